This design comes from an exercise in tuning for small area on the open sky130 flow, not from production work. Only simulation tests tie the RTL to the original design; equivalence was not proved. The runs stand in the order in which they began. Some may have run side by side, so a run need not build on the results above it, and the first need not be the original design. Not every run is shown, and edits may drop behaviour that the tests do not exercise. The clock port is modelled as an ideal driver; clocking choices that lean on that would not hold on a real chip. Power figures rest on the tool's default switching activity, not on a simulated workload.

<file path="design/flow/design.v">
`default_nettype none
package lsq_pkg;
    localparam int addr_w = 32;
    localparam int data_w = 32;
    localparam int op_w = 3;
    localparam logic [op_w-1:0] op_none  = 3'd0;
    localparam logic [op_w-1:0] op_load  = 3'd1;
    localparam logic [op_w-1:0] op_store = 3'd2;
    localparam int size_w = 2;
    localparam logic [size_w-1:0] size_byte = 2'd0;
    localparam logic [size_w-1:0] size_half = 2'd1;
    localparam int mshr_idx_w   = 3;
    localparam int bank_meta_w  = 1 + mshr_idx_w;
    localparam int meta_rdy_bit = 0;
    localparam int meta_idx_lsb = 1;
    localparam int line_w = addr_w - 3;
    typedef union packed {
        logic [2*bank_meta_w-1:0]      raw;
        logic [1:0][bank_meta_w-1:0]   banks;
    } lsq_meta_u;
endpackage
`default_nettype wire
`timescale 1ns/1ns
`default_nettype none
module qnm #(
    parameter int n_width  = 8,
    parameter int m_width  = 8,
    parameter int q_length = 8
) (
    input  wire                         clk,
    input  wire                         arst_n,
    input  wire                         wr,
    input  wire                         rd,
    input  wire  [n_width-1:0]          n_din,
    input  wire  [m_width-1:0]          m_din,
    input  wire  [q_length-1:0]         modify_vector,
    input  wire  [m_width*q_length-1:0] new_m_vector,
    output logic [n_width+m_width-1:0]  dout,
    output logic [m_width*q_length-1:0] old_m_vector,
    output logic                        full,
    output logic                        empty
);
    localparam int ptr_w = (q_length > 1) ? $clog2(q_length) : 1;
    localparam int cnt_w = $clog2(q_length + 1);
    logic [n_width-1:0] payload_mem [q_length];
    logic [m_width-1:0] meta_mem [q_length];
    logic [ptr_w-1:0] wr_ptr;
    logic [ptr_w-1:0] rd_ptr;
    logic [cnt_w-1:0] count;
    logic             do_push;
    logic             do_pop;
    function automatic logic [ptr_w-1:0] ptr_inc(input logic [ptr_w-1:0] p);
        if (p == ptr_w'(q_length - 1)) begin
            ptr_inc = '0;
        end else begin
            ptr_inc = p + 1'b1;
        end
    endfunction
    assign full  = (count == cnt_w'(q_length));
    assign empty = (count == '0);
    assign do_push = wr && !full;
    assign do_pop  = rd && !empty;
    always_ff @(posedge clk or negedge arst_n) begin
        if (!arst_n) begin
            wr_ptr <= '0;
            rd_ptr <= '0;
            count  <= '0;
        end else begin
            if (do_push) begin
                wr_ptr <= ptr_inc(wr_ptr);
            end
            if (do_pop) begin
                rd_ptr <= ptr_inc(rd_ptr);
            end
            case ({do_push, do_pop})
                2'b10:   count <= count + cnt_w'(1);
                2'b01:   count <= count - cnt_w'(1);
                default: count <= count;
            endcase
        end
    end
    always_ff @(posedge clk) begin
        if (do_push) begin
            payload_mem[wr_ptr] <= n_din;
        end
    end
    for (genvar i = 0; i < q_length; i++) begin : g_meta
        always_ff @(posedge clk) begin
            if (do_push && wr_ptr == ptr_w'(i)) begin
                meta_mem[i] <= m_din;
            end else if (modify_vector[i]) begin
                meta_mem[i] <= new_m_vector[i*m_width +: m_width];
            end
        end
        assign old_m_vector[i*m_width +: m_width] = meta_mem[i];
    end
    assign dout = {payload_mem[rd_ptr], meta_mem[rd_ptr]};
endmodule
`default_nettype wire
`timescale 1ns/1ns
`default_nettype none
import lsq_pkg::*;
module cache_bank #(
    parameter int fill_latency = 6,
    parameter int bank_lines   = 16
) (
    input  wire                    clk,
    input  wire                    arst_n,
    input  wire                    lookup,
    input  wire  [line_w-1:0]      line_addr,
    output logic                   hit,
    output logic [mshr_idx_w-1:0]  mshr_wr_idx,
    output logic                   fin,
    output logic [mshr_idx_w-1:0]  fin_idx
);
    localparam int idx_w  = $clog2(bank_lines);
    localparam int ctag_w = line_w - idx_w;
    localparam int n_mshr = 1 << mshr_idx_w;
    localparam int cnt_w  = $clog2(fill_latency + 1);
    logic [ctag_w-1:0]     tag_mem [bank_lines];
    logic [bank_lines-1:0] line_valid;
    logic [n_mshr-1:0] mshr_busy;
    logic [line_w-1:0] mshr_line [n_mshr];
    logic [cnt_w-1:0]  mshr_cnt [n_mshr];
    logic [n_mshr-1:0] mshr_done;
    logic [idx_w-1:0]  look_idx;
    logic [ctag_w-1:0] look_tag;
    logic [idx_w-1:0]  fill_idx;
    logic              miss;
    logic              have_free;
    assign look_idx = line_addr[idx_w-1:0];
    assign look_tag = line_addr[line_w-1:idx_w];
    assign hit  = lookup && line_valid[look_idx] && (tag_mem[look_idx] == look_tag);
    assign miss = lookup && !hit;
    always_comb begin
        mshr_wr_idx = '0;
        have_free   = 1'b0;
        for (int i = n_mshr - 1; i >= 0; i--) begin
            if (!mshr_busy[i]) begin
                mshr_wr_idx = mshr_idx_w'(i);
                have_free   = 1'b1;
            end
        end
    end
    always_comb begin
        fin     = 1'b0;
        fin_idx = '0;
        for (int i = n_mshr - 1; i >= 0; i--) begin
            mshr_done[i] = mshr_busy[i] && (mshr_cnt[i] == '0);
            if (mshr_done[i]) begin
                fin     = 1'b1;
                fin_idx = mshr_idx_w'(i);
            end
        end
    end
    assign fill_idx = mshr_line[fin_idx][idx_w-1:0];
    always_ff @(posedge clk or negedge arst_n) begin
        if (!arst_n) begin
            mshr_busy  <= '0;
            line_valid <= '0;
            for (int i = 0; i < n_mshr; i++) begin
                mshr_cnt[i] <= '0;
            end
        end else begin
            for (int i = 0; i < n_mshr; i++) begin
                if (fin && fin_idx == mshr_idx_w'(i)) begin
                    mshr_busy[i] <= 1'b0;
                end else if (miss && have_free && mshr_wr_idx == mshr_idx_w'(i)) begin
                    mshr_busy[i] <= 1'b1;
                    mshr_cnt[i]  <= cnt_w'(fill_latency);
                end else if (mshr_busy[i] && mshr_cnt[i] != '0) begin
                    mshr_cnt[i] <= mshr_cnt[i] - cnt_w'(1);
                end
            end
            if (fin) begin
                line_valid[fill_idx] <= 1'b1;
            end
        end
    end
    always_ff @(posedge clk) begin
        if (miss && have_free) begin
            mshr_line[mshr_wr_idx] <= line_addr;
        end
        if (fin) begin
            tag_mem[fill_idx] <= mshr_line[fin_idx][line_w-1:idx_w];
        end
    end
endmodule
`default_nettype wire
`timescale 1ns/1ns
`default_nettype none
import lsq_pkg::*;
module lsq #(
    parameter int q_length = 8,
    parameter int tag_bits = 6,
    parameter int rob_bits = 6
) (
    input  wire                   clk,
    input  wire                   arst_n,
    input  wire                   alloc,
    input  wire                   dealloc,
    input  wire  [op_w-1:0]       operation_in,
    input  wire  [addr_w-1:0]     addr_in,
    input  wire  [data_w-1:0]     data_in,
    input  wire  [size_w-1:0]     size_in,
    input  wire  [tag_bits-1:0]   ooo_tag_in,
    input  wire  [rob_bits-1:0]   ooo_rob_in,
    input  wire                   hit_even,
    input  wire                   hit_odd,
    input  wire  [mshr_idx_w-1:0] mshr_wr_idx_even,
    input  wire  [mshr_idx_w-1:0] mshr_wr_idx_odd,
    input  wire                   mshr_fin_even,
    input  wire  [mshr_idx_w-1:0] mshr_fin_idx_even,
    input  wire                   mshr_fin_odd,
    input  wire  [mshr_idx_w-1:0] mshr_fin_idx_odd,
    output logic [op_w-1:0]       operation_out,
    output logic [addr_w-1:0]     addr_out,
    output logic [data_w-1:0]     data_out,
    output logic [size_w-1:0]     size_out,
    output logic [tag_bits-1:0]   ooo_tag_out,
    output logic [rob_bits-1:0]   ooo_rob_out,
    output logic                  valid_out,
    output logic                  lsq_full
);
    localparam int n_w = op_w + addr_w + data_w + size_w + tag_bits + rob_bits;
    localparam int m_w = 2 * bank_meta_w;
    lsq_pkg::lsq_meta_u                    meta_in;
    lsq_pkg::lsq_meta_u                    head_meta;
    logic [n_w+m_w-1:0]           q_dout;
    logic [n_w-1:0]               head_payload;
    logic [m_w*q_length-1:0]      old_m_vector;
    logic [m_w*q_length-1:0]      new_m_vector;
    logic [q_length-1:0]          modify_vector;
    logic                         q_empty;
    logic [1:0]                   bank_hit;
    logic [1:0]                   bank_fin;
    logic [1:0][mshr_idx_w-1:0]   bank_wr_idx;
    logic [1:0][mshr_idx_w-1:0]   bank_fin_idx;
    assign bank_hit     = {hit_odd, hit_even};
    assign bank_fin     = {mshr_fin_odd, mshr_fin_even};
    assign bank_wr_idx  = {mshr_wr_idx_odd, mshr_wr_idx_even};
    assign bank_fin_idx = {mshr_fin_idx_odd, mshr_fin_idx_even};
    always_comb begin
        for (int b = 0; b < 2; b++) begin
            meta_in.banks[b][meta_rdy_bit] = bank_hit[b] ||
                (bank_fin[b] && bank_fin_idx[b] == bank_wr_idx[b]);
            meta_in.banks[b][bank_meta_w-1:meta_idx_lsb] = bank_wr_idx[b];
        end
    end
    qnm #(
        .n_width  (n_w),
        .m_width  (m_w),
        .q_length (q_length)
    ) u_qnm (
        .clk           (clk),
        .arst_n        (arst_n),
        .wr            (alloc),
        .rd            (dealloc),
        .n_din         ({operation_in, addr_in, data_in, size_in, ooo_tag_in, ooo_rob_in}),
        .m_din         (meta_in.raw),
        .modify_vector (modify_vector),
        .new_m_vector  (new_m_vector),
        .dout          (q_dout),
        .old_m_vector  (old_m_vector),
        .full          (lsq_full),
        .empty         (q_empty)
    );
    for (genvar i = 0; i < q_length; i++) begin : g_slot
        lsq_pkg::lsq_meta_u  cur_meta;
        lsq_pkg::lsq_meta_u  nxt_meta;
        logic [1:0] fin_match;
        always_comb begin
            cur_meta.raw = old_m_vector[i*m_w +: m_w];
            nxt_meta     = cur_meta;
            for (int b = 0; b < 2; b++) begin
                fin_match[b] = !cur_meta.banks[b][meta_rdy_bit] && bank_fin[b] &&
                    (cur_meta.banks[b][bank_meta_w-1:meta_idx_lsb] == bank_fin_idx[b]);
                if (fin_match[b]) begin
                    nxt_meta.banks[b][meta_rdy_bit] = 1'b1;
                end
            end
        end
        assign modify_vector[i]             = |fin_match;
        assign new_m_vector[i*m_w +: m_w]   = nxt_meta.raw;
    end
    assign head_payload = q_dout[n_w+m_w-1:m_w];
    assign head_meta    = q_dout[m_w-1:0];
    assign {operation_out, addr_out, data_out, size_out, ooo_tag_out, ooo_rob_out} =
        head_payload;
    assign valid_out = !q_empty && head_meta.banks[0][meta_rdy_bit] &&
        head_meta.banks[1][meta_rdy_bit];
endmodule
`default_nettype wire
`timescale 1ns/1ns
`default_nettype none
import lsq_pkg::*;
module lsq_subsystem #(
    parameter int q_length     = 8,
    parameter int tag_bits     = 6,
    parameter int rob_bits     = 6,
    parameter int fill_latency = 6,
    parameter int bank_lines   = 16
) (
    input  wire                  clk,
    input  wire                  arst_n,
    input  wire                  alloc,
    input  wire  [op_w-1:0]      operation_in,
    input  wire  [addr_w-1:0]    addr_in,
    input  wire  [data_w-1:0]    data_in,
    input  wire  [size_w-1:0]    size_in,
    input  wire  [tag_bits-1:0]  ooo_tag_in,
    input  wire  [rob_bits-1:0]  ooo_rob_in,
    input  wire                  dealloc,
    output logic                 valid_out,
    output logic                 lsq_full,
    output logic [op_w-1:0]      operation_out,
    output logic [addr_w-1:0]    addr_out,
    output logic [data_w-1:0]    data_out,
    output logic [size_w-1:0]    size_out,
    output logic [tag_bits-1:0]  ooo_tag_out,
    output logic [rob_bits-1:0]  ooo_rob_out
);
    logic [2:0]            byte_cnt;
    logic [2:0]            last_off;
    logic                  first_odd;
    logic                  split;
    logic                  touch_even;
    logic                  touch_odd;
    logic                  do_lookup;
    logic [line_w-1:0]     line_even;
    logic [line_w-1:0]     line_odd;
    logic                  bank_hit_even;
    logic                  bank_hit_odd;
    logic [mshr_idx_w-1:0] wr_idx_even;
    logic [mshr_idx_w-1:0] wr_idx_odd;
    logic                  fin_even;
    logic                  fin_odd;
    logic [mshr_idx_w-1:0] fin_idx_even;
    logic [mshr_idx_w-1:0] fin_idx_odd;
    always_comb begin
        case (size_in)
            size_byte: byte_cnt = 3'd1;
            size_half: byte_cnt = 3'd2;
            default:   byte_cnt = 3'd4;
        endcase
    end
    assign last_off   = {1'b0, addr_in[1:0]} + byte_cnt - 3'd1;
    assign split      = (last_off > 3'd3);
    assign first_odd  = addr_in[2];
    assign touch_even = !first_odd || split;
    assign touch_odd  = first_odd || split;
    assign line_odd  = addr_in[addr_w-1:3];
    assign line_even = first_odd ? addr_in[addr_w-1:3] + 1'b1 : addr_in[addr_w-1:3];
    assign do_lookup = alloc && !lsq_full;
    cache_bank #(
        .fill_latency (fill_latency),
        .bank_lines   (bank_lines)
    ) u_bank_even (
        .clk         (clk),
        .arst_n      (arst_n),
        .lookup      (do_lookup && touch_even),
        .line_addr   (line_even),
        .hit         (bank_hit_even),
        .mshr_wr_idx (wr_idx_even),
        .fin         (fin_even),
        .fin_idx     (fin_idx_even)
    );
    cache_bank #(
        .fill_latency (fill_latency),
        .bank_lines   (bank_lines)
    ) u_bank_odd (
        .clk         (clk),
        .arst_n      (arst_n),
        .lookup      (do_lookup && touch_odd),
        .line_addr   (line_odd),
        .hit         (bank_hit_odd),
        .mshr_wr_idx (wr_idx_odd),
        .fin         (fin_odd),
        .fin_idx     (fin_idx_odd)
    );
    lsq #(
        .q_length (q_length),
        .tag_bits (tag_bits),
        .rob_bits (rob_bits)
    ) u_lsq (
        .clk               (clk),
        .arst_n            (arst_n),
        .alloc             (alloc),
        .dealloc           (dealloc),
        .operation_in      (operation_in),
        .addr_in           (addr_in),
        .data_in           (data_in),
        .size_in           (size_in),
        .ooo_tag_in        (ooo_tag_in),
        .ooo_rob_in        (ooo_rob_in),
        .hit_even          (bank_hit_even || !touch_even),
        .hit_odd           (bank_hit_odd || !touch_odd),
        .mshr_wr_idx_even  (wr_idx_even),
        .mshr_wr_idx_odd   (wr_idx_odd),
        .mshr_fin_even     (fin_even),
        .mshr_fin_idx_even (fin_idx_even),
        .mshr_fin_odd      (fin_odd),
        .mshr_fin_idx_odd  (fin_idx_odd),
        .operation_out     (operation_out),
        .addr_out          (addr_out),
        .data_out          (data_out),
        .size_out          (size_out),
        .ooo_tag_out       (ooo_tag_out),
        .ooo_rob_out       (ooo_rob_out),
        .valid_out         (valid_out),
        .lsq_full          (lsq_full)
    );
endmodule
`default_nettype wire
</file>
<file path="design/flow/run.sh">
#!/bin/bash
# synth_recipe.tcl (not shown) runs the flow's synth.tcl, then flattens the netlist and writes it again
# the make line also repeats each setting of config.mk as NAME=value (left out here)
make -C /OpenROAD-flow-scripts/flow DESIGN_CONFIG=/design/flow/config.mk WORK_HOME=/design/flow/orfs CLKGATE_MAP_FILE= SYNTH_SCRIPT=/design/flow/synth_recipe.tcl finish
</file>
<file path="design/flow/config.mk">
export PLATFORM = sky130hd
export DESIGN_NAME = lsq_subsystem
export DESIGN_NICKNAME = lsq_subsystem
export VERILOG_FILES = /design/flow/design.v
export SDC_FILE = /design/flow/constraint.sdc
export NUM_CORES = 4
export LEC_CHECK = 0
export CAP_MARGIN = 20
export CORE_MARGIN = 2
export CORE_UTILIZATION = 40
export PLACE_DENSITY = 0.6
export SLEW_MARGIN = 20
</file>
<file path="design/flow/constraint.sdc">
create_clock -name core_clock -period 6.0 [get_ports {clk}]
set_input_delay 1.2000 -clock core_clock [delete_from_list [all_inputs] [get_ports {clk}]]
set_output_delay 1.2000 -clock core_clock [all_outputs]
set_load 0.01 [all_outputs]
</file>
==> results of run 1 <==
==> power by group <==
part / leakage [nW] / internal (mW) / total [mW] / switching (mW)
logic: 11.5 / 6.88 / 21.1 / 14.3
registers: 19.1 / 22.6 / 23.7 / 1.17
clock network: 3.35 / 7.56 / 13.1 / 5.50
==> per-stage QoR <==
step / area [um2] / utilization (%) / total power, mW / setup TNS, ns / cells
detailed placement: 93300 / 43.5 / 45.2 / 0 / 8237
finish: 100000 / 46.7 / 57.9 / 0 / 8630
global route: 100000 / 46.7 / 60.8 / 0 / 8625
global placement: 93300 / 43.5 / 44.6 / 0 / 8237
floorplan: 86400 / - / 35.9 / -479.44 / 5228
CTS: 100000 / 46.7 / 58.3 / 0 / 8621
==> per-layer routing <==
| layer | up-vias | wire length, um | global-route usage (%) |
|---|---|---|---|
| met5 | - | 42 | 0 |
| met1 | 25118 | 91800 | 26.5 |
| met4 | 8 | 6340 | 6.39 |
| li1 | 21179 | - | - |
| met2 | 1513 | 107000 | 33.1 |
| met3 | 336 | 14500 | 3.15 |
==> state kept, by name, indices dropped and copies added, names as in the netlist <==
| signal | flops |
|---|---|
| u_bank_even.line_valid | 16 |
| u_lsq.u_qnm.count | 4 |
| u_bank_odd.mshr_busy | 8 |
| u_bank_odd.mshr_cnt | 24 |
| u_lsq.u_qnm.wr_ptr | 3 |
| u_lsq.u_qnm.rd_ptr | 3 |
| u_bank_even.tag_mem | 400 |
| u_lsq.u_qnm.meta_mem | 64 |
| u_bank_odd.mshr_line | 232 |
| u_bank_even.mshr_cnt | 24 |
| u_bank_even.mshr_line | 232 |
| u_bank_even.mshr_busy | 8 |
| u_bank_odd.tag_mem | 400 |
| u_bank_odd.line_valid | 16 |
| u_lsq.u_qnm.payload_mem | 648 |
==> path summary, 6_finish.rpt <==
kind	from	to	slack, ns	depth (start not counted)
hold reg to reg	u_bank_odd.line_valid[11]$_DFFE_PN0N_	u_bank_odd.line_valid[11]$_DFFE_PN0N_	0.46	1
max in group asynchronous	arst_n	u_bank_odd.mshr_cnt[4][2]$_DFFE_PN0P_	4.27	2
min in group asynchronous	arst_n	u_bank_even.mshr_cnt[6][1]$_DFFE_PN0P_	0.47	1
setup / recovery	u_lsq.u_qnm.rd_ptr[2]$_DFFE_PN0P_	addr_out[16]	0.90	6
hold / removal	u_bank_odd.line_valid[11]$_DFFE_PN0N_	u_bank_odd.line_valid[11]$_DFFE_PN0N_	0.46	1
setup reg to reg	u_bank_even.mshr_cnt[0][0]$_DFFE_PN0P_	u_bank_even.tag_mem[8][1]$_DFFE_PP_	1.03	11
==> Yosys cell counts (all sizes together), types with 16 or more instances <==
cell type	number
mux2i	275
edfxtp	1976
xnor2	83
o21ai	162
mux2	17
clkbuf	145
a22oi	19
a21oi	112
xor2	49
nand3b	16
nor2	214
nor3	48
dfrtp	106
nand3	187
a21o	23
inv	105
o41ai	21
o211ai	80
mux4	355
nand2b	16
nand2	702
buf	132
nand4	29
nor2b	22
ha	57
nor4	21
==> layout make-up <==
type                            count  area share, %
Antenna cell                        7         0.0175
Multi-Input combinational cell   2763           23.1
Timing Repair Buffer              450           4.22
Clock inverter                    132           1.38
Inverter                          106          0.398
Tap cell                         2838           3.54
Sequential cell                  2082           61.8
Clock buffer                      252           5.46
==> cell families (layout without fill, tap and decap cells) <==
kind of cell,after synthesis,count (layout),share of synthesized area (%)
buffers and inverters,383,940,1.95
multiplexers,647,647,12.7
XOR/XNOR,132,132,1.36
adder cells (fa/ha/maj),58,58,0.849
flip-flops,2082,2082,71.7
AND/OR/NAND/NOR,1334,1334,6.88
AO/OA/AOI/OAI,592,592,4.55
other,0,7,0
==> notes.md, run 1 <==
Worst setup EP type=output port; fmax=between 150 and 200 MHz; Tightest Pin Transition=1.11 ns; CP top delay family=buffers and inverters; Worst Hold Class=reg2reg; drt drc=0; Fin. Hold Viols=0; initial antenna violation count=13; Yosys top cell by area=edfxtp_1; Worst EP arrival=slightly below 4 ns; Die Ht=between 400 and 500 um; Post-synth EDFFs=about 2000; vias in the first global route=between 40000 and 50000; clock root buffer=clkbuf_16; unrepaired setup endpoints after global routing=false; core area=0.215 mm2; FF+latch count, synth=2082; Pwr Density=approximately 580 mW/mm2; global-route wire length before repair=323000 um; Starting Density=around 40%; critical path, cell by cell=clkinv_2 -> buf_4 -> buf_4 -> nand2_1 -> nand2_1 -> clkdlybuf4s50_1; worst setup slack after layout=0.903 ns; total gr overflow=0; total wire length=220000 um; final RePlAce weighted congestion=~0.80; LEAKAGE=approximately 34 nW; CP peak stage delay=roughly 0.70 ns; H-tree Lvls=4; Port Buffer Count=roughly 170; commonest non-fill, non-tap cells in the layout=1976 x edfxtp_1, 700 x nand2_1, 355 x mux4_2; Max IR drop VDD=around 0.45 mV; First-pass DRT Iterations=7; share of post-route cells with drive strength above 1=between 10% and 20%; synth unique cells=between 90 and 100; DIE AREA=~0.22 mm2; worst skew pair latency=roughly 0.86 ns; crit share post-route=a little over four fifths; final hold slack=around 0.46 ns; Required @ worst endpoint=4.80 ns; Async SR Flop Fraction=about 5.1%; worst clock skew=0.0352 ns; DRT iter0 DRCs=4574; prevailing post-synth register cell=edfxtp_1; Layout area overhead=16.0%; num rows=between 150 and 200; Area contributors post-synth=edfxtp_1 69%, mux4_2 9.3%, mux2i_1 3.2%, dfrtp_1 3.1%, nand2_1 3.0%; status=no timing/DRC/antenna violations; CP max FO=between 40 and 50; Post-DRT Antenna Nets=0; Synthesized Nets=around 5400; CP Class=reg2out; nets@finish=~5800; final setup violation count=0; via count=48154; crit path launch type=register; post-detailed-placement half-perimeter wirelength=approximately 130000 um; IO Pins=approximately 170; vias per cell=5.58; CTS Sinks=2082; slowest CP cell=dfrtp_4; average wire per standard cell=between 20 and 30 um; synth warn=6; DP Worst Slack=between 0.2 and 0.25 ns; Post-Syn Area=around 0.086 mm2; commonest non-fill, non-tap cell in the layout=edfxtp_1; Mapped Cells=roughly 5200; CTS hold repair buffers=0; post-synthesis sequential area ratio=71.7%; cts bufs inserted=roughly 210; area share of the largest cell type after synthesis=between 60% and 70%; TritonCTS clock tree=built; post-layout minimum cycle time=5.10 ns; Seq. cell area=slightly above 0.06 mm2; syn_area_per_cell=16.5 um2; Slew HR=a little over a quarter; Buf/Inv on CP=4; die width=between 400 and 500 um; pin count of the biggest net entering global routing=a little over 90; Final Max Tran Viols=0; cts repair resizes=0; area occupied by multi-input gates=0.0232 mm2; filler instances=~18000; clock buffer depth=3; CTS clock-pin slew for the worst setup and hold paths=around 0.060 ns; Max-cap violations=0; post-CTS setup buffer count=0; GRT Overall Usage=between 10% and 20%
==> run 2: changes to the inputs <==
==> design/flow/design.v (replaced) <==
`default_nettype none
package lsq_pkg;
    localparam int addr_w = 32;
    localparam int data_w = 32;
    localparam int op_w = 3;
    localparam logic [op_w-1:0] op_none  = 3'd0;
    localparam logic [op_w-1:0] op_load  = 3'd1;
    localparam logic [op_w-1:0] op_store = 3'd2;
    localparam int size_w = 2;
    localparam logic [size_w-1:0] size_byte = 2'd0;
    localparam logic [size_w-1:0] size_half = 2'd1;
    localparam int mshr_idx_w   = 3;
    localparam int bank_meta_w  = 1 + mshr_idx_w;
    localparam int meta_rdy_bit = 0;
    localparam int meta_idx_lsb = 1;
    localparam int line_w = addr_w - 3;
    typedef union packed {
        logic [2*bank_meta_w-1:0]      raw;
        logic [1:0][bank_meta_w-1:0]   banks;
    } lsq_meta_u;
endpackage
`default_nettype wire
`timescale 1ns/1ns
`default_nettype none
module qnm #(
    parameter int n_width  = 8,
    parameter int q_length = 8
) (
    input  wire                         clk,
    input  wire                         arst_n,
    input  wire                         wr,
    input  wire                         rd,
    input  wire  [n_width-1:0]          n_din,
    input  wire  [2:0]                  rd2_ptr,
    output logic [n_width-1:0]          dout,
    output logic [n_width-1:0]          dout2,
    output logic [2:0]                  wr_slot,
    output logic [2:0]                  rd_slot,
    output logic                        full,
    output logic                        empty,
    output logic                        do_push
);
    logic [n_width-1:0] payload_mem [q_length];
    logic [3:0] wr_ptr;
    logic [3:0] rd_ptr;
    logic       do_pop;
    assign full    = (wr_ptr == {~rd_ptr[3], rd_ptr[2:0]});
    assign empty   = (wr_ptr == rd_ptr);
    assign do_push = wr && !full;
    assign do_pop  = rd && !empty;
    assign wr_slot = wr_ptr[2:0];
    assign rd_slot = rd_ptr[2:0];
    always_ff @(posedge clk or negedge arst_n) begin
        if (!arst_n) begin
            wr_ptr <= '0;
            rd_ptr <= '0;
        end else begin
            if (do_push) wr_ptr <= wr_ptr + 4'd1;
            if (do_pop)  rd_ptr <= rd_ptr + 4'd1;
        end
    end
    always_ff @(posedge clk) begin
        if (do_push) begin
            payload_mem[wr_ptr[2:0]] <= n_din;
        end
    end
    assign dout  = payload_mem[rd_ptr[2:0]];
    assign dout2 = payload_mem[rd2_ptr];
endmodule
`default_nettype wire
`timescale 1ns/1ns
`default_nettype none
import lsq_pkg::*;
module cache_bank #(
    parameter int bank_lines = 16
) (
    input  wire                    clk,
    input  wire                    arst_n,
    input  wire  [line_w-1:0]      line_addr,
    output logic                   hit,
    input  wire                    fill,
    input  wire  [line_w-1:0]      fill_line
);
    localparam int idx_w  = $clog2(bank_lines);
    localparam int ctag_w = line_w - idx_w;
    logic [ctag_w-1:0]     tag_mem [bank_lines];
    logic [bank_lines-1:0] line_valid;
    logic [idx_w-1:0]  look_idx;
    logic [idx_w-1:0]  fill_idx;
    assign look_idx = line_addr[idx_w-1:0];
    assign fill_idx = fill_line[idx_w-1:0];
    assign hit = line_valid[look_idx] && (tag_mem[look_idx] == line_addr[line_w-1:idx_w]);
    always_ff @(posedge clk or negedge arst_n) begin
        if (!arst_n) begin
            line_valid <= '0;
        end else if (fill) begin
            line_valid[fill_idx] <= 1'b1;
        end
    end
    always_ff @(posedge clk) begin
        if (fill) begin
            tag_mem[fill_idx] <= fill_line[line_w-1:idx_w];
        end
    end
endmodule
`default_nettype wire
`timescale 1ns/1ns
`default_nettype none
module lsq #(
    parameter int n_stage = 7
) (
    input  wire        clk,
    input  wire        arst_n,
    input  wire        miss_even,
    input  wire        miss_odd,
    input  wire  [2:0] wr_slot,
    input  wire  [2:0] head_slot,
    output logic       fill_even,
    output logic       fill_odd,
    output logic [2:0] fill_slot,
    output logic       head_pending
);
    logic [n_stage-1:0] st_even;
    logic [n_stage-1:0] st_odd;
    logic [2:0]         st_slot [n_stage];
    always_ff @(posedge clk or negedge arst_n) begin
        if (!arst_n) begin
            st_even <= '0;
            st_odd  <= '0;
        end else begin
            st_even <= {st_even[n_stage-2:0], miss_even};
            st_odd  <= {st_odd[n_stage-2:0], miss_odd};
        end
    end
    always_ff @(posedge clk) begin
        st_slot[0] <= wr_slot;
        for (int k = 1; k < n_stage; k++) begin
            st_slot[k] <= st_slot[k-1];
        end
    end
    assign fill_even = st_even[n_stage-1];
    assign fill_odd  = st_odd[n_stage-1];
    assign fill_slot = st_slot[n_stage-1];
    always_comb begin
        head_pending = 1'b0;
        for (int k = 0; k < n_stage; k++) begin
            if ((st_even[k] || st_odd[k]) && st_slot[k] == head_slot) begin
                head_pending = 1'b1;
            end
        end
    end
endmodule
`default_nettype wire
`timescale 1ns/1ns
`default_nettype none
import lsq_pkg::*;
module lsq_subsystem #(
    parameter int q_length     = 8,
    parameter int tag_bits     = 6,
    parameter int rob_bits     = 6,
    parameter int fill_latency = 6,
    parameter int bank_lines   = 16
) (
    input  wire                  clk,
    input  wire                  arst_n,
    input  wire                  alloc,
    input  wire  [op_w-1:0]      operation_in,
    input  wire  [addr_w-1:0]    addr_in,
    input  wire  [data_w-1:0]    data_in,
    input  wire  [size_w-1:0]    size_in,
    input  wire  [tag_bits-1:0]  ooo_tag_in,
    input  wire  [rob_bits-1:0]  ooo_rob_in,
    input  wire                  dealloc,
    output logic                 valid_out,
    output logic                 lsq_full,
    output logic [op_w-1:0]      operation_out,
    output logic [addr_w-1:0]    addr_out,
    output logic [data_w-1:0]    data_out,
    output logic [size_w-1:0]    size_out,
    output logic [tag_bits-1:0]  ooo_tag_out,
    output logic [rob_bits-1:0]  ooo_rob_out
);
    localparam int n_w = op_w + addr_w + data_w + size_w + tag_bits + rob_bits;
    localparam int addr_lsb = size_w + tag_bits + rob_bits;
    logic [2:0]        byte_cnt;
    logic [2:0]        last_off;
    logic              split;
    logic              touch_even;
    logic              touch_odd;
    logic              do_push;
    logic              q_empty;
    logic [line_w-1:0] line_even;
    logic [line_w-1:0] line_odd;
    logic              hit_even;
    logic              hit_odd;
    logic [n_w-1:0]    head_payload;
    logic [n_w-1:0]    fill_payload;
    logic [2:0]        wr_slot;
    logic [2:0]        rd_slot;
    logic              fill_even;
    logic              fill_odd;
    logic [2:0]        fill_slot;
    logic              head_pending;
    logic [addr_w-1:0] fill_addr;
    logic [line_w-1:0] fill_line_even;
    function automatic logic [line_w-1:0] even_line(input logic [addr_w-1:0] a);
        even_line = a[addr_w-1:3] + {{(line_w-1){1'b0}}, a[2]};
    endfunction
    always_comb begin
        case (size_in)
            size_byte: byte_cnt = 3'd1;
            size_half: byte_cnt = 3'd2;
            default:   byte_cnt = 3'd4;
        endcase
    end
    assign last_off   = {1'b0, addr_in[1:0]} + byte_cnt - 3'd1;
    assign split      = (last_off > 3'd3);
    assign touch_even = !addr_in[2] || split;
    assign touch_odd  = addr_in[2] || split;
    assign line_odd  = addr_in[addr_w-1:3];
    assign line_even = even_line(addr_in);
    qnm #(
        .n_width  (n_w),
        .q_length (q_length)
    ) u_qnm (
        .clk     (clk),
        .arst_n  (arst_n),
        .wr      (alloc),
        .rd      (dealloc),
        .n_din   ({operation_in, addr_in, data_in, size_in, ooo_tag_in, ooo_rob_in}),
        .rd2_ptr (fill_slot),
        .dout    (head_payload),
        .dout2   (fill_payload),
        .wr_slot (wr_slot),
        .rd_slot (rd_slot),
        .full    (lsq_full),
        .empty   (q_empty),
        .do_push (do_push)
    );
    assign fill_addr      = fill_payload[addr_lsb+data_w +: addr_w];
    assign fill_line_even = even_line(fill_addr);
    cache_bank #(
        .bank_lines (bank_lines)
    ) u_bank_even (
        .clk       (clk),
        .arst_n    (arst_n),
        .line_addr (line_even),
        .hit       (hit_even),
        .fill      (fill_even),
        .fill_line (fill_line_even)
    );
    cache_bank #(
        .bank_lines (bank_lines)
    ) u_bank_odd (
        .clk       (clk),
        .arst_n    (arst_n),
        .line_addr (line_odd),
        .hit       (hit_odd),
        .fill      (fill_odd),
        .fill_line (fill_addr[addr_w-1:3])
    );
    lsq #(
        .n_stage (fill_latency + 1)
    ) u_lsq (
        .clk          (clk),
        .arst_n       (arst_n),
        .miss_even    (do_push && touch_even && !hit_even),
        .miss_odd     (do_push && touch_odd && !hit_odd),
        .wr_slot      (wr_slot),
        .head_slot    (rd_slot),
        .fill_even    (fill_even),
        .fill_odd     (fill_odd),
        .fill_slot    (fill_slot),
        .head_pending (head_pending)
    );
    assign {operation_out, addr_out, data_out, size_out, ooo_tag_out, ooo_rob_out} =
        head_payload;
    assign valid_out = !q_empty && !head_pending;
endmodule
`default_nettype wire
==> notes.md, run 2 <==
Mapped Cells=2972; Slew HR=about a quarter; slowest CP cell=nor2_4; CTS clock-pin slew for the worst setup and hold paths=around 0.06 ns; Post-Syn Area=between 0.06 and 0.07 mm2; Max IR drop VDD=around 0.32 mV; Critical Path Stages=9; Final TNS setup=0 ns; clock root buffer=clkbuf_16; post-synthesis sequential area ratio=roughly three quarters; CTS hold repair buffers=0; Reg2Reg Setup Slack=a little over 1 ns; Critical Path Sink=u_bank_even.tag_mem[5][20]$_DFFE_PP_; Finished Cell Area=0.0721 mm2; Final Max Tran Viols=0; most numerous cell in the Yosys netlist=edfxtp_1; Worst EP arrival=between 5 and 6 ns; Async SR Flop Fraction=~3.5%; combinational family with the most area after synthesis=multiplexers; cts repair resizes=0; syn_area_per_cell=between 20 and 25 um2; CTS Sinks=between 1500 and 2000; worst clock skew=0.0687 ns; initial antenna violation count=4; Fin. Hold Viols=0; Starting Density=40.2%; Cells after DPL=around 5200; filler instances=12589; num rows=around 140; Adder-Cell Fraction of Synth Area=0.304%; IO Pins=168; DIE AREA=between 0.15 and 0.2 mm2; area occupied by multi-input gates=between 0.015 and 0.02 mm2; prevailing post-synth register cell=edfxtp_1; Synthesized Nets=between 3000 and 4000; CP peak stage delay=around 0.70 ns; Worst Hold Class=reg2reg; Tightest Pin Transition=approximately 1.1 ns; CP Class=reg2reg; FF-to-FF End=u_bank_even.tag_mem[5][20]$_DFFE_PP_; LEAKAGE=23.3 nW; post-CTS setup buffer count=0; total wire length=157000 um; max FFs per register=648; Layout area overhead=16.8%; GRT Overall Usage=approximately a fifth; status=no timing/DRC/antenna violations; total gr overflow=0; crit path launch type=register; Post-DRT Antenna Nets=0; clock buffer depth=3; unrepaired setup endpoints after global routing=false; core area=between 0.15 and 0.2 mm2; H-tree Lvls=4; dpl cell area=about 0.067 mm2; First-pass DRT Iterations=7; post-layout minimum cycle time=4.97 ns; vias in the first global route=31728; Area contributors post-synth=edfxtp_1 70%, mux4_2 14%, mux2i_1 2.3%, dfrtp_1 2.2%, mux2_2 1.8%; xor and xnor area share after synthesis=approximately 1.8%; cts bufs inserted=between 150 and 200; beginning of the critical path=u_lsq.st_slot[6][0]$_DFF_P_; drt drc=0; fin util=a little under half; worst skew pair latency=approximately 0.82 ns; DRT iter0 DRCs=around 3100; Buf/Inv on CP=2; Port Buffer Count=167; R2R depth=9; Layout Cells excl Fill=about 5500; Max-cap violations=0; nets@finish=~3400; share of post-route cells with drive strength above 1=roughly 27%; Compound-Gate Fraction of Synth Area=between 2 and 2.5%; average wire per standard cell=about 29 um; portion of netlist area occupied by mux cells=18.6%; Simple-Gate Fraction of Synth Area=approximately 2.6%; Post-synth EDFFs=around 1400; fmax=201 MHz; die width=slightly below 400 um; pin count of the biggest net entering global routing=63; vias per cell=5.71; final setup violation count=0; crit share post-route=between 80% and 90%; TritonCTS clock tree=built; global-route wire length before repair=227000 um; Seq. cell area=0.0453 mm2; reg2reg start=u_lsq.st_slot[6][0]$_DFF_P_; via count=31267; CP top delay family=multiplexers; Die Ht=approximately 400 um; commonest non-fill, non-tap cell in the layout=edfxtp_1; Worst setup EP type=register; final RePlAce weighted congestion=0.851; Yosys top cell by area=edfxtp_1; Pwr Density=518 mW/mm2; post-detailed-placement half-perimeter wirelength=between 90000 and 100000 um; synth unique cells=64; area share of the largest cell type after synthesis=slightly above 70%; FF+latch count, synth=~1500; synth warn=5; Required @ worst endpoint=~6.5 ns; critical path, cell by cell=mux4_2 -> mux2i_1 -> inv_1 -> ha_1 -> ha_1 -> xnor2_1 -> nand2b_1 -> nor2_4 -> buf_12; commonest non-fill, non-tap cells in the layout=1448 x edfxtp_1, 386 x mux4_2, 162 x clkdlybuf4s50_1; CP max FO=20; Synth top cells by count=1448 x edfxtp_1, 386 x mux4_2, 141 x mux2i_1, 105 x nand2_1, 98 x mux2_2; CP dominant cell by count=ha_1
[run 2: changes by cell type in the layout (fill, tap and decap cells not counted), moves of 43 or more]
| cell | previous run | this run |
|---|---|---|
| nand3_1 | 185 | 25 |
| nand2_1 | 700 | 105 |
| a21oi_1 | 110 | 16 |
| o211ai_1 | 80 | 1 |
| nor2_1 | 173 | 30 |
| clkbuf_16 | 210 | 159 |
| o21ai_0 | 145 | 29 |
| edfxtp_1 | 1976 | 1448 |
| ha_1 | 56 | 13 |
| mux2i_1 | 274 | 141 |
| buf_4 | 252 | 128 |
| dfrtp_1 | 103 | 51 |
| inv_1 | 100 | 21 |
| mux2_2 | 17 | 98 |
[run 2: final cells by class]
| class | instances | share of cell area [%] |
|---|---|---|
| Antenna cell | 1 | 0.00347 |
| Clock buffer | 202 | 5.74 |
| Clock inverter | 91 | 1.22 |
| Inverter | 23 | 0.120 |
| Multi-Input combinational cell | 1270 | 22.3 |
| Sequential cell | 1523 | 62.8 |
| Tap cell | 2044 | 3.55 |
| Timing Repair Buffer | 318 | 4.28 |
[run 2: report_power, final]
part / internal, mW / switching (mW) / total, mW
registers: 15.2 / 0.798 / 16.0
clock network: 5.26 / 4.21 / 9.47
logic: 4.68 / 7.17 / 11.9
[run 2: worst min path at each step]
stage	endpoint	startpoint	depth (start not counted)	slack, ns
floorplan	u_lsq.st_slot[0][2]$_DFF_P_	u_qnm.wr_ptr[2]$_DFFE_PN0P_	0	0.35
global placement	u_lsq.st_slot[6][1]$_DFF_P_	u_lsq.st_slot[5][1]$_DFF_P_	0	0.34
detailed placement	u_lsq.st_slot[6][1]$_DFF_P_	u_lsq.st_slot[5][1]$_DFF_P_	0	0.35
CTS	u_lsq.st_slot[1][0]$_DFF_P_	u_lsq.st_slot[0][0]$_DFF_P_	0	0.31
global route	u_lsq.st_slot[1][0]$_DFF_P_	u_lsq.st_slot[0][0]$_DFF_P_	0	0.33
finish	u_lsq.st_slot[1][0]$_DFF_P_	u_lsq.st_slot[0][0]$_DFF_P_	0	0.32
[run 2: kinds of logic after synthesis]
family                     after synthesis
AOI/OAI and AO/OA                      174
xor gates and xnor gates               125
adders and majority gates               15
buffers and inverters                  179
DFF                                   1523
muxes                                  635
and+or+nand+nor                        321
[run 2: layer usage]
| layer | track usage [%] | part of all wire, % |
|---|---|---|
| met1 | 28.4 | 43 |
| met2 | 31.7 | 48 |
| met3 | 4.13 | 7.2 |
| met4 | 4.73 | 2.0 |
| met5 | 0 | 0.0083 |
[run 2: through the flow]
stage               hold slack, ns  setup slack (ns)  power, mW
finish                       0.322              1.03       37.3
CTS                          0.314              1.05       37.6
floorplan                    0.345             0.354       22.7
global placement             0.344             0.958       28.0
detailed placement           0.348             0.962       28.2
global route                 0.333             0.791       38.9
==> run 3: changes to the inputs <==
--- a/design/flow/config.mk
+++ b/design/flow/config.mk
@@ -9,4 +9,6 @@
 export CORE_MARGIN = 2
 export CORE_UTILIZATION = 40
+export CTS_BUF_LIST = sky130_fd_sc_hd__clkbuf_8
+export CTS_CLUSTER_SIZE = 30
 export PLACE_DENSITY = 0.6
 export SLEW_MARGIN = 20
==> notes.md, run 3 <==
status=no timing/DRC/antenna violations; synth warn=5; DP Worst Slack=0.962 ns; CP Class=reg2out; Yosys top cell by area=edfxtp_1; DRT iter0 DRCs=2934; final hold slack=~0.34 ns; post-CTS setup buffer count=0; Starting Density=40.2%; prevailing post-synth register cell=edfxtp_1; vias per cell=5.61; syn_area_per_cell=approximately 21 um2; num rows=around 140; IO Pins=approximately 170; clock buffer depth=3; Cells after DPL=between 5000 and 6000; via count=between 30000 and 40000; cts bufs inserted=approximately 240; Worst setup EP type=output port; cts repair resizes=0; total wire length=approximately 160000 um; post-synthesis sequential area ratio=between 70% and 80%; initial antenna violation count=6; final RePlAce weighted congestion=roughly 0.85; worst setup slack after layout=slightly above 1 ns; Mapped Cells=approximately 3000; unrepaired setup endpoints after global routing=false; CTS Sinks=between 1500 and 2000; Slew HR=roughly 25%; GRT Overall Usage=roughly a fifth; post-layout minimum cycle time=roughly 5 ns; commonest non-fill, non-tap cell in the layout=edfxtp_1; Worst EP arrival=between 3 and 4 ns; worst clock skew=between 0.1 and 0.15 ns; CP max FO=28; Compound-Gate Fraction of Synth Area=2.07%; Synthesized Nets=between 3000 and 4000; xor and xnor area share after synthesis=approximately 1.8%; Post-synth EDFFs=roughly 1400; portion of netlist area occupied by mux cells=18.6%; nets@finish=3474; Adder-Cell Fraction of Synth Area=less than 1%; First-pass DRT Iterations=5; pin count of the biggest net entering global routing=63; Pwr Density=about 500 mW/mm2; Final TNS setup=0 ns; Post-DRT Antenna Nets=0; Area contributors post-synth=edfxtp_1 70%, mux4_2 14%, mux2i_1 2.3%, dfrtp_1 2.2%, mux2_2 1.8%; share of post-route cells with drive strength above 1=between 20 and 30%; vias in the first global route=32384; Max IR drop VDD=slightly below 0.3 mV; Simple-Gate Fraction of Synth Area=roughly 2.6%; LEAKAGE=about 24 nW; CTS hold repair buffers=0; crit path launch type=register; Layout Cells excl Fill=about 5600; DIE AREA=approximately 0.16 mm2; drt drc=0; commonest non-fill, non-tap cells in the layout=1448 x edfxtp_1, 386 x mux4_2, 250 x clkbuf_8; Final Max Tran Viols=0; max FFs per register=around 650; Async SR Flop Fraction=about 3.5%; die width=roughly 400 um; combinational family with the most area after synthesis=multiplexers; critical path, cell by cell=buf_4 -> mux4_2 -> mux2_2 -> clkdlybuf4s50_1; Post-Syn Area=0.0617 mm2; TritonCTS clock tree=built; worst skew pair latency=0.99 ns; most numerous cell in the Yosys netlist=edfxtp_1; CP peak stage delay=between 0.8 and 0.9 ns; average wire per standard cell=28.0 um; Port Buffer Count=roughly 170; Worst Hold Class=reg2reg; fmax=between 200 and 250 MHz; Synth top cells by count=1448 x edfxtp_1, 386 x mux4_2, 141 x mux2i_1, 105 x nand2_1, 98 x mux2_2; final setup violation count=0; Layout area overhead=15.9%; Die Ht=397 um; total gr overflow=0; area share of the largest cell type after synthesis=a little over two thirds; crit share post-route=between 80% and 90%; post-detailed-placement half-perimeter wirelength=approximately 94000 um; global-route wire length before repair=around 230000 um; Max-cap violations=0; Required @ worst endpoint=between 4 and 5 ns; clock root buffer=clkbuf_8; H-tree Lvls=4; FF+latch count, synth=approximately 1500; synth unique cells=64; Fin. Hold Viols=0; filler instances=approximately 13000; slowest CP cell=dfrtp_4; core area=~0.15 mm2; CTS clock-pin slew for the worst setup and hold paths=about 0.060 ns; Tightest Pin Transition=roughly 1.1 ns
[run 3: cell types whose count changed in the layout (fill, tap and decap cells not counted), sizes merged]
cell      before  now
diode          1    4
clkinvlp       2    1
clkinv        73   92
inv           32  117
bufinv         7    1
clkbuf       203  250
[run 3: through the flow]
| step | power (mW) | cell area [um2] | utilization (%) |
|---|---|---|---|
| floorplan | 22.7 | 61700 | - |
| global placement | 28.0 | 67000 | 43.6 |
| global route | 37.6 | 71600 | 46.6 |
| CTS | 36.3 | 71500 | 46.5 |
| detailed placement | 28.2 | 67000 | 43.6 |
| finish | 36.0 | 71600 | 46.6 |
[run 3: metal layers]
metal / global-route usage, % / vias up / share of wire (%)
li1: - / 13203 / -
met1: 27.9 / 16885 / 43
met2: 31.7 / 1213 / 48
met3: 4.55 / 230 / 7.6
met4: 5.20 / 0 / 2.0
met5: 0 / - / 0
[run 3: final cells by class]
type | count | area (um2) | share of cell area (%)
clock buffers | 249 | 3430 | 4.79
diodes | 4 | 10.0 | 0.0140
inverters | 23 | 86.3 | 0.121
flip-flops and latches | 1523 | 45300 | 63.3
clock inverters | 188 | 1070 | 1.49
well taps | 2044 | 2560 | 3.57
repair buffers | 318 | 3090 | 4.31
multi-input cells | 1270 | 16100 | 22.4
[run 3: final timing paths]
check	to	cells past startpoint	from	slack [ns]
min	u_lsq.st_slot[6][0]$_DFF_P_	0	u_lsq.st_slot[5][0]$_DFF_P_	0.34
min reg2reg	u_lsq.st_slot[6][0]$_DFF_P_	0	u_lsq.st_slot[5][0]$_DFF_P_	0.34
max in group asynchronous	u_qnm.rd_ptr[1]$_DFFE_PN0P_	2	arst_n	4.96
min in group asynchronous	u_lsq.st_odd[6]$_DFF_PN0_	2	arst_n	0.39
max	addr_out[29]	4	u_qnm.rd_ptr[0]$_DFFE_PN0P_	1.02
max reg2reg	u_bank_even.tag_mem[5][22]$_DFFE_PP_	9	u_lsq.st_slot[6][0]$_DFF_P_	1.03
[run 3: cells by family (layout without fill, tap and decap cells)]
group,after synthesis,in the layout
mux,635,635
compound gates,174,174
fa+ha+maj,15,15
buf+inv,179,778
simple gates,321,321
other cells,0,4
xor+xnor,125,125
flops,1523,1523
[run 3: critical path, delay by kind of cell, from the launching register on]
kind	cells	cell delay, ns
buffers and inverters	2	1.05
DFF	1	0.84
muxes	2	0.88
[run 3: power by group]
part	total (mW)	internal [mW]	switching (mW)
Clock	8.12	3.95	4.16
Combinational	11.9	4.68	7.17
Sequential	16.0	15.2	0.794
==> run 4: changes to the inputs <==
--- a/design/flow/config.mk
+++ b/design/flow/config.mk
@@ -9,6 +9,5 @@
 export CORE_MARGIN = 2
 export CORE_UTILIZATION = 40
-export CTS_BUF_LIST = sky130_fd_sc_hd__clkbuf_8
-export CTS_CLUSTER_SIZE = 30
+export CTS_BUF_LIST = sky130_fd_sc_hd__clkbuf_4
 export PLACE_DENSITY = 0.6
 export SLEW_MARGIN = 20
==> notes.md, run 4 <==
final setup violation count=0; via count=between 30000 and 40000; share of post-route cells with drive strength above 1=roughly a third; Starting Density=40.2%; DIE AREA=approximately 0.16 mm2; LEAKAGE=around 24 nW; Slew HR=between 20% and 30%; Synthesized Nets=about 3000; Pwr Density=just over 500 mW/mm2; internal power=about 24 mW; Layout area overhead=16.5%; clock buffer depth=4; Worst setup EP type=output port; initial antenna violation count=8; total wire length=between 150000 and 200000 um; Net Sw Power=12.0 mW; final hold slack=~0.3 ns; unrepaired setup endpoints after global routing=false; combinational power share=between 30% and 40%; Synth top cells by count=1448 x edfxtp_1, 386 x mux4_2, 141 x mux2i_1, 105 x nand2_1, 98 x mux2_2; met1 usage=between 20 and 30%; area occupied by multi-input gates=between 0.015 and 0.02 mm2; crit path launch type=register; Tightest Pin Transition=between 1 and 1.5 ns; Compound-Gate Fraction of Synth Area=between 2 and 2.5%; Fin. Hold Viols=0; most numerous cell in the Yosys netlist=edfxtp_1; fmax=188 MHz; Post-synth EDFFs=1448; pin count of the biggest net entering global routing=63; area share of the largest cell type after synthesis=a little over two thirds; CTS Sinks=~1500; synth unique cells=64; Sw Ratio=around 33%; syn_area_per_cell=a little over 20 um2; commonest non-fill, non-tap cells in the layout=1448 x edfxtp_1, 584 x clkbuf_4, 386 x mux4_2; nets@finish=~3600; H-tree Lvls=5; Post-Syn Area=about 0.06 mm2; Worst EP arrival=4.13 ns; Final Max Tran Viols=0; synth warn=5; cts bufs inserted=403; vias per cell=around 5.5; total gr overflow=0; filler instances=between 10000 and 15000; prevailing post-synth register cell=edfxtp_1; final RePlAce weighted congestion=roughly 0.85; GRT Max-Usage Layer=met2; Final TNS setup=0 ns; commonest non-fill, non-tap cell in the layout=edfxtp_1; max FFs per register=roughly 650; die width=around 400 um; TritonCTS clock tree=built; combinational family with the most area after synthesis=multiplexers; clock root buffer=clkbuf_4; drt drc=0; post-detailed-placement half-perimeter wirelength=between 90000 and 100000 um; Required @ worst endpoint=~4.8 ns; CP max FO=28; Max-cap violations=0; Yosys top cell by area=edfxtp_1; post-layout minimum cycle time=between 5 and 6 ns; sequential share of power=between 40% and 50%; Post-DRT Antenna Nets=0; grt met3 use=under 10%; Port Buffer Count=roughly 170; DRT iter0 DRCs=between 2000 and 3000; GRT Overall Usage=around 20%; Mapped Cells=~3000; Seq. cell area=between 0.04 and 0.05 mm2; Clock power frac=between 20% and 30%; average wire per standard cell=27.1 um; worst clock skew=0.138 ns; core area=about 0.15 mm2; global-route wire length before repair=230000 um; portion of netlist area occupied by mux cells=18.6%; IO Pins=~170; status=no timing/DRC/antenna violations; CP Class=reg2out; post-synthesis sequential area ratio=73.3%; Die Ht=397 um; Async SR Flop Fraction=around 3.5%; CTS clock-pin slew for the worst setup and hold paths=~0.060 ns; crit share post-route=between 80% and 90%; worst skew pair latency=1.35 ns; vias in the first global route=between 30000 and 40000; Area contributors post-synth=edfxtp_1 70%, mux4_2 14%, mux2i_1 2.3%, dfrtp_1 2.2%, mux2_2 1.8%; Simple-Gate Fraction of Synth Area=around 2.6%; FF+latch count, synth=1523; num rows=around 140; Adder-Cell Fraction of Synth Area=less than 1%; grt met2 use=31.8%; Worst Hold Class=reg2reg; Reg2Reg Setup Slack=just over 0.9 ns; cts repair resizes=0; First-pass DRT Iterations=6; Max IR drop VDD=~0.27 mV; xor and xnor area share after synthesis=about 1.8%
[run 4: per-stage QoR]
step	total power, mW	utilization [%]	instances	instance area, um2	setup WS, ns
after CTS	36.8	46.7	5849	71800	0.458
after detailed placement	28.2	43.6	5178	67000	0.962
final	36.4	46.8	5861	71900	0.672
after global routing	38.2	46.8	5857	71900	0.366
after floorplan	22.7	-	2972	61700	0.354
after global placement	28.0	43.6	5177	67000	0.958
[run 4: power groups by stage]
stage | Clock (mW) | Sequential, mW | Combinational [mW]
after floorplan | 0 | 15.8 | 6.94
after global placement | 0 | 16.2 | 11.9
after detailed placement | 0 | 16.2 | 12.0
after CTS | 8.83 | 16.0 | 12.0
after global routing | 9.40 | 16.1 | 12.7
final | 8.59 | 16.0 | 11.8
[run 4: area by class of cell]
class                      count  share of cell area (%)
sequential                  1523                    63.0
antenna                       12                  0.0418
clock inverter                86                   0.576
inverter                      23                   0.120
tap                         2044                    3.56
multi-input combinational   1270                    22.3
timing repair buffer         319                    4.31
clock buffer                 584                    6.10
[run 4: final timing paths]
check / start / end / depth (start not counted)
setup reg to reg: u_lsq.st_slot[6][0]$_DFF_P_ / u_bank_even.tag_mem[5][22]$_DFFE_PP_ / 9
max in group asynchronous: arst_n / u_bank_odd.line_valid[5]$_DFFE_PN0P_ / 3
setup / recovery: u_qnm.rd_ptr[0]$_DFFE_PN0P_ / addr_out[28] / 4
min in group asynchronous: arst_n / u_lsq.st_odd[6]$_DFF_PN0_ / 3
hold reg to reg: u_lsq.st_slot[0][2]$_DFF_P_ / u_lsq.st_slot[1][2]$_DFF_P_ / 0
hold / removal: u_lsq.st_slot[0][2]$_DFF_P_ / u_lsq.st_slot[1][2]$_DFF_P_ / 0
[run 4: metal layers]
layer	vias up	part of all wire [%]
li1	13738	-
met1	17105	42
met2	1353	48
met3	257	8.0
met4	2	2.0
met5	-	0.0082
[run 4: cell families (layout without fill, tap and decap cells)]
group                      after synthesis  count (layout)
DFF                                   1523            1523
other                                    0              12
adders and majority gates               15              15
AOI/OAI and AO/OA                      174             174
and+or+nand+nor                        321             321
xor gates and xnor gates               125             125
buffers and inverters                  179            1012
muxes                                  635             635
[run 4: repair_timing]
item / CTS / global route
hold buffers: 1 / 0
endpoints found under the hold margin: 18 / 0
setup buffers: 0 / 0
[run 4: critical path, stage by stage, from the launching register on]
cell,delay [ns]
dfrtp_4,0.84
buf_4,0.52
mux4_2,0.56
mux2_2,0.27
clkdlybuf4s50_1,0.56
==> run 5: changes to the inputs <==
--- a/design/flow/config.mk
+++ b/design/flow/config.mk
@@ -6,8 +6,9 @@
 export NUM_CORES = 4
 export LEC_CHECK = 0
-export CAP_MARGIN = 20
+export CAP_MARGIN = 0
 export CORE_MARGIN = 2
 export CORE_UTILIZATION = 40
-export CTS_BUF_LIST = sky130_fd_sc_hd__clkbuf_4
+export CTS_BUF_LIST = sky130_fd_sc_hd__clkbuf_8
+export CTS_CLUSTER_SIZE = 30
 export PLACE_DENSITY = 0.6
-export SLEW_MARGIN = 20
+export SLEW_MARGIN = 0
==> notes.md, run 5 <==
Fin. Hold Viols=0; status=no timing/DRC/antenna violations; crit path launch type=register; final setup violation count=0; Starting Density=between 40% and 50%; most numerous cell in the Yosys netlist=edfxtp_1; CTS clock-pin slew for the worst setup and hold paths=roughly 0.060 ns; cts bufs inserted=between 200 and 300; cts repair resizes=0; Post-DRT Antenna Nets=0; clock buffer depth=4; Min-Delay Startpoint=u_lsq.st_slot[5][0]$_DFF_P_; drt drc=0; Synthesized Nets=3072; prevailing post-synth register cell=edfxtp_1; Sw Ratio=roughly a third; Yosys top cell by area=edfxtp_1; Layout area overhead=16.4%; DP Worst Slack=0.950 ns; synth warn=5; Net Sw Power=approximately 12 mW; worst setup slack after layout=between 0.9 and 1 ns; Required @ worst endpoint=between 4 and 5 ns; Final TNS setup=0 ns; Die Ht=roughly 400 um; Slew HR=between 10% and 20%; Worst Hold Class=reg2reg; FF+latch count, synth=~1500; syn_area_per_cell=~21 um2; sequential share of power=around 44%; met2 wire length=~75000 um; synth unique cells=64; internal power=24.5 mW; CTS hold repair buffers=0; Tightest Pin Transition=1.25 ns; CTS Sinks=approximately 1500; via count=between 30000 and 40000; metal3 WL=12500 um; final RePlAce weighted congestion=approximately 0.85; Port Buffer Count=around 170; commonest non-fill, non-tap cell in the layout=edfxtp_1; Mapped Cells=2972; CP max FO=28; commonest non-fill, non-tap cells in the layout=1448 x edfxtp_1, 386 x mux4_2, 286 x clkbuf_8; crit share post-route=between 80% and 90%; wl on met1=between 60000 and 70000 um; post-layout minimum cycle time=about 5 ns; Post-Syn Area=between 0.06 and 0.07 mm2; total wire length=between 150000 and 200000 um; max layer used=met5; Area contributors post-synth=edfxtp_1 70%, mux4_2 14%, mux2i_1 2.3%, dfrtp_1 2.2%, mux2_2 1.8%; vias per cell=roughly 5.6; share of post-route cells with drive strength above 1=about 29%; total gr overflow=0; Async SR Flop Fraction=~3.5%; num rows=144; Max IR drop VDD=between 0.3 and 0.4 mV; combinational power share=between 30 and 40%; Post-synth EDFFs=~1400; die width=between 300 and 400 um; area share of the largest cell type after synthesis=70.4%; nets@finish=3509; TritonCTS clock tree=built; pin count of the biggest net entering global routing=63; global-route wire length before repair=between 200000 and 250000 um; DIE AREA=~0.16 mm2; fmax=between 150 and 200 MHz; CP Class=reg2out; average wire per standard cell=around 28 um; GRT Overall Usage=between 20% and 30%; Synth top cells by count=1448 x edfxtp_1, 386 x mux4_2, 141 x mux2i_1, 105 x nand2_1, 98 x mux2_2; reg2reg start=u_lsq.st_slot[6][0]$_DFF_P_; First-pass DRT Iterations=6; post-synthesis sequential area ratio=approximately 73%; Final Max Tran Viols=0; DRT iter0 DRCs=about 3100; H-tree Lvls=5; final hold slack=between 0.3 and 0.4 ns; beginning of the critical path=u_qnm.rd_ptr[0]$_DFFE_PN0P_; vias in the first global route=between 30000 and 40000; Clock power frac=a little under a quarter; post-CTS setup buffer count=0; LEAKAGE=approximately 24 nW; worst clock skew=roughly 0.12 ns; worst skew pair latency=between 1 and 1.5 ns; IO Pins=168; max FFs per register=approximately 650; post-detailed-placement half-perimeter wirelength=slightly above 90000 um; Design Power=between 30 and 40 mW; Reg2Reg Setup Slack=approximately 1.1 ns; core area=about 0.15 mm2; filler instances=12756; Worst EP arrival=about 3.8 ns; clock root buffer=clkbuf_8; Worst setup EP type=output port; Pwr Density=between 500 and 600 mW/mm2; Max-cap violations=0; initial antenna violation count=5; unrepaired setup endpoints after global routing=false
==> run 5: cell counts after synthesis <==
No cell type changed its count.
==> run 5: metal layers <==
metal	vias up	GRT usage (%)
met5	-	0
met4	2	5.90
met3	240	4.96
met2	1271	31.2
met1	16930	28.1
li1	13242	-
==> run 5: layout make-up <==
class | count | area, um2 | share of cell area [%]
sequential | 1523 | 45300 | 63.0
multi-input combinational | 1270 | 16000 | 22.3
clock buffer | 285 | 3920 | 5.46
timing repair buffer | 317 | 3070 | 4.28
tap | 2044 | 2560 | 3.56
clock inverter | 169 | 883 | 1.23
inverter | 23 | 86.3 | 0.120
antenna | 3 | 7.51 | 0.0105
==> run 5: worst paths after layout <==
kind	to	cells past startpoint
worst max-delay path	addr_out[29]	4
worst min-delay path	u_lsq.st_slot[6][0]$_DFF_P_	0
worst max register to register	u_bank_even.tag_mem[5][16]$_DFFE_PP_	9
worst min register to register	u_lsq.st_slot[6][0]$_DFF_P_	0
max in group asynchronous	u_bank_odd.line_valid[4]$_DFFE_PN0P_	2
min in group asynchronous	u_qnm.rd_ptr[1]$_DFFE_PN0P_	2
==> run 5: metrics by stage <==
stage | std cells | area, um2 | util (%)
floorplan | 2972 | 61700 | -
global placement | 5177 | 67000 | 43.6
detailed placement | 5177 | 67000 | 43.6
CTS | 5631 | 71800 | 46.7
global route | 5634 | 71800 | 46.7
finish | 5634 | 71800 | 46.7
==> run 5: power groups by stage <==
stage	Clock [mW]	Sequential [mW]	Combinational [mW]
after floorplan	0	15.8	6.94
after global placement	0	16.2	11.9
after detailed placement	0	16.2	11.9
after CTS	9.00	16.0	12.0
after global routing	9.45	16.1	12.6
final	8.77	16.0	11.8
==> run 5: worst max-delay path, cell delays in order (launching register included) <==
cell and delay [ns]:
dfrtp_4 0.85, buf_4 0.53, mux4_2 0.57, mux2_2 0.31, clkdlybuf4s50_1 0.52
==> run 5: kinds of logic (layout without fill, tap and decap cells) <==
logic type / after synthesis / in the layout / synth area share, %
other cells: 0 / 3 / 0
buf+inv: 179 / 794 / 1.38
mux: 635 / 635 / 18.6
flops: 1523 / 1523 / 73.3
compound gates: 174 / 174 / 2.07
fa+ha+maj: 15 / 15 / 0.304
simple gates: 321 / 321 / 2.55
xor+xnor: 125 / 125 / 1.81
==> run 6: changes to the inputs <==
==> design/flow/flow/run.sh (new file) <==
#!/bin/bash
# Standard ORFS layout (standard.sh), with two changes:
#  - CTS without dummy loads, clkbuf_8 sink buffers, larger sink clusters
#  - port buffers use buf_1 (every port still gets its own buffer)
# The whole make output goes to flow_make.log in the work folder.
set -euo pipefail
export CTS_ARGS="-sink_clustering_enable -repair_clock_nets -dont_use_dummy_load -buf_list sky130_fd_sc_hd__clkbuf_8 -sink_clustering_size 30"
export BUFFER_PORTS_ARGS="-buffer_cell sky130_fd_sc_hd__buf_1"
bash standard.sh finish > flow_make.log 2>&1
==> design/flow/standard.sh (new file) <==
#!/bin/bash
# synth_recipe.tcl (not shown) runs the flow's synth.tcl, then flattens the netlist and writes it again
# the make line also repeats each setting of config.mk as NAME=value (left out here)
make -C /OpenROAD-flow-scripts/flow DESIGN_CONFIG=/design/flow/config.mk WORK_HOME=/design/flow/orfs CLKGATE_MAP_FILE= SYNTH_SCRIPT=/design/flow/synth_recipe.tcl "${@:-finish}"
--- a/design/flow/config.mk
+++ b/design/flow/config.mk
@@ -9,6 +9,4 @@
 export CORE_MARGIN = 2
 export CORE_UTILIZATION = 40
-export CTS_BUF_LIST = sky130_fd_sc_hd__clkbuf_8
-export CTS_CLUSTER_SIZE = 30
 export PLACE_DENSITY = 0.6
 export SLEW_MARGIN = 0
removed: design/flow/run.sh
==> notes.md, run 6 <==
Async SR Flop Fraction=3.55%; cts bufs inserted=roughly 240; Synth top cells by count=1448 x edfxtp_1, 386 x mux4_2, 141 x mux2i_1, 105 x nand2_1, 98 x mux2_2; Max IR drop VDD=around 0.28 mV; CP peak stage delay=about 0.97 ns; CTS hold repair buffers=0; global-route wire length before repair=between 200000 and 250000 um; final setup violation count=0; FF+latch count, synth=between 1500 and 2000; drt drc=0; crit share post-route=81.4%; status=no timing/DRC/antenna violations; H-tree Lvls=4; clock root buffer=clkbuf_8; final hold slack=0.321 ns; Slew HR=just under 9%; prevailing post-synth register cell=edfxtp_1; Post-Syn Area=between 0.06 and 0.07 mm2; Pwr Density=493 mW/mm2; Finished Cell Area=around 0.069 mm2; Die Ht=397 um; slowest CP cell=xnor2_1; Mapped Cells=between 2000 and 3000; DRT iter0 DRCs=3028; CTS Sinks=around 1500; total gr overflow=0; synth warn=5; commonest non-fill, non-tap cells in the layout=1448 x edfxtp_1, 386 x mux4_2, 237 x clkbuf_8; worst skew pair latency=about 0.96 ns; Area contributors post-synth=edfxtp_1 70%, mux4_2 14%, mux2i_1 2.3%, dfrtp_1 2.2%, mux2_2 1.8%; area occupied by multi-input gates=roughly 0.016 mm2; crit path launch type=register; Worst Hold Class=reg2reg; fmax=just over 200 MHz; share of post-route cells with drive strength above 1=27.8%; die width=roughly 400 um; Final Max Tran Viols=0; LEAKAGE=22.0 nW; clock buffer depth=3; average wire per standard cell=between 20 and 30 um; max FFs per register=~650; Design Power=around 34 mW; via count=30959; Net Sw Power=between 10 and 15 mW; First-pass DRT Iterations=5; Max-cap violations=0; syn_area_per_cell=approximately 21 um2; total wire length=between 150000 and 200000 um; Worst EP arrival=approximately 5.4 ns; vias per cell=between 5 and 6; num rows=between 100 and 150; most numerous cell in the Yosys netlist=edfxtp_1; commonest non-fill, non-tap cell in the layout=edfxtp_1; cts repair resizes=0; CP Class=reg2reg; internal power=between 20 and 25 mW; combinational power share=between 30 and 40%; initial antenna violation count=9; post-CTS setup buffer count=0; post-detailed-placement half-perimeter wirelength=between 90000 and 100000 um; core area=approximately 0.15 mm2; Sw Ratio=between 30 and 40%; Seq. cell area=roughly 0.045 mm2; Worst setup EP type=register; Clock power frac=20.4%; pin count of the biggest net entering global routing=about 110; area share of the largest cell type after synthesis=70.4%; Required @ worst endpoint=~6.5 ns; synth unique cells=64; final RePlAce weighted congestion=a little over 0.8; Post-DRT Antenna Nets=0; TritonCTS clock tree=built; Starting Density=approximately 40%; Yosys top cell by area=edfxtp_1; Tightest Pin Transition=1.36 ns; unrepaired setup endpoints after global routing=false; vias in the first global route=approximately 31000; CTS clock-pin slew for the worst setup and hold paths=~0.050 ns; CP max FO=33; Synthesized Nets=3072; DIE AREA=0.157 mm2; Final TNS setup=0 ns; Fin. Hold Viols=0; Port Buffer Count=approximately 170; dpl cell area=between 0.06 and 0.07 mm2; Post-synth EDFFs=between 1000 and 1500; CP dominant cell by count=nor2b_1; worst clock skew=0.137 ns; post-synthesis sequential area ratio=~73%; filler instances=about 13000; Reg2Reg Setup Slack=approximately 1.1 ns; sequential share of power=between 40% and 50%; GRT Overall Usage=19.5%; Layout area overhead=11.9%; post-layout minimum cycle time=4.88 ns; IO Pins=approximately 170; nets@finish=between 3000 and 4000; critical path, cell by cell=mux4_2 -> mux2i_1 -> inv_1 -> ha_1 -> nor2b_1 -> nor2b_1 -> nand2_1 -> nor2_1 -> nand3_1 -> xnor2_1
## run 6: cell counts after synthesis
No cell type changed its count.
## run 6: layer usage
layer	global-route usage [%]	vias to the layer above	wire length, um
met2	30.6	1255	72400
li1	-	12944	-
met3	4.72	240	12200
met4	5.26	6	3340
met5	0	-	26
met1	27.4	16514	66100
## run 6: worst max-delay path: cells and delay by family, from the launching register on
| family | cells | cell delay, ns |
|---|---|---|
| xor+xnor | 1 | 0.97 |
| fa+ha+maj | 1 | 0.20 |
| buf+inv | 1 | 0.24 |
| flops | 1 | 0.73 |
| mux | 2 | 0.54 |
| simple gates | 5 | 1.68 |
## run 6: path summary, 6_finish.rpt
kind                                                    endpoint                        start  depth (start not counted)
hold reg to reg                      u_lsq.st_slot[6][1]$_DFF_P_  u_lsq.st_slot[5][1]$_DFF_P_                          0
min in group asynchronous              u_lsq.st_odd[5]$_DFF_PN0_                       arst_n                          2
setup reg to reg            u_bank_even.tag_mem[3][19]$_DFFE_PP_  u_lsq.st_slot[6][1]$_DFF_P_                         10
setup / recovery            u_bank_even.tag_mem[3][19]$_DFFE_PP_  u_lsq.st_slot[6][1]$_DFF_P_                         10
max in group asynchronous  u_bank_even.line_valid[3]$_DFFE_PN0P_                       arst_n                          2
hold / removal                       u_lsq.st_slot[6][1]$_DFF_P_  u_lsq.st_slot[5][1]$_DFF_P_                          0
## run 6: power groups by stage
stage / logic (mW) / clock network, mW / registers (mW)
global route: 11.8 / 7.57 / 16.2
CTS: 11.2 / 7.15 / 16.1
global placement: 11.0 / 0 / 16.2
detailed placement: 11.1 / 0 / 16.3
finish: 11.0 / 6.94 / 16.0
floorplan: 6.94 / 0 / 15.8
## run 6: cell type report
cell class / instances / area share, %
well taps: 2044 / 3.70
repair buffers: 297 / 2.65
clock buffers: 237 / 4.72
inverters: 23 / 0.125
diodes: 4 / 0.0145
flip-flops and latches: 1523 / 65.6
multi-input cells: 1270 / 23.2
## run 6: stage by stage
| stage | setup WS [ns] | instances | util, % |
|---|---|---|---|
| finish | 1.12 | 5398 | 44.9 |
| CTS | 0.851 | 5394 | 44.9 |
| global route | 0.719 | 5395 | 44.9 |
| floorplan | 0.354 | 2972 | - |
| detailed placement | 0.959 | 5157 | 42.8 |
| global placement | 0.951 | 5156 | 42.8 |
## run 6: logic make-up (layout without fill, tap and decap cells)
kind of cell             Yosys count  after routing  share of synthesized area [%]
flip-flops                      1523           1523                           73.3
buffers and inverters            179            557                           1.38
AND/OR/NAND/NOR                  321            321                           2.55
other                              0              4                              0
XOR/XNOR                         125            125                           1.81
AO/OA/AOI/OAI                    174            174                           2.07
multiplexers                     635            635                           18.6
adder cells (fa/ha/maj)           15             15                          0.304
==> run 7: changes to the inputs <==
--- a/design/flow/design.v
+++ b/design/flow/design.v
@@ -32,39 +32,69 @@
     input  wire                         rd,
     input  wire  [n_width-1:0]          n_din,
-    input  wire  [2:0]                  rd2_ptr,
+    input  wire                         pend_din,
+    input  wire                         fill,
+    input  wire  [2:0]                  fill_slot,
     output logic [n_width-1:0]          dout,
-    output logic [n_width-1:0]          dout2,
+    output logic [n_width-1:0]          fill_dout,
     output logic [2:0]                  wr_slot,
-    output logic [2:0]                  rd_slot,
+    output logic                        head_pending,
     output logic                        full,
     output logic                        empty,
     output logic                        do_push
 );
-    logic [n_width-1:0] payload_mem [q_length];
-    logic [3:0] wr_ptr;
-    logic [3:0] rd_ptr;
-    logic       do_pop;
-    assign full    = (wr_ptr == {~rd_ptr[3], rd_ptr[2:0]});
-    assign empty   = (wr_ptr == rd_ptr);
+    logic [n_width-1:0]  payload_mem [q_length];
+    logic [q_length-1:0] pending;
+    logic [2:0]          wr_ptr;
+    logic [q_length-1:0] rd_oh;
+    logic [3:0]          count;
+    logic                do_pop;
+    logic [q_length-1:0] fill_oh;
+    assign full    = count[3];
+    assign empty   = (count == 4'd0);
     assign do_push = wr && !full;
     assign do_pop  = rd && !empty;
-    assign wr_slot = wr_ptr[2:0];
-    assign rd_slot = rd_ptr[2:0];
+    assign wr_slot = wr_ptr;
     always_ff @(posedge clk or negedge arst_n) begin
         if (!arst_n) begin
             wr_ptr <= '0;
-            rd_ptr <= '0;
+            rd_oh  <= q_length'(1);
+            count  <= '0;
         end else begin
-            if (do_push) wr_ptr <= wr_ptr + 4'd1;
-            if (do_pop)  rd_ptr <= rd_ptr + 4'd1;
+            if (do_push) wr_ptr <= wr_ptr + 3'd1;
+            if (do_pop)  rd_oh  <= {rd_oh[q_length-2:0], rd_oh[q_length-1]};
+            case ({do_push, do_pop})
+                2'b10:   count <= count + 4'd1;
+                2'b01:   count <= count - 4'd1;
+                default: count <= count;
+            endcase
+        end
+    end
+    always_comb begin
+        for (int i = 0; i < q_length; i++) begin
+            fill_oh[i] = (fill_slot == 3'(i));
         end
     end
     always_ff @(posedge clk) begin
         if (do_push) begin
-            payload_mem[wr_ptr[2:0]] <= n_din;
-        end
-    end
-    assign dout  = payload_mem[rd_ptr[2:0]];
-    assign dout2 = payload_mem[rd2_ptr];
+            payload_mem[wr_ptr] <= n_din;
+        end
+        for (int i = 0; i < q_length; i++) begin
+            if (do_push && wr_ptr == 3'(i)) begin
+                pending[i] <= pend_din;
+            end else if (fill && fill_oh[i]) begin
+                pending[i] <= 1'b0;
+            end
+        end
+    end
+    always_comb begin
+        dout         = '0;
+        fill_dout    = '0;
+        head_pending = 1'b0;
+        for (int i = 0; i < q_length; i++) begin
+            dout         = dout | ({n_width{rd_oh[i]}} & payload_mem[i]);
+            fill_dout    = fill_dout | ({n_width{fill_oh[i]}} & payload_mem[i]);
+            head_pending = head_pending | (rd_oh[i] & pending[i]);
+        end
+    end
 endmodule
 `default_nettype wire
@@ -115,9 +145,7 @@
     input  wire        miss_odd,
     input  wire  [2:0] wr_slot,
-    input  wire  [2:0] head_slot,
     output logic       fill_even,
     output logic       fill_odd,
-    output logic [2:0] fill_slot,
-    output logic       head_pending
+    output logic [2:0] fill_slot
 );
     logic [n_stage-1:0] st_even;
@@ -142,12 +170,4 @@
     assign fill_odd  = st_odd[n_stage-1];
     assign fill_slot = st_slot[n_stage-1];
-    always_comb begin
-        head_pending = 1'b0;
-        for (int k = 0; k < n_stage; k++) begin
-            if ((st_even[k] || st_odd[k]) && st_slot[k] == head_slot) begin
-                head_pending = 1'b1;
-            end
-        end
-    end
 endmodule
 `default_nettype wire
@@ -197,5 +217,6 @@
     logic [n_w-1:0]    fill_payload;
     logic [2:0]        wr_slot;
-    logic [2:0]        rd_slot;
+    logic              miss_even;
+    logic              miss_odd;
     logic              fill_even;
     logic              fill_odd;
@@ -218,4 +239,6 @@
     assign touch_even = !addr_in[2] || split;
     assign touch_odd  = addr_in[2] || split;
+    assign miss_even = do_push && touch_even && !hit_even;
+    assign miss_odd  = do_push && touch_odd && !hit_odd;
     assign line_odd  = addr_in[addr_w-1:3];
     assign line_even = even_line(addr_in);
@@ -224,17 +247,19 @@
         .q_length (q_length)
     ) u_qnm (
-        .clk     (clk),
-        .arst_n  (arst_n),
-        .wr      (alloc),
-        .rd      (dealloc),
-        .n_din   ({operation_in, addr_in, data_in, size_in, ooo_tag_in, ooo_rob_in}),
-        .rd2_ptr (fill_slot),
-        .dout    (head_payload),
-        .dout2   (fill_payload),
-        .wr_slot (wr_slot),
-        .rd_slot (rd_slot),
-        .full    (lsq_full),
-        .empty   (q_empty),
-        .do_push (do_push)
+        .clk          (clk),
+        .arst_n       (arst_n),
+        .wr           (alloc),
+        .rd           (dealloc),
+        .n_din        ({operation_in, addr_in, data_in, size_in, ooo_tag_in, ooo_rob_in}),
+        .pend_din     (miss_even || miss_odd),
+        .fill         (fill_even || fill_odd),
+        .fill_slot    (fill_slot),
+        .dout         (head_payload),
+        .fill_dout    (fill_payload),
+        .wr_slot      (wr_slot),
+        .head_pending (head_pending),
+        .full         (lsq_full),
+        .empty        (q_empty),
+        .do_push      (do_push)
     );
     assign fill_addr      = fill_payload[addr_lsb+data_w +: addr_w];
@@ -265,12 +290,10 @@
         .clk          (clk),
         .arst_n       (arst_n),
-        .miss_even    (do_push && touch_even && !hit_even),
-        .miss_odd     (do_push && touch_odd && !hit_odd),
+        .miss_even    (miss_even),
+        .miss_odd     (miss_odd),
         .wr_slot      (wr_slot),
-        .head_slot    (rd_slot),
         .fill_even    (fill_even),
         .fill_odd     (fill_odd),
-        .fill_slot    (fill_slot),
-        .head_pending (head_pending)
+        .fill_slot    (fill_slot)
     );
     assign {operation_out, addr_out, data_out, size_out, ooo_tag_out, ooo_rob_out} =
==> design/flow/flow/run.sh (replaced) <==
#!/bin/bash
# Standard ORFS layout (standard.sh) with these changes:
#  - port buffers use buf_1 (every port still gets its own buffer)
# The whole make output goes to flow_make.log in the work folder; ORFS keeps
# each step's log under orfs/logs.
set -euo pipefail
here=$(cd "$(dirname "${BASH_SOURCE[0]}")" && pwd)
export CTS_ARGS="-repair_clock_nets -dont_use_dummy_load -buf_list sky130_fd_sc_hd__clkbuf_4"
export BUFFER_PORTS_ARGS="-buffer_cell sky130_fd_sc_hd__buf_1"
export POST_CTS_TCL="$here/post_cts.tcl"
bash standard.sh finish > flow_make.log 2>&1
==> design/flow/flow/post_cts.tcl (new file) <==
set clk_up {sky130_fd_sc_hd__clkbuf_1 sky130_fd_sc_hd__clkbuf_2 sky130_fd_sc_hd__clkbuf_4 sky130_fd_sc_hd__clkbuf_8 sky130_fd_sc_hd__clkbuf_16}
set slew_target 0.110
for {set iter 0} {$iter < 6} {incr iter} {
  estimate_parasitics -placement
  set drivers {}
  foreach p [get_pins -hierarchical */CLK] {
    if {[get_property $p slew_max] > $slew_target} {
      set net [get_nets -of_objects $p]
      foreach d [get_pins -of_objects $net -filter "direction == output"] {
        dict set drivers [get_full_name [get_cells -of_objects $d]] 1
      }
    }
  }
  set n 0
  foreach inst [dict keys $drivers] {
    set c [get_cells $inst]
    set ref [get_property $c ref_name]
    set i [lsearch $clk_up $ref]
    if {$i >= 0 && $i < [llength $clk_up] - 1} {
      replace_cell $c [lindex $clk_up [expr {$i + 1}]]
      incr n
    }
  }
  puts "post_cts: iteration $iter upsized $n clock buffers"
  if {$n == 0} { break }
  detailed_placement
}
estimate_parasitics -placement
check_placement -verbose
--- a/design/flow/config.mk
+++ b/design/flow/config.mk
@@ -6,7 +6,7 @@
 export NUM_CORES = 4
 export LEC_CHECK = 0
-export CAP_MARGIN = 0
+export CAP_MARGIN = 20
 export CORE_MARGIN = 2
 export CORE_UTILIZATION = 40
 export PLACE_DENSITY = 0.6
-export SLEW_MARGIN = 0
+export SLEW_MARGIN = 20
==> notes.md, run 7 <==
num rows=143; Critical Path Stages=11; DIE AREA=approximately 0.16 mm2; DRT iter0 DRCs=around 4300; crit path launch type=register; most numerous cell in the Yosys netlist=edfxtp_1; CP Class=reg2reg; average wire per standard cell=30.2 um; Post-DRT Antenna Nets=0; Yosys top cell by area=edfxtp_1; FF+latch count, synth=around 1500; global-route wire length before repair=around 240000 um; Seq. cell area=roughly 0.046 mm2; Worst setup EP type=register; unrepaired setup endpoints after global routing=false; synth warn=5; syn_area_per_cell=around 19 um2; critical path, cell by cell=buf_4 -> nor2_2 -> a221oi_1 -> nor2_1 -> a211o_1 -> ha_1 -> nor3b_2 -> xor2_1 -> nand2_1 -> nor2_4 -> buf_12; crit share post-route=between 80 and 90%; Sw Ratio=around 33%; core area=between 0.15 and 0.2 mm2; Post-Syn Area=0.0613 mm2; CP top delay family=simple AND/OR/NAND/NOR gates; LEAKAGE=21.0 nW; Layout area overhead=9.72%; IO Pins=approximately 170; nets@finish=around 3700; final setup violation count=0; initial antenna violation count=8; Worst Hold Class=in2async; filler instances=between 10000 and 15000; Net Sw Power=between 9 and 10 mW; reg2reg start=u_lsq.st_slot[6][2]$_DFF_P_; Final Max Tran Viols=0; post-layout minimum cycle time=about 4.9 ns; slowest CP cell=dfxtp_2; worst clock skew=about 0.11 ns; status=no timing/DRC/antenna violations; Async SR Flop Fraction=3.97%; First-pass DRT Iterations=10; internal power=18.6 mW; final RePlAce weighted congestion=about 0.88; Mapped Cells=3279; total gr overflow=0; Starting Density=40.3%; beginning of the critical path=u_lsq.st_slot[6][2]$_DFF_P_; dpl cell area=approximately 0.065 mm2; GRT Overall Usage=21.4%; commonest non-fill, non-tap cell in the layout=edfxtp_1; Required @ worst endpoint=6.79 ns; fmax=a little over 200 MHz; commonest non-fill, non-tap cells in the layout=1456 x edfxtp_1, 342 x a22oi_1, 220 x mux4_2; vias in the first global route=around 33000; max FFs per register=approximately 650; synth unique cells=a little over 90; Worst EP arrival=5.68 ns; CP max FO=23; drt drc=0; Synth top cells by count=1456 x edfxtp_1, 342 x a22oi_1, 220 x mux4_2, 121 x mux2i_1, 115 x nand2_1; Synthesized Nets=between 3000 and 4000; Die Ht=~400 um; TritonCTS clock tree=built; vias per cell=approximately 6.0; post-detailed-placement half-perimeter wirelength=around 100000 um; area share of the largest cell type after synthesis=roughly 71%; pin count of the biggest net entering global routing=82; Tightest Pin Transition=1.22 ns; Pwr Density=roughly 410 mW/mm2; Final TNS setup=0 ns; Fin. Hold Viols=0; area occupied by multi-input gates=around 0.015 mm2; Area contributors post-synth=edfxtp_1 71%, mux4_2 8.1%, a22oi_1 4.2%, dfrtp_1 2.5%, mux2i_1 2.0%; Post-synth EDFFs=approximately 1500; Clock power frac=18.1%; R2R depth=11; Buf/Inv on CP=2; Max IR drop VDD=roughly 0.34 mV; combinational power share=a little over a quarter; post-synthesis sequential area ratio=about three quarters; prevailing post-synth register cell=edfxtp_1; CTS Sinks=between 1500 and 2000; final hold slack=roughly 0.25 ns; worst skew pair latency=around 1.2 ns; total wire length=170000 um; Max-cap violations=0; Slew HR=18.8%; CP peak stage delay=between 0.6 and 0.7 ns; Port Buffer Count=167; sequential share of power=between 50% and 60%; die width=395 um; share of post-route cells with drive strength above 1=a little under a fifth; CTS clock-pin slew for the worst setup and hold paths=about 0.090 ns; via count=about 34000; Finished Cell Area=0.0672 mm2
[run 7: cell count changes after synthesis, moves of 10 or more]
| cell | before | now |
|---|---|---|
| nand4_1 | 16 | 96 |
| mux4_2 | 386 | 220 |
| mux2_2 | 98 | 42 |
| o21ai_0 | 29 | 46 |
| nand2_1 | 105 | 115 |
| buf_6 | 5 | 15 |
| xor2_1 | 48 | 31 |
| mux2i_1 | 141 | 121 |
| a22oi_1 | 21 | 342 |
| nor3_1 | 16 | 33 |
| inv_1 | 21 | 39 |
[run 7: power groups by stage]
stage	combinational, mW	sequential (mW)	clock (mW)
finish	7.58	15.1	5.02
global route	8.07	15.2	5.50
floorplan	4.14	15.2	0
detailed placement	7.50	15.4	0
global placement	7.41	15.3	0
[run 7: routing by layer]
layer | up-vias | wire (um) | track usage (%)
met5 | - | 38 | 0
met4 | 6 | 4370 | 5.89
met3 | 241 | 13000 | 3.73
met2 | 1533 | 79000 | 33.3
met1 | 17952 | 73300 | 31.1
li1 | 14054 | - | -
[run 7: path summary, 6_finish.rpt]
path | to | slack [ns]
hold reg to reg | u_lsq.st_odd[4]$_DFF_PN0_ | 0.30
setup / recovery | u_bank_even.tag_mem[11][22]$_DFFE_PP_ | 1.11
min in group core_clock | u_lsq.st_odd[4]$_DFF_PN0_ | 0.30
hold / removal | u_bank_even.line_valid[8]$_DFFE_PN0P_ | 0.25
max in group asynchronous | u_qnm.rd_oh[4]$_DFFE_PN0P_ | 5.06
setup reg to reg | u_bank_even.tag_mem[11][22]$_DFFE_PP_ | 1.11
[run 7: cell families after synthesis]
| logic type | share of synthesized area [%] |
|---|---|
| and+or+nand+nor | 3.96 |
| buffers and inverters | 1.86 |
| muxes | 10.8 |
| DFF | 74.6 |
| AOI/OAI and AO/OA | 6.77 |
| xor gates and xnor gates | 1.50 |
| adders and majority gates | 0.523 |
[run 7: stage by stage]
stage / util [%] / power [mW] / cells / worst slack, ns
finish: 44.2 / 27.7 / 5615 / 1.11
global route: 44.2 / 28.8 / 5614 / 0.884
detailed placement: 43.0 / 22.9 / 5460 / 0.538
global placement: 43.0 / 22.8 / 5459 / 0.595
floorplan: - / 19.3 / 3279 / 0.271
[run 7: worst reg2reg max path, stage by stage, from the launching register on]
cell      delay, ns
dfxtp_2        0.69
buf_4          0.44
nor2_2         0.19
a221oi_1       0.36
nor2_1         0.07
a211o_1        0.40
ha_1           0.31
nor3b_2        0.17
xor2_1         0.60
nand2_1        0.41
nor2_4         0.59
buf_12         0.29
[run 7: layout make-up]
class / instances / area share (%)
flip-flops and latches: 1538 / 68.0
multi-input cells: 1516 / 22.1
inverters: 42 / 0.235
clock buffers: 145 / 2.51
repair buffers: 335 / 3.30
well taps: 2030 / 3.78
diodes: 9 / 0.0335
==> run 8: changes to the inputs <==
--- a/design/flow/design.v
+++ b/design/flow/design.v
@@ -32,67 +32,43 @@
     input  wire                         rd,
     input  wire  [n_width-1:0]          n_din,
-    input  wire                         pend_din,
-    input  wire                         fill,
-    input  wire  [2:0]                  fill_slot,
+    input  wire  [2:0]                  rd2_ptr,
     output logic [n_width-1:0]          dout,
-    output logic [n_width-1:0]          fill_dout,
+    output logic [n_width-1:0]          dout2,
     output logic [2:0]                  wr_slot,
-    output logic                        head_pending,
+    output logic [2:0]                  rd_slot,
     output logic                        full,
     output logic                        empty,
     output logic                        do_push
 );
-    logic [n_width-1:0]  payload_mem [q_length];
-    logic [q_length-1:0] pending;
-    logic [2:0]          wr_ptr;
-    logic [q_length-1:0] rd_oh;
-    logic [3:0]          count;
-    logic                do_pop;
-    logic [q_length-1:0] fill_oh;
-    assign full    = count[3];
-    assign empty   = (count == 4'd0);
+    logic [n_width-1:0] payload_mem [q_length];
+    logic [3:0] wr_ptr;
+    logic [3:0] rd_ptr;
+    logic       do_pop;
+    assign full    = (wr_ptr == {~rd_ptr[3], rd_ptr[2:0]});
+    assign empty   = (wr_ptr == rd_ptr);
     assign do_push = wr && !full;
     assign do_pop  = rd && !empty;
-    assign wr_slot = wr_ptr;
+    assign wr_slot = wr_ptr[2:0];
+    assign rd_slot = rd_ptr[2:0];
     always_ff @(posedge clk or negedge arst_n) begin
         if (!arst_n) begin
             wr_ptr <= '0;
-            rd_oh  <= q_length'(1);
-            count  <= '0;
+            rd_ptr <= '0;
         end else begin
-            if (do_push) wr_ptr <= wr_ptr + 3'd1;
-            if (do_pop)  rd_oh  <= {rd_oh[q_length-2:0], rd_oh[q_length-1]};
-            case ({do_push, do_pop})
-                2'b10:   count <= count + 4'd1;
-                2'b01:   count <= count - 4'd1;
-                default: count <= count;
-            endcase
-        end
-    end
-    always_comb begin
-        for (int i = 0; i < q_length; i++) begin
-            fill_oh[i] = (fill_slot == 3'(i));
+            if (do_push) wr_ptr <= wr_ptr + 4'd1;
+            if (do_pop)  rd_ptr <= rd_ptr + 4'd1;
         end
     end
     always_ff @(posedge clk) begin
         if (do_push) begin
-            payload_mem[wr_ptr] <= n_din;
-        end
+            payload_mem[wr_ptr[2:0]] <= n_din;
+        end
+    end
+    always_comb begin
+        dout  = '0;
+        dout2 = '0;
         for (int i = 0; i < q_length; i++) begin
-            if (do_push && wr_ptr == 3'(i)) begin
-                pending[i] <= pend_din;
-            end else if (fill && fill_oh[i]) begin
-                pending[i] <= 1'b0;
-            end
-        end
-    end
-    always_comb begin
-        dout         = '0;
-        fill_dout    = '0;
-        head_pending = 1'b0;
-        for (int i = 0; i < q_length; i++) begin
-            dout         = dout | ({n_width{rd_oh[i]}} & payload_mem[i]);
-            fill_dout    = fill_dout | ({n_width{fill_oh[i]}} & payload_mem[i]);
-            head_pending = head_pending | (rd_oh[i] & pending[i]);
+            dout  = dout  | ({n_width{rd_ptr[2:0] == 3'(i)}} & payload_mem[i]);
+            dout2 = dout2 | ({n_width{rd2_ptr == 3'(i)}} & payload_mem[i]);
         end
     end
@@ -120,5 +96,15 @@
     assign look_idx = line_addr[idx_w-1:0];
     assign fill_idx = fill_line[idx_w-1:0];
-    assign hit = line_valid[look_idx] && (tag_mem[look_idx] == line_addr[line_w-1:idx_w]);
+    logic [ctag_w-1:0] look_tag;
+    logic              look_valid;
+    always_comb begin
+        look_tag   = '0;
+        look_valid = 1'b0;
+        for (int i = 0; i < bank_lines; i++) begin
+            look_tag   = look_tag | ({ctag_w{look_idx == idx_w'(i)}} & tag_mem[i]);
+            look_valid = look_valid | (look_idx == idx_w'(i) && line_valid[i]);
+        end
+    end
+    assign hit = look_valid && (look_tag == line_addr[line_w-1:idx_w]);
     always_ff @(posedge clk or negedge arst_n) begin
         if (!arst_n) begin
@@ -145,7 +131,9 @@
     input  wire        miss_odd,
     input  wire  [2:0] wr_slot,
+    input  wire  [2:0] head_slot,
     output logic       fill_even,
     output logic       fill_odd,
-    output logic [2:0] fill_slot
+    output logic [2:0] fill_slot,
+    output logic       head_pending
 );
     logic [n_stage-1:0] st_even;
@@ -170,4 +158,12 @@
     assign fill_odd  = st_odd[n_stage-1];
     assign fill_slot = st_slot[n_stage-1];
+    always_comb begin
+        head_pending = 1'b0;
+        for (int k = 0; k < n_stage; k++) begin
+            if ((st_even[k] || st_odd[k]) && st_slot[k] == head_slot) begin
+                head_pending = 1'b1;
+            end
+        end
+    end
 endmodule
 `default_nettype wire
@@ -217,6 +213,5 @@
     logic [n_w-1:0]    fill_payload;
     logic [2:0]        wr_slot;
-    logic              miss_even;
-    logic              miss_odd;
+    logic [2:0]        rd_slot;
     logic              fill_even;
     logic              fill_odd;
@@ -239,6 +234,4 @@
     assign touch_even = !addr_in[2] || split;
     assign touch_odd  = addr_in[2] || split;
-    assign miss_even = do_push && touch_even && !hit_even;
-    assign miss_odd  = do_push && touch_odd && !hit_odd;
     assign line_odd  = addr_in[addr_w-1:3];
     assign line_even = even_line(addr_in);
@@ -247,19 +240,17 @@
         .q_length (q_length)
     ) u_qnm (
-        .clk          (clk),
-        .arst_n       (arst_n),
-        .wr           (alloc),
-        .rd           (dealloc),
-        .n_din        ({operation_in, addr_in, data_in, size_in, ooo_tag_in, ooo_rob_in}),
-        .pend_din     (miss_even || miss_odd),
-        .fill         (fill_even || fill_odd),
-        .fill_slot    (fill_slot),
-        .dout         (head_payload),
-        .fill_dout    (fill_payload),
-        .wr_slot      (wr_slot),
-        .head_pending (head_pending),
-        .full         (lsq_full),
-        .empty        (q_empty),
-        .do_push      (do_push)
+        .clk     (clk),
+        .arst_n  (arst_n),
+        .wr      (alloc),
+        .rd      (dealloc),
+        .n_din   ({operation_in, addr_in, data_in, size_in, ooo_tag_in, ooo_rob_in}),
+        .rd2_ptr (fill_slot),
+        .dout    (head_payload),
+        .dout2   (fill_payload),
+        .wr_slot (wr_slot),
+        .rd_slot (rd_slot),
+        .full    (lsq_full),
+        .empty   (q_empty),
+        .do_push (do_push)
     );
     assign fill_addr      = fill_payload[addr_lsb+data_w +: addr_w];
@@ -290,10 +281,12 @@
         .clk          (clk),
         .arst_n       (arst_n),
-        .miss_even    (miss_even),
-        .miss_odd     (miss_odd),
+        .miss_even    (do_push && touch_even && !hit_even),
+        .miss_odd     (do_push && touch_odd && !hit_odd),
         .wr_slot      (wr_slot),
+        .head_slot    (rd_slot),
         .fill_even    (fill_even),
         .fill_odd     (fill_odd),
-        .fill_slot    (fill_slot)
+        .fill_slot    (fill_slot),
+        .head_pending (head_pending)
     );
     assign {operation_out, addr_out, data_out, size_out, ooo_tag_out, ooo_rob_out} =
==> design/flow/flow/run.sh (replaced) <==
#!/bin/bash
# Standard ORFS layout (standard.sh) with these changes:
#  - synthesis is synth_recipe.tcl unchanged except for an area-oriented ABC
#    script (area.abc) for the combinational mapping (abc_synth.tcl)
#  - port buffers use buf_1 (every port still gets its own buffer)
# The whole make output goes to flow_make.log in the work folder; ORFS keeps
# each step's log under orfs/logs.
set -euo pipefail
here=$(cd "$(dirname "${BASH_SOURCE[0]}")" && pwd)
export FLOW_SYNTH_TCL="$PWD/synth_recipe.tcl"
export FLOW_ABC_SCRIPT="$here/area.abc"
export CTS_ARGS="-repair_clock_nets -dont_use_dummy_load -buf_list sky130_fd_sc_hd__clkbuf_4"
export BUFFER_PORTS_ARGS="-buffer_cell sky130_fd_sc_hd__buf_1"
export POST_CTS_TCL="$here/post_cts.tcl"
bash standard.sh finish SYNTH_SCRIPT="$here/abc_synth.tcl" > flow_make.log 2>&1
==> design/flow/flow/abc_synth.tcl (new file) <==
# The standard synthesis (synth_recipe.tcl, sourced unchanged), except that
# the combinational mapping runs the area-oriented ABC script named by
# FLOW_ABC_SCRIPT instead of ORFS's delay-oriented one. Registers are mapped
# by dfflibmap before ABC runs, so they are the standard synthesis's.
proc abc {args} {
  set i [lsearch -exact $args -script]
  if {$i >= 0} { lset args [expr {$i + 1}] $::env(FLOW_ABC_SCRIPT) }
  yosys abc {*}$args
}
source $::env(FLOW_SYNTH_TCL)
==> design/flow/flow/area.abc (new file) <==
strash
ifraig
scorr
dc2
strash
dch -f
amap -m -F 4 -A 4
topo
==> notes.md, run 8 <==
worst skew pair latency=roughly 1.2 ns; syn_area_per_cell=18.0 um2; First-pass DRT Iterations=9; post-synthesis sequential area ratio=around four fifths; Post-Syn Area=between 0.05 and 0.06 mm2; Fin. Hold Viols=0; Finished Cell Area=0.0633 mm2; crit path launch type=register; Mapped Cells=between 3000 and 4000; core area=0.139 mm2; Worst EP arrival=~4.5 ns; via count=between 30000 and 40000; average wire per standard cell=a little over 30 um; share of post-route cells with drive strength above 1=around 14%; Critical Path Sink=operation_out[0]; area share of the largest cell type after synthesis=between 70% and 80%; nets@finish=3777; Post-DRT Antenna Nets=0; global-route wire length before repair=~240000 um; vias per cell=between 6 and 7; synth warn=5; num rows=137; final setup violation count=0; commonest non-fill, non-tap cells in the layout=1448 x edfxtp_1, 379 x a222oi_1, 222 x buf_4; FF-to-FF End=u_bank_even.tag_mem[1][24]$_DFFE_PP_; DIE AREA=approximately 0.14 mm2; Slew HR=roughly a fifth; most numerous cell in the Yosys netlist=edfxtp_1; fmax=between 150 and 200 MHz; max FFs per register=about 650; final hold slack=about 0.22 ns; Starting Density=between 40 and 50%; Area contributors post-synth=edfxtp_1 78%, a222oi_1 6.8%, a22oi_1 2.6%, dfrtp_1 2.4%, nand2_1 1.3%; Required @ worst endpoint=around 4.8 ns; drt drc=0; Worst setup EP type=output port; CTS clock-pin slew for the worst setup and hold paths=0.09 ns; FF+latch count, synth=1523; final RePlAce weighted congestion=a little under 0.9; Synth top cells by count=1448 x edfxtp_1, 379 x a222oi_1, 193 x a22oi_1, 191 x nand2_1, 167 x nor2_1; initial antenna violation count=12; total wire length=170000 um; synth unique cells=between 50 and 60; Worst Hold Class=in2async; Tightest Pin Transition=1.16 ns; total gr overflow=0; Reg2Reg Setup Slack=0.52 ns; pin count of the biggest net entering global routing=82; Final Max Tran Viols=0; slowest CP cell=clkinv_1; TritonCTS clock tree=built; post-layout minimum cycle time=5.74 ns; unrepaired setup endpoints after global routing=false; DP Worst Slack=-0.171 ns; Max-cap violations=0; R2R depth=25; status=no timing/DRC/antenna violations; prevailing post-synth register cell=edfxtp_1; Cells after DPL=approximately 5400; Pwr Density=~500 mW/mm2; die width=between 300 and 400 um; worst clock skew=between 0.09 and 0.1 ns; LEAKAGE=just under 20 nW; critical path, cell by cell=clkinv_1 -> ha_4 -> buf_4 -> a222oi_1 -> nand3_1 -> buf_1; Final TNS setup=0 ns; worst setup slack after layout=about 0.26 ns; vias in the first global route=33326; Synthesized Nets=around 3200; post-detailed-placement half-perimeter wirelength=about 100000 um; dpl cell area=0.0614 mm2; Async SR Flop Fraction=around 3.5%; commonest non-fill, non-tap cell in the layout=edfxtp_1; Die Ht=about 380 um; fin util=roughly 46%; Layout area overhead=13.4%; beginning of the critical path=u_qnm.rd_ptr[2]$_DFFE_PN0P_; IO Pins=approximately 170; GRT Overall Usage=a little under a quarter; Layout Cells excl Fill=about 5500; Post-synth EDFFs=roughly 1400; reg2reg start=u_lsq.st_slot[6][2]$_DFF_P_; CP Class=reg2out; CP max FO=between 40 and 50; Max IR drop VDD=between 0.4 and 0.5 mV; CTS Sinks=1523; CP peak stage delay=0.79 ns; crit share post-route=between 90 and 100%; Port Buffer Count=roughly 170; DRT iter0 DRCs=~7100; Yosys top cell by area=edfxtp_1; Design Power=31.9 mW
## run 8: cell types whose count changed after synthesis, sizes merged, moves of 81 or more
| cell | delta |
|---|---|
| clkbuf | -81 |
| mux4 | -220 |
| a22oi | -149 |
| mux2i | -121 |
| nor2 | +97 |
| a222oi | +379 |
| nand3 | +112 |
| buf | -102 |
| clkinv | +97 |
## run 8: how the worst min path moves through the flow
stage | cells after the start | endpoint
after floorplan | 0 | u_lsq.st_slot[2][0]$_DFF_P_
after global placement | 0 | u_lsq.st_slot[2][0]$_DFF_P_
after detailed placement | 0 | u_lsq.st_even[4]$_DFF_PN0_
after global routing | 2 | u_qnm.wr_ptr[3]$_DFFE_PN0P_
final | 2 | u_qnm.wr_ptr[3]$_DFFE_PN0P_
## run 8: worst max-delay path: cells and delay by family (launching register included)
family | cells | cell delay (ns)
buffers and inverters | 3 | 1.41
flip-flops | 1 | 0.67
adder cells (fa/ha/maj) | 1 | 0.67
AO/OA/AOI/OAI | 1 | 0.46
AND/OR/NAND/NOR | 1 | 0.17
## run 8: logic make-up after synthesis
group | count (synthesis) | synth area share, %
xor gates and xnor gates | 5 | 0.0784
adders and majority gates | 21 | 0.470
DFF | 1523 | 81.0
and+or+nand+nor | 623 | 5.09
buffers and inverters | 98 | 0.658
AOI/OAI and AO/OA | 836 | 12.7
## run 8: layer usage
metal | share of wire [%] | up-vias | GRT usage, %
li1 | - | 14617 | -
met1 | 39 | 17803 | 32.9
met2 | 46 | 2434 | 35.9
met3 | 12 | 312 | 4.91
met4 | 3.2 | 14 | 7.89
met5 | 0.041 | - | 0
## run 8: power breakdown
group	switching, mW	internal (mW)	leakage, nW
clock network	3.10	1.73	0.889
logic	8.18	2.67	4.81
registers	0.650	15.5	14.0
## run 8: layout make-up
class | instances | area (um2)
tap | 1876 | 2350
clock buffer | 145 | 1620
timing repair buffer | 418 | 2910
sequential | 1523 | 45300
multi-input combinational | 1485 | 10800
antenna | 3 | 7.51
inverter | 98 | 368
fill | 11871 | 75700
==> run 9: changes to the inputs <==
--- a/design/flow/flow/post_cts.tcl
+++ b/design/flow/flow/post_cts.tcl
@@ -1,4 +1,4 @@
 set clk_up {sky130_fd_sc_hd__clkbuf_1 sky130_fd_sc_hd__clkbuf_2 sky130_fd_sc_hd__clkbuf_4 sky130_fd_sc_hd__clkbuf_8 sky130_fd_sc_hd__clkbuf_16}
-set slew_target 0.110
+set slew_target 0.115
 for {set iter 0} {$iter < 6} {incr iter} {
   estimate_parasitics -placement
--- a/design/flow/config.mk
+++ b/design/flow/config.mk
@@ -8,5 +8,5 @@
 export CAP_MARGIN = 20
 export CORE_MARGIN = 2
-export CORE_UTILIZATION = 40
-export PLACE_DENSITY = 0.6
+export CORE_UTILIZATION = 60
+export PLACE_DENSITY = 0.75
 export SLEW_MARGIN = 20
==> notes.md, run 9 <==
Slew HR=between 20% and 30%; DIE AREA=between 0.09 and 0.1 mm2; drt drc=0; commonest non-fill, non-tap cells in the layout=1448 x edfxtp_1, 379 x a222oi_1, 213 x buf_4; most numerous cell in the Yosys netlist=edfxtp_1; Reg2Reg Setup Slack=roughly 0.32 ns; worst clock skew=0.0872 ns; syn_area_per_cell=between 15 and 20 um2; GRT Max-Usage Layer=met2; worst skew pair latency=approximately 1.1 ns; vias per cell=7.36; Tightest Pin Transition=1.15 ns; Required @ worst endpoint=6.87 ns; Synthesized Nets=3212; final RePlAce weighted congestion=just under 1; Design Power=31.2 mW; Post-synth EDFFs=approximately 1400; die width=approximately 310 um; TritonCTS clock tree=built; synth warn=5; grt met2 use=between 50% and 60%; GRT Overall Usage=around a third; post-detailed-placement half-perimeter wirelength=around 97000 um; fin util=approximately two thirds; total gr overflow=0; Worst Hold Class=in2async; DRT iter0 DRCs=just over 8000; Fin. Hold Viols=0; initial antenna violation count=7; global-route wire length before repair=roughly 230000 um; Max-cap violations=0; Synth top cells by count=1448 x edfxtp_1, 379 x a222oi_1, 193 x a22oi_1, 191 x nand2_1, 167 x nor2_1; CTS Sinks=about 1500; Post-DRT Antenna Nets=0; Pwr Density=slightly above 500 mW/mm2; core area=slightly above 0.09 mm2; post-synthesis sequential area ratio=81.0%; synth unique cells=51; prevailing post-synth register cell=edfxtp_1; Port Buffer Count=167; share of post-route cells with drive strength above 1=13.2%; crit share post-route=a little over nine tenths; via count=36045; beginning of the critical path=u_lsq.st_slot[6][0]$_DFF_P_; Worst setup EP type=register; commonest non-fill, non-tap cell in the layout=edfxtp_1; LEAKAGE=slightly below 20 nW; Area contributors post-synth=edfxtp_1 78%, a222oi_1 6.8%, a22oi_1 2.6%, dfrtp_1 2.4%, nand2_1 1.3%; crit path launch type=register; total wire length=roughly 160000 um; status=no timing/DRC/antenna violations; fmax=176 MHz; pin count of the biggest net entering global routing=80; CP Class=reg2reg; R2R depth=23; FF+latch count, synth=1523; Layout area overhead=10.8%; max FFs per register=approximately 650; final hold slack=around 0.24 ns; Worst EP arrival=between 6 and 7 ns; nets@finish=about 3800; Mapped Cells=between 3000 and 4000; Yosys top cell by area=edfxtp_1; IO Pins=~170; met1 usage=between 40% and 50%; reg2reg start=u_lsq.st_slot[6][0]$_DFF_P_; Die Ht=between 300 and 400 um; Cells after DPL=~4700; dpl cell area=between 0.06 and 0.07 mm2; Post-Syn Area=around 0.056 mm2; First-pass DRT Iterations=10; average wire per standard cell=around 33 um; vias in the first global route=approximately 35000; grt met3 use=8.61%; num rows=111; area share of the largest cell type after synthesis=between 70% and 80%; Layout Cells excl Fill=between 4000 and 5000; final setup violation count=0; Max IR drop VDD=0.360 mV; CTS clock-pin slew for the worst setup and hold paths=0.12 ns; Starting Density=between 60% and 70%; post-layout minimum cycle time=approximately 5.7 ns; Finished Cell Area=about 0.062 mm2; Final Max Tran Viols=0; CP max FO=16; Async SR Flop Fraction=under 10%
## run 9: cell counts after synthesis
Identical to the previous run, type by type.
## run 9: power by group
group          total (mW)  switching [mW]  internal (mW)
combinational        10.4            7.82           2.57
clock                4.54            2.98           1.56
sequential           16.2           0.689           15.5
## run 9: critical path: stages, from the launching register on
cell	delay, ns
dfxtp_1	0.42
clkinvlp_4	0.23
nor3_4	0.32
buf_4	0.33
a22oi_1	0.14
nand4_1	0.19
ha_1	0.25
nand3_1	0.15
nor2_2	0.21
nand2_1	0.13
nor2_1	0.25
nand2_1	0.11
or3_1	0.40
nor2_1	0.19
nand2_1	0.14
nor3_1	0.26
nand4_1	0.24
nor3_2	0.31
and3_1	0.25
nand2_1	0.10
nor2_1	0.22
a21oi_1	0.09
a31oi_1	0.24
buf_6	0.25
## run 9: metal layers
layer | part of all wire (%) | up-vias | routed length, um
met2 | 46 | 3212 | 76100
met4 | 4.6 | 8 | 7570
met1 | 34 | 17695 | 55800
met3 | 15 | 563 | 24200
li1 | - | 14567 | -
met5 | 0.027 | - | 45
## run 9: worst paths after layout
path,end
max,u_bank_even.tag_mem[4][24]$_DFFE_PP_
min,u_lsq.st_even[3]$_DFF_PN0_
max reg2reg,u_bank_even.tag_mem[4][24]$_DFFE_PP_
min reg2reg,u_lsq.st_slot[6][0]$_DFF_P_
max in group asynchronous,u_lsq.st_even[0]$_DFF_PN0_
min in group core_clock,u_lsq.st_slot[6][0]$_DFF_P_
## run 9: cells by family (layout without fill, tap and decap cells)
group | count (synthesis) | count (layout) | synth area share [%]
other | 0 | 5 | 0
AO/OA/AOI/OAI | 836 | 836 | 12.7
flip-flops | 1523 | 1523 | 81.0
adder cells (fa/ha/maj) | 21 | 21 | 0.470
buffers and inverters | 98 | 642 | 0.658
XOR/XNOR | 5 | 5 | 0.0784
AND/OR/NAND/NOR | 623 | 623 | 5.09
## run 9: stage by stage
stage / setup slack, ns / TNS [ns]
after global routing: -0.0380 / -0.0818
after global placement: -0.128 / -0.128
final: 0.321 / 0
after detailed placement: -0.174 / -0.174
after floorplan: -1.65 / -936.25
## run 9: cell type report
| class | instances | area [um2] |
|---|---|---|
| diodes | 5 | 12.5 |
| clock buffers | 145 | 1470 |
| fillers | 5999 | 30000 |
| inverters | 98 | 379 |
| multi-input cells | 1485 | 10700 |
| flip-flops and latches | 1523 | 45300 |
| well taps | 1243 | 1560 |
| repair buffers | 399 | 2560 |
==> run 10: changes to the inputs <==
--- a/design/flow/config.mk
+++ b/design/flow/config.mk
@@ -8,5 +8,5 @@
 export CAP_MARGIN = 20
 export CORE_MARGIN = 2
-export CORE_UTILIZATION = 60
-export PLACE_DENSITY = 0.75
+export CORE_UTILIZATION = 50
+export PLACE_DENSITY = 0.7
 export SLEW_MARGIN = 20
==> notes.md, run 10 <==
vias per cell=just under 7; Pwr Density=roughly 500 mW/mm2; total gr overflow=0; GRT Overall Usage=between 20% and 30%; worst skew pair latency=between 1 and 1.5 ns; DRT iter0 DRCs=7836; post-detailed-placement half-perimeter wirelength=roughly 96000 um; die width=338 um; Layout area overhead=11.7%; Layout Cells excl Fill=5122; Slew HR=about a fifth; internal power=19.8 mW; most numerous cell in the Yosys netlist=edfxtp_1; Clock power frac=about 15%; Design Power=approximately 32 mW; fmax=about 180 MHz; TritonCTS clock tree=built; Post-DRT Antenna Nets=0; Starting Density=around half; global-route wire length before repair=between 200000 and 250000 um; worst clock skew=0.102 ns; Mapped Cells=slightly above 3000; Reg2Reg Setup Slack=0.50 ns; FF+latch count, synth=between 1500 and 2000; average wire per standard cell=31.5 um; status=no timing/DRC/antenna violations; Area contributors post-synth=edfxtp_1 78%, a222oi_1 6.8%, a22oi_1 2.6%, dfrtp_1 2.4%, nand2_1 1.3%; Final TNS setup=0 ns; LEAKAGE=around 19 nW; Worst setup EP type=output port; DP Worst Slack=-0.168 ns; dpl cell area=0.0607 mm2; Async SR Flop Fraction=3.55%; CTS Sinks=between 1500 and 2000; synth warn=5; IO Pins=between 150 and 200; initial antenna violation count=9; vias in the first global route=roughly 33000; Port Buffer Count=about 170; Required @ worst endpoint=about 4.8 ns; Post-synth EDFFs=~1400; commonest non-fill, non-tap cell in the layout=edfxtp_1; Post-Syn Area=0.0559 mm2; post-synthesis sequential area ratio=between 80% and 90%; Sw Ratio=between 30% and 40%; Synth top cells by count=1448 x edfxtp_1, 379 x a222oi_1, 193 x a22oi_1, 191 x nand2_1, 167 x nor2_1; drt drc=0; Net Sw Power=~12 mW; commonest non-fill, non-tap cells in the layout=1448 x edfxtp_1, 379 x a222oi_1, 193 x a22oi_1; syn_area_per_cell=around 18 um2; Max-cap violations=0; share of post-route cells with drive strength above 1=around 13%; Max IR drop VDD=between 0.3 and 0.4 mV; CP max FO=52; combinational power share=~34%; First-pass DRT Iterations=10; final RePlAce weighted congestion=between 0.9 and 1; prevailing post-synth register cell=edfxtp_1; Synthesized Nets=roughly 3200; CP Class=reg2out; crit share post-route=94.0%; core area=around 0.11 mm2; Fin. Hold Viols=0; crit path launch type=register; final setup violation count=0; worst setup slack after layout=between 0.3 and 0.4 ns; num rows=between 100 and 150; CTS clock-pin slew for the worst setup and hold paths=around 0.11 ns; pin count of the biggest net entering global routing=slightly above 80; total wire length=~160000 um; post-layout minimum cycle time=between 5 and 6 ns; area share of the largest cell type after synthesis=~78%; via count=35188; max FFs per register=648; reg2reg start=u_lsq.st_slot[6][1]$_DFF_P_; Cells after DPL=roughly 5000; Tightest Pin Transition=approximately 1.2 ns; beginning of the critical path=u_qnm.rd_ptr[2]$_DFFE_PN0P_; Yosys top cell by area=edfxtp_1; Die Ht=~340 um; Worst Hold Class=in2async; sequential share of power=about 52%; DIE AREA=~0.11 mm2; Final Max Tran Viols=0; synth unique cells=between 50 and 60; nets@finish=3738; Worst EP arrival=approximately 4.4 ns; Finished Cell Area=0.0624 mm2
## run 10: changes by cell type in the layout (fill, tap and decap cells not counted), sizes merged
| cell | delta |
|---|---|
| diode | -1 |
| buf | -20 |
| clkinv | +2 |
| clkinvlp | -2 |
## run 10: power by group through the flow
stage / clock (mW) / combinational, mW / sequential [mW]
6_report: 4.73 / 10.6 / 16.2
5_1_grt: 5.15 / 11.1 / 16.4
3_5_place_dp: 0 / 10.3 / 16.4
3_3_place_gp: 0 / 10.1 / 16.4
2_1_floorplan: 0 / 5.10 / 16.3
## run 10: worst paths after layout
path | cells past startpoint | endpoint
max | 6 | addr_out[19]
min | 2 | u_qnm.rd_ptr[3]$_DFFE_PN0P_
max reg2reg | 25 | u_bank_even.tag_mem[5][23]$_DFFE_PP_
min reg2reg | 0 | u_lsq.st_slot[6][1]$_DFF_P_
max in group asynchronous | 2 | u_bank_odd.line_valid[8]$_DFFE_PN0P_
min in group core_clock | 0 | u_lsq.st_slot[6][1]$_DFF_P_
## run 10: worst max-delay path, cell delays in order (launching register included)
cell and delay, ns:
dfrtp_1 0.67, clkinv_1 0.75, ha_4 0.61, buf_4 0.44
a22oi_1 0.29, nand4_1 0.34, buf_1 0.23
## run 10: metal layers
metal | share of wire, % | track usage [%] | vias up
met2 | 46 | 42.3 | 2925
li1 | - | - | 14541
met4 | 3.7 | 9.82 | 12
met1 | 37 | 38.6 | 17330
met5 | 0.039 | 0 | -
met3 | 14 | 6.59 | 380
## run 10: cell type report
class,instances,area (um2)
diodes,4,10.0
inverters,98,372
multi-input cells,1485,10800
well taps,1488,1860
fillers,8396,48400
flip-flops and latches,1523,45300
repair buffers,379,2580
clock buffers,145,1550
## run 10: cell families after synthesis
kind of cell	synth area share, %
simple gates	5.09
fa+ha+maj	0.470
flops	81.0
xor+xnor	0.0784
buf+inv	0.658
compound gates	12.7
## run 10: stage by stage
stage	utilization [%]	hold WS, ns
3_5_place_dp	54.7	0.356
6_report	56.3	0.292
3_3_place_gp	54.7	0.352
5_1_grt	56.3	0.284
2_1_floorplan	-	0.346

==> separate check: timing with driven ports <==
In the flow no input, the clock included, has a driving cell. The finished layouts below were timed again as built, in two steps.
Step 1 (the two cells are an assumption about what drives the block):
set clk [get_ports {clk}]
set_driving_cell -lib_cell sky130_fd_sc_hd__clkbuf_16 $clk
set_driving_cell -lib_cell sky130_fd_sc_hd__buf_2 [delete_from_list [all_inputs] $clk]
Step 2, shift: input delay + t, output delay - t, t = (earliest + latest rising clock arrival at the registers) / 2. This alone moves slack from input paths to output paths.
a / b / c = no drivers / after step 1 / after step 2; a / b = the first two.
| run | t (ns) | setup slack, ns | hold WS [ns] |
|---|---|---|---|
| run 1 | 0.929 | 0.903 / 0.819 / 0.244 | 0.457 / 0.415 / 0.457 |
| run 2 | 0.868 | 1.031 / 1.031 / 0.917 | 0.322 / 0.322 / 0.322 |
| run 3 | 1.024 | 1.017 / 0.935 / 0.875 | 0.341 / 0.330 / 0.341 |
| run 4 | 1.350 | 0.672 / 0.602 / 0.854 | 0.300 / 0.300 / 0.300 |
| run 5 | 1.015 | 0.969 / 0.898 / 0.955 | 0.355 / 0.329 / 0.355 |
| run 6 | 0.965 | 1.118 / 1.071 / 0.979 | 0.321 / 0.321 / 0.321 |
| run 7 | 1.200 | 1.108 / 1.108 / 0.477 | 0.248 / 0.196 / 0.303 |
| run 8 | 1.198 | 0.260 / 0.189 / -0.517 | 0.217 / 0.170 / 0.352 |
| run 9 | 1.131 | 0.321 / 0.296 / -0.372 | 0.241 / 0.208 / 0.319 |
| run 10 | 1.098 | 0.362 / 0.288 / -0.223 | 0.292 / 0.240 / 0.320 |
Met with ideal ports but missed after step 2: setup timing in run 8, run 9 and run 10. For run 8, which loses most, drivers alone change the setup slack by -0.071 ns; drivers and shift together by -0.777 ns.
